Source: an optimization exercise on an open RTL-to-GDS flow (aim: small area, a short achievable clock period and few clock cycles). Production flows keep margins and buffers that such runs may drop.
RTL that was checked went through simulation tests only; none was proved equivalent to the original.
Runs are listed by start time; runs that overlapped did not see each other's results, and the first one shown may already differ from the original design.
Not every run is shown, and edits may drop behaviour that the tests do not exercise.
Only the layout flow was run in runs 3 to 5; the RTL was not checked for function there.
Power figures rest on the tool's default switching activity, not on a simulated workload.

<file path="flow/run.sh">
#!/bin/bash
# synth_recipe.tcl (not shown) runs the flow's synth.tcl, then flattens the netlist and writes it again
# the make line also repeats each setting of config.mk as NAME=value (left out here)
make -C /OpenROAD-flow-scripts/flow DESIGN_CONFIG=/design/flow/config.mk WORK_HOME=/design/flow/orfs CLKGATE_MAP_FILE= SYNTH_SCRIPT=/design/flow/synth_recipe.tcl finish
</file>
<file path="flow/config.mk">
export PLATFORM = sky130hd
export DESIGN_NAME = price_time_order_match
export DESIGN_NICKNAME = price_time_order_match
export VERILOG_FILES = /design/flow/design.v
export SDC_FILE = /design/flow/constraint.sdc
export NUM_CORES = 4
export LEC_CHECK = 0
export CAP_MARGIN = 20
export CORE_MARGIN = 2
export CORE_UTILIZATION = 40
export SLEW_MARGIN = 20
</file>
<file path="flow/constraint.sdc">
create_clock -name core_clock -period 9.0 [get_ports {clock}]
set_input_delay 1.8000 -clock core_clock [delete_from_list [all_inputs] [get_ports {clock}]]
set_output_delay 1.8000 -clock core_clock [all_outputs]
set_load 0.01 [all_outputs]
</file>
<file path="flow/design.v">
package ptom_pkg;
   localparam int DefaultBookDepth = 16;
   localparam logic [1:0] STATUS_OK        = 2'd0;
   localparam logic [1:0] STATUS_FULL      = 2'd1;
   localparam logic [1:0] STATUS_SELL_IGN  = 2'd2;
   localparam logic ACTION_ADD   = 1'b0;
   localparam logic ACTION_MATCH = 1'b1;
   localparam logic SIDE_BUY     = 1'b0;
   localparam logic SIDE_SELL    = 1'b1;
   typedef struct packed {
      logic        action;
      logic [31:0] order_id;
      logic        side;
      logic [23:0] price;
      logic [19:0] quantity;
   } req_type;
   typedef struct packed {
      logic        trade_valid;
      logic [31:0] maker_id;
      logic [31:0] taker_id;
      logic [23:0] trade_price;
      logic [19:0] trade_quantity;
      logic [19:0] remaining_quantity;
      logic [1:0]  status;
      logic        best_valid;
      logic [31:0] best_id;
      logic [23:0] best_price;
      logic [19:0] best_quantity;
      logic        last;
   } rsp_type;
   typedef struct packed {
      logic        used;
      logic [31:0] id;
      logic [23:0] price;
      logic [19:0] quantity;
   } entry_type;
   typedef struct packed {
      logic        insert;
      logic        pop;
      logic        set_head_qty;
      logic [19:0] head_qty;
      entry_type   new_entry;
   } cell_cmd_type;
   typedef enum logic [1:0] {
      ST_IDLE,
      ST_MATCH
   } state_type;
endpackage
module ptom_cell (
   input  logic                  clock,
   input  logic                  reset,
   input  ptom_pkg::cell_cmd_type cmd,
   input  ptom_pkg::entry_type   prev_entry,
   input  ptom_pkg::entry_type   next_entry,
   input  logic                  prev_goes_ahead,
   input  logic                  is_head,
   output ptom_pkg::entry_type   entry,
   output logic                  goes_ahead
);
   ptom_pkg::entry_type entry_ff, entry_in;
   logic      used_ff, used_in;
   assign goes_ahead = used_ff && (entry_ff.price >= cmd.new_entry.price);
   always_comb begin
      entry_in      = entry_ff;
      entry_in.used = used_ff;
      if (cmd.insert) begin
         if (!goes_ahead) begin
            entry_in = prev_goes_ahead ? cmd.new_entry : prev_entry;
         end
      end else if (cmd.pop) begin
         entry_in = next_entry;
      end else if (cmd.set_head_qty && is_head) begin
         entry_in.quantity = cmd.head_qty;
      end
      used_in = entry_in.used;
   end
   always_ff @(posedge clock) begin
      if (reset) begin
         used_ff <= 1'b0;
      end else begin
         used_ff <= used_in;
      end
      entry_ff <= entry_in;
   end
   always_comb begin
      entry      = entry_ff;
      entry.used = used_ff;
   end
endmodule
module ptom_ctrl (
   input  logic                   clock,
   input  logic                   reset,
   input  logic                   start,
   input  ptom_pkg::req_type      req_data,
   input  ptom_pkg::entry_type    head,
   input  ptom_pkg::entry_type    second,
   input  logic                   full,
   output logic                   busy,
   output logic                   rsp_strobe,
   output ptom_pkg::rsp_type      rsp_data,
   output ptom_pkg::cell_cmd_type cmd
);
   ptom_pkg::state_type   state_ff, state_in;
   logic [31:0] sell_id_ff, sell_id_in;
   logic [23:0] sell_price_ff, sell_price_in;
   logic [19:0] rem_ff, rem_in;
   logic        strobe_ff, strobe_in;
   ptom_pkg::rsp_type     rsp_ff, rsp_in;
   logic        report_ff, report_in;
   logic [1:0]  rstat_ff, rstat_in;
   logic        rtrade_ff, rtrade_in;
   logic [31:0] rbuyer_ff, rbuyer_in;
   logic [23:0] rtp_ff, rtp_in;
   logic [19:0] rtq_ff, rtq_in;
   logic [19:0] rrem_ff, rrem_in;
   logic        rseller_ff, rseller_in;
   logic        rlast_ff, rlast_in;
   logic        can_trade;
   logic [19:0] tq;
   logic [19:0] rq_left;
   logic [19:0] rem_left;
   logic        head_pops;
   ptom_pkg::entry_type   after_head;
   logic        more;
   always_comb begin
      can_trade  = (rem_ff != '0) && head.used && (sell_price_ff <= head.price);
      tq         = (rem_ff < head.quantity) ? rem_ff : head.quantity;
      rq_left    = head.quantity - tq;
      rem_left   = rem_ff - tq;
      head_pops  = (rq_left == '0);
      after_head = head_pops ? second : head;
      if (!head_pops) after_head.quantity = rq_left;
      more = (rem_left != '0) && after_head.used && (sell_price_ff <= after_head.price);
   end
   always_comb begin
      state_in      = state_ff;
      sell_id_in    = sell_id_ff;
      sell_price_in = sell_price_ff;
      rem_in        = rem_ff;
      report_in     = 1'b0;
      rstat_in      = ptom_pkg::STATUS_OK;
      rtrade_in     = 1'b0;
      rbuyer_in     = '0;
      rtp_in        = '0;
      rtq_in        = '0;
      rrem_in       = '0;
      rseller_in    = 1'b0;
      rlast_in      = 1'b1;
      cmd           = '0;
      cmd.new_entry.used     = 1'b1;
      cmd.new_entry.id       = req_data.order_id;
      cmd.new_entry.price    = req_data.price;
      cmd.new_entry.quantity = req_data.quantity;
      busy          = (state_ff != ptom_pkg::ST_IDLE) || report_ff;
      unique case (state_ff)
         ptom_pkg::ST_IDLE: begin
            if (start && !busy) begin
               if (req_data.action == ptom_pkg::ACTION_ADD) begin
                  report_in = 1'b1;
                  if (req_data.side != ptom_pkg::SIDE_BUY) begin
                     rstat_in = ptom_pkg::STATUS_SELL_IGN;
                  end else if (full) begin
                     rstat_in = ptom_pkg::STATUS_FULL;
                  end else begin
                     cmd.insert = 1'b1;
                  end
               end else begin
                  sell_id_in    = req_data.order_id;
                  sell_price_in = req_data.price;
                  rem_in        = req_data.quantity;
                  state_in      = ptom_pkg::ST_MATCH;
               end
            end
         end
         ptom_pkg::ST_MATCH: begin
            report_in  = 1'b1;
            rseller_in = 1'b1;
            if (can_trade) begin
               rtrade_in = 1'b1;
               rbuyer_in = head.id;
               rtp_in    = head.price;
               rtq_in    = tq;
               rrem_in   = rem_left;
               rem_in    = rem_left;
               rlast_in  = !more;
               cmd.pop          = head_pops;
               cmd.set_head_qty = !head_pops;
               cmd.head_qty     = rq_left;
               if (!more) state_in = ptom_pkg::ST_IDLE;
            end else begin
               rrem_in  = rem_ff;
               state_in = ptom_pkg::ST_IDLE;
            end
         end
         default: state_in = ptom_pkg::ST_IDLE;
      endcase
   end
   always_comb begin
      rsp_in = '0;
      rsp_in.trade_valid        = rtrade_ff;
      rsp_in.maker_id           = rbuyer_ff;
      rsp_in.taker_id           = rseller_ff ? sell_id_ff : '0;
      rsp_in.trade_price        = rtp_ff;
      rsp_in.trade_quantity     = rtq_ff;
      rsp_in.remaining_quantity = rrem_ff;
      rsp_in.status             = rstat_ff;
      rsp_in.best_valid         = head.used;
      rsp_in.best_id            = head.used ? head.id : '0;
      rsp_in.best_price         = head.used ? head.price : '0;
      rsp_in.best_quantity      = head.used ? head.quantity : '0;
      rsp_in.last               = rlast_ff;
      strobe_in                 = report_ff;
   end
   always_ff @(posedge clock) begin
      if (reset) begin
         state_ff  <= ptom_pkg::ST_IDLE;
         report_ff <= 1'b0;
         strobe_ff <= 1'b0;
      end else begin
         state_ff  <= state_in;
         report_ff <= report_in;
         strobe_ff <= strobe_in;
      end
      sell_id_ff    <= sell_id_in;
      sell_price_ff <= sell_price_in;
      rem_ff        <= rem_in;
      rstat_ff      <= rstat_in;
      rtrade_ff     <= rtrade_in;
      rbuyer_ff     <= rbuyer_in;
      rtp_ff        <= rtp_in;
      rtq_ff        <= rtq_in;
      rrem_ff       <= rrem_in;
      rseller_ff    <= rseller_in;
      rlast_ff      <= rlast_in;
      rsp_ff        <= rsp_in;
   end
   assign rsp_strobe = strobe_ff;
   assign rsp_data   = rsp_ff;
endmodule
module price_time_order_match #(
   parameter int BookDepth = ptom_pkg::DefaultBookDepth
) (
   input  logic        clock,
   input  logic        reset,
   input  logic        start,
   output logic        busy,
   input  logic        req_action,
   input  logic [31:0] req_order_id,
   input  logic        req_side,
   input  logic [23:0] req_price,
   input  logic [19:0] req_quantity,
   output logic        rsp_strobe,
   output logic        rsp_trade_valid,
   output logic [31:0] rsp_maker_id,
   output logic [31:0] rsp_taker_id,
   output logic [23:0] rsp_trade_price,
   output logic [19:0] rsp_trade_quantity,
   output logic [19:0] rsp_remaining_quantity,
   output logic [1:0]  rsp_status,
   output logic        rsp_best_valid,
   output logic [31:0] rsp_best_id,
   output logic [23:0] rsp_best_price,
   output logic [19:0] rsp_best_quantity,
   output logic        rsp_last
);
   localparam int EW = 1 + 32 + 24 + 20;   
   ptom_pkg::cell_cmd_type cmd;
   ptom_pkg::req_type      req_data;
   ptom_pkg::rsp_type      rsp_data;
   logic [BookDepth*EW-1:0] entries;
   logic [BookDepth-1:0]    ahead;
   assign req_data.action   = req_action;
   assign req_data.order_id = req_order_id;
   assign req_data.side     = req_side;
   assign req_data.price    = req_price;
   assign req_data.quantity = req_quantity;
   for (genvar g = 0; g < BookDepth; g++) begin : g_cell
      ptom_pkg::entry_type prev_e, next_e, ent;
      logic                prev_ahead;
      if (g == 0) begin : g_first
         assign prev_e     = '0;
         assign prev_ahead = 1'b1;
      end else begin : g_mid
         assign prev_e     = entries[(g-1)*EW +: EW];
         assign prev_ahead = ahead[g-1];
      end
      if (g == BookDepth - 1) begin : g_last
         assign next_e = '0;
      end else begin : g_notlast
         assign next_e = entries[(g+1)*EW +: EW];
      end
      assign entries[g*EW +: EW] = ent;
      ptom_cell u_cell (
         .clock          (clock),
         .reset          (reset),
         .cmd            (cmd),
         .prev_entry     (prev_e),
         .next_entry     (next_e),
         .prev_goes_ahead(prev_ahead),
         .is_head        (g == 0),
         .entry          (ent),
         .goes_ahead     (ahead[g])
      );
   end
   ptom_ctrl u_ctrl (
      .clock     (clock),
      .reset     (reset),
      .start     (start),
      .req_data  (req_data),
      .head      (entries[0 +: EW]),
      .second    (entries[EW +: EW]),
      .full      (entries[(BookDepth-1)*EW + EW - 1]),
      .busy      (busy),
      .rsp_strobe(rsp_strobe),
      .rsp_data  (rsp_data),
      .cmd       (cmd)
   );
   assign rsp_trade_valid        = rsp_data.trade_valid;
   assign rsp_maker_id           = rsp_data.maker_id;
   assign rsp_taker_id           = rsp_data.taker_id;
   assign rsp_trade_price        = rsp_data.trade_price;
   assign rsp_trade_quantity     = rsp_data.trade_quantity;
   assign rsp_remaining_quantity = rsp_data.remaining_quantity;
   assign rsp_status             = rsp_data.status;
   assign rsp_best_valid         = rsp_data.best_valid;
   assign rsp_best_id            = rsp_data.best_id;
   assign rsp_best_price         = rsp_data.best_price;
   assign rsp_best_quantity      = rsp_data.best_quantity;
   assign rsp_last               = rsp_data.last;
endmodule
</file>
==> results of run 1 <==
placed cells by master (no fill, tap or decap), types with 51 or more instances in the layout:
cell type	synthesis	final
sky130_fd_sc_hd__a21oi_1	298	292
sky130_fd_sc_hd__clkbuf_16	0	187
sky130_fd_sc_hd__inv_1	112	109
sky130_fd_sc_hd__clkdlybuf4s50_1	0	291
sky130_fd_sc_hd__dfxtp_1	329	327
sky130_fd_sc_hd__clkbuf_1	569	51
sky130_fd_sc_hd__a211oi_1	185	185
sky130_fd_sc_hd__a21o_1	163	163
sky130_fd_sc_hd__nor3_1	118	117
sky130_fd_sc_hd__o211ai_1	117	117
sky130_fd_sc_hd__mux2i_1	970	970
sky130_fd_sc_hd__nor2_1	485	484
sky130_fd_sc_hd__ha_1	447	447
sky130_fd_sc_hd__edfxtp_1	1292	1292
sky130_fd_sc_hd__and2_1	149	149
sky130_fd_sc_hd__nand3_1	142	142
sky130_fd_sc_hd__nor2b_1	57	57
sky130_fd_sc_hd__nand2_1	1221	1215
sky130_fd_sc_hd__o21ai_0	1025	1019
sky130_fd_sc_hd__buf_4	2	138
cell usage after synthesis (12+ instances only):
| cell type | n | area (um^2) |
|---|---|---|
| sky130_fd_sc_hd__and2_1 | 149 | 932 |
| sky130_fd_sc_hd__nand4_1 | 45 | 282 |
| sky130_fd_sc_hd__o21ai_0 | 1025 | 5130 |
| sky130_fd_sc_hd__a21o_1 | 163 | 1220 |
| sky130_fd_sc_hd__nand2_1 | 1221 | 4580 |
| sky130_fd_sc_hd__mux2i_1 | 970 | 9710 |
| sky130_fd_sc_hd__o21a_1 | 28 | 210 |
| sky130_fd_sc_hd__nand3_1 | 142 | 711 |
| sky130_fd_sc_hd__and3_1 | 18 | 113 |
| sky130_fd_sc_hd__o2111ai_1 | 13 | 114 |
| sky130_fd_sc_hd__a211o_1 | 12 | 105 |
| sky130_fd_sc_hd__o211ai_1 | 117 | 878 |
| sky130_fd_sc_hd__nand2b_1 | 39 | 244 |
| sky130_fd_sc_hd__buf_1 | 60 | 225 |
| sky130_fd_sc_hd__a21oi_1 | 298 | 1490 |
| sky130_fd_sc_hd__a31oi_1 | 14 | 87.6 |
| sky130_fd_sc_hd__ha_1 | 447 | 5590 |
| sky130_fd_sc_hd__nor2_1 | 485 | 1820 |
| sky130_fd_sc_hd__clkbuf_1 | 569 | 2140 |
| sky130_fd_sc_hd__a211oi_1 | 185 | 1390 |
| sky130_fd_sc_hd__edfxtp_1 | 1292 | 38800 |
| sky130_fd_sc_hd__nor4_1 | 15 | 93.8 |
| sky130_fd_sc_hd__dfxtp_1 | 329 | 6590 |
| sky130_fd_sc_hd__nor3_1 | 118 | 591 |
| sky130_fd_sc_hd__inv_1 | 112 | 420 |
| sky130_fd_sc_hd__xnor2_1 | 22 | 193 |
| sky130_fd_sc_hd__nor2b_1 | 57 | 357 |
| sky130_fd_sc_hd__o21ai_1 | 15 | 75.1 |
metal layers:
metal	up-vias	share of wire, %
li1	29600	-
met1	31800	44
met2	2838	44
met3	445	8.1
met4	10	3.2
met5	-	0.023
critical path: cells and delay by family (launching register included):
family,cells,cell delay (ns)
AO/OA/AOI/OAI,17,3.21
AND/OR/NAND/NOR,8,2.54
adder cells (fa/ha/maj),3,0.99
flip-flops,1,0.48
buffers and inverters,2,0.42
multiplexers,1,0.39
cells by family after synthesis:
family / share of synthesized area, %
xor gates and xnor gates: 0.328
buffers and inverters: 3.36
and+or+nand+nor: 11.8
adders and majority gates: 6.59
AOI/OAI and AO/OA: 13.4
muxes: 11.5
DFF: 53.1
worst min path at each step:
stage / start / endpoint / slack [ns] / depth (start not counted)
2_1_floorplan: u_ctrl.rlast_ff$_SDFF_PN1_ / u_ctrl.rsp_ff[0]$_DFF_P_ / 0.31 / 0
3_3_place_gp: u_ctrl.rbuyer_ff[16]$_SDFF_PN0_ / u_ctrl.rsp_ff[192]$_DFF_P_ / 0.31 / 0
3_5_place_dp: u_ctrl.rrem_ff[11]$_SDFF_PN0_ / u_ctrl.rsp_ff[91]$_DFF_P_ / 0.31 / 0
4_1_cts: u_ctrl.rbuyer_ff[31]$_SDFF_PN0_ / u_ctrl.rsp_ff[207]$_DFF_P_ / 0.32 / 0
5_1_grt: u_ctrl.rtp_ff[23]$_SDFF_PN0_ / u_ctrl.rsp_ff[143]$_DFF_P_ / 0.33 / 0
6_report: u_ctrl.rtp_ff[23]$_SDFF_PN0_ / u_ctrl.rsp_ff[143]$_DFF_P_ / 0.32 / 0
area by class of cell:
type / count / area [um^2] / share of cell area (%)
Tap cell: 2821 / 3530 / 3.62
Clock buffer: 265 / 5240 / 5.37
Inverter: 112 / 424 / 0.435
Antenna cell: 6 / 15.0 / 0.0154
Clock inverter: 74 / 803 / 0.823
Multi-Input combinational cell: 5740 / 37600 / 38.5
Sequential cell: 1621 / 45400 / 46.5
Timing Repair Buffer: 464 / 4640 / 4.75
metrics by stage:
step                utilization (%)  hold WS [ns]  instances
floorplan                         -         0.310       8116
global placement               43.1         0.312      10800
detailed placement             43.1         0.312      10800
CTS                            46.0         0.320      11100
global route                   46.0         0.326      11100
finish                         46.0         0.315      11100
power groups by stage:
| stage | Clock [mW] | Combinational [mW] | Sequential, mW |
|---|---|---|---|
| 5_1_grt | 7.98 | 2.14 | 8.52 |
| 3_5_place_dp | 0 | 1.93 | 8.66 |
| 6_report | 7.56 | 1.96 | 8.51 |
| 3_3_place_gp | 0 | 1.90 | 8.65 |
| 4_1_cts | 7.71 | 1.94 | 8.50 |
| 2_1_floorplan | 0 | 1.22 | 8.62 |
registers in the layout, indices dropped and copies added, names as in the netlist, 2 cells and up:
register / cells
u_ctrl.rstat_ff: 2
u_ctrl.rem_ff: 20
g_cell.u_cell.used_ff: 16
u_ctrl.rtq_ff: 20
g_cell.u_cell.entry_ff: 1216
u_ctrl.rtp_ff: 24
u_ctrl.sell_id_ff: 32
u_ctrl.sell_price_ff: 24
u_ctrl.rrem_ff: 20
u_ctrl.rbuyer_ff: 32
u_ctrl.rsp_ff: 209
==> run notes, run 1 <==
- The placed instance area is 91500 um^2.
- The leftover overflow at the end of global routing is 0.
- The overall power after layout is 18.0 mW.
- The horizontal die dimension is 466 um.
- After routing, the total negative slack on setup checks comes to 0 ns.
- The met3 usage is 4.03%.
- The netlist uses 84 different library cells.
- The sequential fraction of design power is 47.2%.
- In this run the critical register-to-register path is launched from g_cell[0].u_cell.entry_ff[2]$_DFFE_PP_.
- The internal power summed over all cells is 13.3 mW.
- The global routing usage on met2 is 39.0%.
- The post-route fraction of the period consumed by the critical path is 90.6%.
- The most frequent cell on the critical path is sky130_fd_sc_hd__a21oi_1.
- The actual slew at the worst max-slew pin is 1.24 ns.
- The number of nets handed over by synthesis was 8644.
- The post-layout instance area is 97600 um^2.
- The worst setup timing slack at the placement stage is 0.947 ns.
- Detailed placement finished with a half-perimeter wire length of 178000 um.
- The largest single stage delay on the critical path is 0.57 ns.
- The worst setup path is launched from a register.
- The count of nets after finishing is 8648.
- Net switching is 26.3% of the power.
- The termination of the worst setup path is u_ctrl.state_ff[0]$_SDFFE_PP0P_.
- From synthesis to final layout, the design area changed by 14.2%.
- The number of slew-limit violations in the final report is 0.
- In this run the power spent charging and discharging nets is 4.74 mW.
- The clock drives 1621 sinks.
- In this run the standard cell core region covers 212000 um^2.
- The maximum fanout along the worst path is 19.
- The first global-routing pass estimated 415000 um of wire.
- The number of CTS-inserted buffers is 181.
- The global routing stage identified its most utilized layer as met2.
- The floorplan step defined a die boundary enclosing 217000 um^2.
- The final setup skew is 0.0514 ns.
- The met1 track demand over resource in global routing is 35.8%.
- The number of top-level pins is 292.
- The run finished with no timing, DRC or antenna violations.
- The peak clock frequency supported by timing is 0.123 GHz.
- The library cell used as clock root buffer is sky130_fd_sc_hd__clkbuf_16.
- The power density over the cells is 185 nW/um^2.
- The synthesized area per cell is 10.5 um^2.
- Of all flip-flops after synthesis, the portion carrying an async set or reset was 0%.
- The clock network fraction of total power is 41.9%.
- The warning count from the yosys run is 2.
- The launch point of the critical path is g_cell[0].u_cell.entry_ff[2]$_DFFE_PP_.
- For this block, the routed nets add up to 281000 um of wire.
- The number of DRC markers after the initial detailed-route iteration is 7416.
- The final setup violation count is 0.
- The worst pin sits at a relative slew slack of 16.6%.
- The setup slack of the most critical reg-to-reg path is 0.85 ns.
- Setup slack closes at 0.846 ns.
- The die span in y is 466 um.
- The synthesized netlist cell count is 8116.
- The post-CTS setup buffer count is 0.
- Sequential cells were found to cover 53.1% of the synthesized design area.
- The total routing usage reported by global routing is 25.1%.
- Summed over all cells, the static leakage comes to 37.1 nW.
- The post-cts hold buffer count is 0.
- At the later pin of the worst-skew pair, clock insertion delay measures 0.86 ns.
- The number of global-route vias before repair is 62.6k.
- The count of port buffers added during placement is 291.
- The setup path with the least slack is of type register to register.
- The TritonCTS clock tree is built.
- The worst register-to-register path has a depth of 31.
- STA classifies the critical path endpoint as a register.
- Setup repair after global routing left no endpoint under its margin.
- Detailed routing inserted a total of 64.7k vias.
- Among all flip-flop cells after synthesis, the most frequent one is sky130_fd_sc_hd__edfxtp_1.
- Max-cap violations in this run came to 0.
- The worst hold path class is register to register.
- Gates resized during post-CTS repair numbered 0.
- The number of flops mapped to enable cells by yosys is 1292.
- Once detail routing completed, the nets flagged for antenna violations numbered 0.
- After clock tree synthesis, the clock-pin slew on the worst setup and hold paths is 0.07 ns.
- Entering global routing, the biggest net connects 263 pins.
- The initial cell density of the core is 40.2%.
- The data required time at the worst endpoint is 9.76 ns.
- The mean routed wirelength per cell is 25.3 um.
- The H-tree was split into 4 levels.
- The final count of hold timing violations is 0.
- The number of synthesized register bits is 1621.
- On the critical path, the stage with the largest delay is an instance of sky130_fd_sc_hd__nor4_4.
- Cells with a size suffix above 1 make up 6.17% of the layout.
- Using the TritonRoute via totals, the vias-per-cell ratio works out to 5.83.
- The global placement routability congestion is 0.917.
- The floorplan has 169 rows.
- The mapped netlist covers 85400 um^2.
- The residual DRC count is 0.
- The number of optimization iterations in the first detailed-route pass is 6.
- The capture point of the worst reg-to-reg path is u_ctrl.state_ff[0]$_SDFFE_PP0P_.
- The initial antenna violation count came to 15.
- The minimum clock period after layout is 8.15 ns.
- The number of inserted filler cells in the final layout is 19.7k.
- For the worst setup path, the data arrival time is 8.91 ns.
- Across the VDD grid, the largest voltage drop is 0.232 mV.
- The maximum buffer depth of the clock tree is 3.
- In this run, the combinational gates consume 10.9% of the power.
Testbench counts, summed over its fixed seeds: cycles 11,267.
==> run 2: changes to the inputs <==
==> flow/design.v (replaced) <==
package ptom_pkg;
   localparam int DefaultBookDepth = 16;
   localparam logic [1:0] STATUS_OK        = 2'd0;
   localparam logic [1:0] STATUS_FULL      = 2'd1;
   localparam logic [1:0] STATUS_SELL_IGN  = 2'd2;
endpackage
module ptom_cell (
   input  logic        clock,
   input  logic        reset,
   input  logic        ins_new,
   input  logic        ins_prev,
   input  logic        pop,
   input  logic        set_qty,
   input  logic [19:0] qty_in,
   input  logic [31:0] new_id,
   input  logic [23:0] new_price,
   input  logic [19:0] new_qty,
   input  logic        prev_used,
   input  logic [31:0] prev_id,
   input  logic [23:0] prev_price,
   input  logic [19:0] prev_qty,
   input  logic        next_used,
   input  logic [31:0] next_id,
   input  logic [23:0] next_price,
   input  logic [19:0] next_qty,
   output logic        used,
   output logic [31:0] id,
   output logic [23:0] price,
   output logic [19:0] qty
);
   always_ff @(posedge clock) begin
      if (reset) used <= 1'b0;
      else if (ins_new) used <= 1'b1;
      else if (ins_prev) used <= prev_used;
      else if (pop) used <= next_used;
      if (ins_new) begin
         id    <= new_id;
         price <= new_price;
         qty   <= new_qty;
      end else if (ins_prev) begin
         id    <= prev_id;
         price <= prev_price;
         qty   <= prev_qty;
      end else if (pop) begin
         id    <= next_id;
         price <= next_price;
         qty   <= next_qty;
      end else if (set_qty) begin
         qty   <= qty_in;
      end
   end
endmodule
module price_time_order_match #(
   parameter int BookDepth = ptom_pkg::DefaultBookDepth
) (
   input  logic        clock,
   input  logic        reset,
   input  logic        start,
   output logic        busy,
   input  logic        req_action,
   input  logic [31:0] req_order_id,
   input  logic        req_side,
   input  logic [23:0] req_price,
   input  logic [19:0] req_quantity,
   output logic        rsp_strobe,
   output logic        rsp_trade_valid,
   output logic [31:0] rsp_maker_id,
   output logic [31:0] rsp_taker_id,
   output logic [23:0] rsp_trade_price,
   output logic [19:0] rsp_trade_quantity,
   output logic [19:0] rsp_remaining_quantity,
   output logic [1:0]  rsp_status,
   output logic        rsp_best_valid,
   output logic [31:0] rsp_best_id,
   output logic [23:0] rsp_best_price,
   output logic [19:0] rsp_best_quantity,
   output logic        rsp_last
);
   localparam int D = BookDepth;
   logic        busy_q;
   logic        req_v;
   logic        req_act_q;
   logic [31:0] req_id_q;
   logic        req_side_q;
   logic [23:0] req_price_q;
   logic [19:0] req_qty_q;
   always_ff @(posedge clock) begin
      if (!busy_q) begin
         req_act_q   <= req_action;
         req_id_q    <= req_order_id;
         req_side_q  <= req_side;
         req_price_q <= req_price;
         req_qty_q   <= req_quantity;
      end
   end
   logic [D-1:0]    used;
   logic [31:0]     id   [D];
   logic [23:0]     price[D];
   logic [19:0]     qty  [D];
   logic [D-1:0]    ahead;      
   logic [D-1:0]    ins_new, ins_prev;
   logic            insert, pop, set_qty;
   logic [19:0]     head_qty_new;
   for (genvar g = 0; g < D; g++) begin : g_ahead
      assign ahead[g] = used[g] && (price[g] >= req_price_q);
   end
   for (genvar g = 0; g < D; g++) begin : g_cell
      logic        pu, nu;
      logic [31:0] pi, ni;
      logic [23:0] pp, np;
      logic [19:0] pq, nq;
      if (g == 0) begin : g_first
         assign pu = 1'b0; assign pi = '0; assign pp = '0; assign pq = '0;
         assign ins_new[g]  = insert && !ahead[g];
         assign ins_prev[g] = 1'b0;
      end else begin : g_mid
         assign pu = used[g-1]; assign pi = id[g-1]; assign pp = price[g-1]; assign pq = qty[g-1];
         assign ins_new[g]  = insert && !ahead[g] && ahead[g-1];
         assign ins_prev[g] = insert && !ahead[g-1];
      end
      if (g == D - 1) begin : g_last
         assign nu = 1'b0; assign ni = '0; assign np = '0; assign nq = '0;
      end else begin : g_notlast
         assign nu = used[g+1]; assign ni = id[g+1]; assign np = price[g+1]; assign nq = qty[g+1];
      end
      ptom_cell u_cell (
         .clock     (clock),
         .reset     (reset),
         .ins_new   (ins_new[g]),
         .ins_prev  (ins_prev[g]),
         .pop       (pop),
         .set_qty   (set_qty && (g == 0)),
         .qty_in    (head_qty_new),
         .new_id    (req_id_q),
         .new_price (req_price_q),
         .new_qty   (req_qty_q),
         .prev_used (pu),
         .prev_id   (pi),
         .prev_price(pp),
         .prev_qty  (pq),
         .next_used (nu),
         .next_id   (ni),
         .next_price(np),
         .next_qty  (nq),
         .used      (used[g]),
         .id        (id[g]),
         .price     (price[g]),
         .qty       (qty[g])
      );
   end
   logic        mip;           
   logic [31:0] sell_id_q;
   logic [23:0] sell_price_q;
   logic [19:0] rem_q;
   logic        run_req;       
   logic        is_match, is_add, add_sell, add_full;
   logic [31:0] sid;
   logic [23:0] sp;
   logic [19:0] rem;
   logic        can_first, can;
   logic [20:0] diff;
   logic        head_le;       
   logic [19:0] tq, rem_left;
   logic        more, mip_in;
   assign run_req  = req_v && !mip;
   assign is_match = mip || (run_req && req_act_q);
   assign is_add   = run_req && !req_act_q;
   assign add_sell = req_side_q;
   assign add_full = used[D-1];
   assign insert   = is_add && !add_sell && !add_full;
   assign sid = mip ? sell_id_q    : req_id_q;
   assign sp  = mip ? sell_price_q : req_price_q;
   assign rem = mip ? rem_q        : req_qty_q;
   assign can_first = (req_qty_q != '0) && used[0] && (req_price_q <= price[0]);
   assign can       = mip || (run_req && req_act_q && can_first);
   assign diff         = {1'b0, rem} - {1'b0, qty[0]};
   assign head_le      = !diff[20];
   assign pop          = can && head_le;
   assign set_qty      = can && !head_le;
   assign head_qty_new = qty[0] - rem;
   assign tq           = head_le ? qty[0] : rem;
   assign rem_left     = head_le ? diff[19:0] : '0;
   assign more         = head_le && (diff[19:0] != '0) && used[1] && (sp <= price[1]);
   assign mip_in       = can && more;
   always_ff @(posedge clock) begin
      if (reset) begin
         mip    <= 1'b0;
         req_v  <= 1'b0;
         busy_q <= 1'b0;
      end else begin
         mip    <= mip_in;
         req_v  <= busy_q || start;
         busy_q <= (busy_q || start) && mip_in;
      end
      sell_id_q    <= sid;
      sell_price_q <= sp;
      rem_q        <= rem_left;
   end
   logic        strobe_q;
   logic        r_trade_q;
   logic [31:0] r_maker_q;
   logic [31:0] r_taker_q;
   logic [23:0] r_price_q;
   logic [19:0] r_tq_q;
   logic [19:0] r_rem_q;
   logic [1:0]  r_status_q;
   logic        r_last_q;
   always_ff @(posedge clock) begin
      if (reset) strobe_q <= 1'b0;
      else       strobe_q <= mip || req_v;
      r_trade_q  <= can;
      r_maker_q  <= can ? id[0]    : '0;
      r_price_q  <= can ? price[0] : '0;
      r_tq_q     <= can ? tq       : '0;
      r_taker_q  <= is_match ? sid : '0;
      r_rem_q    <= !is_match ? '0 : can ? rem_left : rem;
      r_status_q <= !is_add ? ptom_pkg::STATUS_OK :
                    add_sell ? ptom_pkg::STATUS_SELL_IGN :
                    add_full ? ptom_pkg::STATUS_FULL : ptom_pkg::STATUS_OK;
      r_last_q   <= !mip_in;
   end
   assign busy                   = busy_q;
   assign rsp_strobe             = strobe_q;
   assign rsp_trade_valid        = r_trade_q;
   assign rsp_maker_id           = r_maker_q;
   assign rsp_taker_id           = r_taker_q;
   assign rsp_trade_price        = r_price_q;
   assign rsp_trade_quantity     = r_tq_q;
   assign rsp_remaining_quantity = r_rem_q;
   assign rsp_status             = r_status_q;
   assign rsp_last               = r_last_q;
   assign rsp_best_valid         = used[0];
   assign rsp_best_id            = used[0] ? id[0]    : '0;
   assign rsp_best_price         = used[0] ? price[0] : '0;
   assign rsp_best_quantity      = used[0] ? qty[0]   : '0;
endmodule
==> run 2 against run 1 <==
Compared with the run above: still clean on timing, DRC and antenna; first-iteration DRC count up 22%; die area down 6.3%; design area down 6.7%; synthesized cell count down 4.5%; power down 8.5%; setup slack better by 1.8 ns; final cell count down 5.3%; synthesized area down 6.3%; critical path depth down 17; non-clock buffer count down 29; via count about the same; critical path type unchanged; critical endpoint is now g_cell[6].u_cell.id[5]$_DFFE_PP_; largest cell class unchanged; highest routed layer unchanged.
==> run notes, run 2 <==
- The most common library cell in the layout ignoring fill and taps is sky130_fd_sc_hd__edfxtp_1.
- The fraction of power spent switching nets came to 25.0% (-1.3 points).
- The power density over the cells is 181 nW/um^2 (-1.9%).
- The initial cell density of the core was 40.2% (-0.080 points).
- The combinational fraction of design power is 7.5% (-3.4 points).
- The minimum clock period after layout came to 6.32 ns (-1.84 ns).
- The number of standard cells in the layout, taps in and fillers out came to 10.5k (-5.3%).
- The worst path arrival time is 6.86 ns (-2.05 ns).
- The H-tree level count is 4 (unchanged).
- The post-cts repair resize count is 0 (unchanged).
- The sink count of the clock tree was 1522 (-6.1%).
- The number of top-level pins is 292 (unchanged).
- The library cell used as clock root buffer is sky130_fd_sc_hd__clkbuf_16.
- The maximum number of pins on one net before global-route repair was 153 (-42%).
- The share of flip-flops with an asynchronous set or reset after synthesis was 0% (unchanged).
- The synthesized area per cell is 10.3 um^2 (-1.9%).
- The number of cells after detailed placement is 10.2k (-5.3%).
- The final setup violation count came to 0 (unchanged).
- The net switching component of the power is 4.13 mW (-13%).
- The number of slew-limit violations in the final report is 0 (unchanged).
- The post-CTS setup buffer count is 0 (unchanged).
- The worst supply voltage drop on vdd was 0.192 mV (-17%).
- The final sum of negative setup slack was 0 ns (unchanged).
- Relative to the synthesized area, the layout overhead comes to 13.8%.
- The clock network fraction of total power is 44.0% (+2.1 points).
- The largest register by flop count is g_cell.u_cell.id.
- The internal power summed over all cells is 12.4 mW (-6.9%).
- The horizontal die dimension was 451 um (-3.2%).
- The warning count from the yosys run is 5 (+3).
- Leaving out fill and tap cells, the most frequent cells in the layout are 1294 x sky130_fd_sc_hd__edfxtp_1, 1194 x sky130_fd_sc_hd__nand2_1, 663 x sky130_fd_sc_hd__nor2_1, 481 x sky130_fd_sc_hd__a21oi_1, 444 x sky130_fd_sc_hd__mux2i_1.
- The leakage power summed over all cells is 33.3 nW (-10%).
- Among all flip-flop cells after synthesis, the most frequent one is sky130_fd_sc_hd__edfxtp_1.
- The number of inserted filler cells in the final layout was 18.4k (-6.3%).
- The routed via count was 64.7k (-0.088%).
- The sequential fraction of design power is 48.6% (+1.4 points).
- The number of max-cap violations is 0 (unchanged).
- Setup repair after global routing left no endpoint under its margin.
- The maximum fanout along the worst path is 81 (+62).
- The leftover overflow at the end of global routing is 0 (unchanged).
- The number of routed nets with antenna violations is 0 (unchanged).
- The largest registers in the layout are g_cell.u_cell.id: 512 flops, g_cell.u_cell.price: 384 flops, g_cell.u_cell.qty: 320 flops.
- STA classifies the critical path startpoint as a register.
- The depth of the most critical reg-to-reg path came to 14 (-55%).
- The initial antenna violation count is 8 (-7).
- The run finished with no timing, DRC or antenna violations.
- The synthesized net count came to 8260 (-4.4%).
- The clock network latency to the later pin of the worst-skew pair was 0.86 ns (about the same).
- The cell depth of the worst min-delay path came to 2 (+2).
- The most used standard cell by instance count after synthesis is sky130_fd_sc_hd__edfxtp_1.
- The sequential area share after synthesis came to 54.3% (+1.1 points).
- The peak clock frequency supported by timing is 0.158 GHz (+29%).
- The post-synthesis instance area came to 80000 um^2 (-6.3%).
- The number of optimization iterations in the first detailed-route pass is 8 (+2).
- The fraction of layout instances using a drive strength above 1 is 6.71% (+0.53 points).
- The site row count is 164 (-3.0%).
- The residual DRC count is 0 (unchanged).
- The count of different cell masters after synthesis came to 84 (unchanged).
- The number of synthesized register bits is 1522 (-6.1%).
- The final count of hold timing violations is 0 (unchanged).
- The die span in y is 451 um (-3.2%).
- The largest total area in the synthesized netlist belongs to sky130_fd_sc_hd__edfxtp_1.
- The data required time at the worst endpoint was 9.55 ns (-0.21 ns).
- The post-route fraction of the period consumed by the critical path is 70.2% (-20 points).
- The wire length of the first global-routing pass is 441000 um (+6.1%).
- The number of flops mapped to enable cells by yosys is 1294 (+0.15%).
- The total inserted antenna cells came to 0 (-6).
- The worst hold path class is register to register.
- The relative slew slack came to 20.1% (+3.4 points).
- The final wirelength is 308000 um (+9.6%).
- The maximum buffer depth of the clock tree is 3 (unchanged).
- The number of global-route vias before repair was 62.1k (-0.79%).
- The total routing usage reported by global routing is 29.4% (+4.2 points).
- The number of DRC markers after the initial detailed-route iteration was 9062 (+22%).
- The number of vias per cell is 6.15 (+5.5%).
- The mean routed wirelength per cell came to 29.3 um (+16%).
- The final setup skew is 0.0350 ns (-0.0164 ns).
- The flip-flop count of the largest register after layout came to 512 (-58%).
- The post-cts hold buffer count came to 0 (unchanged).
- By area the synthesized netlist is led by sky130_fd_sc_hd__edfxtp_1 49%, sky130_fd_sc_hd__ha_1 6.7%, sky130_fd_sc_hd__dfxtp_1 5.7%, sky130_fd_sc_hd__nand2_1 5.7%, sky130_fd_sc_hd__mux2i_1 5.6%.
- The clock slew at the register clock pins of the worst setup and hold paths is 0.06 ns (about the same).
- The number of CTS-inserted buffers is 173 (-4.4%).
- The die footprint is 204000 um^2 (-6.3%).
- The count of nets after finishing is 8222 (-4.9%).
- The synthesized netlist cell count is 7748 (-4.5%).
- The critical setup path kind is register to register.
- The commonest cells after synthesis are 1294 x sky130_fd_sc_hd__edfxtp_1, 1209 x sky130_fd_sc_hd__nand2_1, 671 x sky130_fd_sc_hd__nor2_1, 489 x sky130_fd_sc_hd__a21oi_1, 456 x sky130_fd_sc_hd__clkbuf_1.
- TritonCTS built the clock tree.
- The global placement routability congestion is 1.01 (+10%).
- The share of the synthesized area in the top cell type is 48.6% (+3.1 points).
- The actual slew at the worst max-slew pin came to 1.19 ns (-0.0519 ns).
- The count of port buffers added during placement is 291 (unchanged).
- The floorplan core area is 199000 um^2 (-6.1%).
- STA classifies the critical path endpoint as a register.
- The placed wire-length estimate was 192000 um (+7.9%).
-- run 2: changes by cell type in the layout (fill, tap and decap cells not counted), sizes merged, moves of 101 or more --
cell,previous run,this run
a21oi,299,491
mux2i,971,444
nor2,485,672
a211oi,185,44
inv,125,264
o22ai,8,211
a31oi,14,173
dfxtp,329,228
o21ai,1040,503
a22oi,2,164
-- run 2: critical path, cell delays in order (launching register included) --
cell,delay [ns]
sky130_fd_sc_hd__edfxtp_1,0.76
sky130_fd_sc_hd__inv_1,0.62
sky130_fd_sc_hd__ha_1,0.50
sky130_fd_sc_hd__nand4_1,0.19
sky130_fd_sc_hd__nor4_1,0.67
sky130_fd_sc_hd__nand4_1,0.17
sky130_fd_sc_hd__o311a_1,0.43
sky130_fd_sc_hd__a21oi_4,0.15
sky130_fd_sc_hd__buf_4,0.64
sky130_fd_sc_hd__nand2b_4,0.49
sky130_fd_sc_hd__a21oi_4,0.05
sky130_fd_sc_hd__buf_4,0.43
sky130_fd_sc_hd__buf_4,0.52
sky130_fd_sc_hd__nand2_1,0.16
sky130_fd_sc_hd__o21ai_0,0.10
-- run 2: path summary, 6_finish.rpt --
check,startpoint,endpoint,slack [ns]
worst max-delay path,req_price_q[23]$_DFFE_PN_,g_cell[6].u_cell.id[5]$_DFFE_PP_,2.68
worst min-delay path,sell_id_q[12]$_DFF_P_,sell_id_q[12]$_DFF_P_,0.46
worst max register to register,req_price_q[23]$_DFFE_PN_,g_cell[6].u_cell.id[5]$_DFFE_PP_,2.68
worst min register to register,sell_id_q[12]$_DFF_P_,sell_id_q[12]$_DFF_P_,0.46
-- run 2: cell families (layout without fill, tap and decap cells) --
family	Yosys count	count (layout)	share of synthesized area, %
xor gates and xnor gates	31	31	0.339
muxes	477	477	6.02
adders and majority gates	431	431	6.76
and+or+nand+nor	2407	2407	12.7
DFF	1522	1522	54.3
AOI/OAI and AO/OA	1979	1979	15.5
buffers and inverters	901	1009	4.47
-- run 2: power by group through the flow --
stage | logic (mW) | clock network, mW | registers, mW
after global routing | 1.32 | 7.58 | 8.02
after floorplan | 0.783 | 0 | 8.04
after detailed placement | 1.20 | 0 | 8.15
final | 1.23 | 7.26 | 8.01
after global placement | 1.18 | 0 | 8.15
after CTS | 1.21 | 7.34 | 8.00
-- run 2: metal layers --
layer	track usage [%]	vias up	share of wire [%]
met5	0	-	0.0042
met2	45.7	4002	45
met3	6.47	665	11
li1	-	28300	-
met1	39.6	31700	40
met4	11.7	2	4.2
-- run 2: area by class of cell --
cell class / instances / area [um^2] / area share [%]
clock buffer: 235 / 4800 / 5.27
clock inverter: 86 / 843 / 0.926
inverter: 253 / 952 / 1.05
multi-input combinational: 5325 / 33700 / 37.0
sequential: 1522 / 43400 / 47.7
tap: 2656 / 3320 / 3.65
timing repair buffer: 435 / 4060 / 4.45
-- run 2: stage by stage --
| step | area [um^2] | power, mW | util, % | setup slack, ns | hold WS (ns) |
|---|---|---|---|---|---|
| floorplan | 80000 | 8.82 | - | 2.94 | 0.430 |
| global placement | 85400 | 9.33 | 42.9 | 2.85 | 0.440 |
| detailed placement | 85400 | 9.35 | 42.9 | 2.82 | 0.444 |
| CTS | 91100 | 16.6 | 45.7 | 2.81 | 0.459 |
| global route | 91100 | 16.9 | 45.7 | 2.40 | 0.475 |
| finish | 91100 | 16.5 | 45.7 | 2.68 | 0.455 |
Testbench counts for the RTL of run 2, summed over its fixed seeds: cycles 5,491.
==> run 3: changes to the inputs <==
--- a/flow/design.v
+++ b/flow/design.v
@@ -28,26 +28,20 @@
    output logic [23:0] price,
    output logic [19:0] qty
 );
+   logic hold;
+   logic [76:0] cur, nxt;
+   assign hold = !(ins_new || ins_prev || pop);
+   assign cur  = {used, id, price, qty};
+   assign nxt  = ({77{hold}}     & cur)
+               | ({77{ins_new}}  & {1'b1, new_id, new_price, new_qty})
+               | ({77{ins_prev}} & {prev_used, prev_id, prev_price, prev_qty})
+               | ({77{pop}}      & {next_used, next_id, next_price, next_qty});
    always_ff @(posedge clock) begin
       if (reset) used <= 1'b0;
-      else if (ins_new) used <= 1'b1;
-      else if (ins_prev) used <= prev_used;
-      else if (pop) used <= next_used;
-      if (ins_new) begin
-         id    <= new_id;
-         price <= new_price;
-         qty   <= new_qty;
-      end else if (ins_prev) begin
-         id    <= prev_id;
-         price <= prev_price;
-         qty   <= prev_qty;
-      end else if (pop) begin
-         id    <= next_id;
-         price <= next_price;
-         qty   <= next_qty;
-      end else if (set_qty) begin
-         qty   <= qty_in;
-      end
+      else       used <= nxt[76];
+      id    <= nxt[75:44];
+      price <= nxt[43:20];
+      qty   <= set_qty ? qty_in : nxt[19:0];
    end
 endmodule
 module price_time_order_match #(
@@ -77,33 +71,25 @@
    output logic        rsp_last
 );
    localparam int D = BookDepth;
-   logic        busy_q;
-   logic        req_v;
-   logic        req_act_q;
+   logic        busy_q;        
+   logic        pend;          
+   logic        mip;           
+   logic [D-1:0] ahead_q;
+   logic        req_act_q, req_side_q;
    logic [31:0] req_id_q;
-   logic        req_side_q;
    logic [23:0] req_price_q;
    logic [19:0] req_qty_q;
-   always_ff @(posedge clock) begin
-      if (!busy_q) begin
-         req_act_q   <= req_action;
-         req_id_q    <= req_order_id;
-         req_side_q  <= req_side;
-         req_price_q <= req_price;
-         req_qty_q   <= req_quantity;
-      end
-   end
+   logic        cur_act, cur_side;
+   logic [31:0] cur_id;
+   logic [23:0] cur_price;
+   logic [19:0] cur_qty;      
    logic [D-1:0]    used;
    logic [31:0]     id   [D];
    logic [23:0]     price[D];
    logic [19:0]     qty  [D];
-   logic [D-1:0]    ahead;      
    logic [D-1:0]    ins_new, ins_prev;
    logic            insert, pop, set_qty;
    logic [19:0]     head_qty_new;
-   for (genvar g = 0; g < D; g++) begin : g_ahead
-      assign ahead[g] = used[g] && (price[g] >= req_price_q);
-   end
    for (genvar g = 0; g < D; g++) begin : g_cell
       logic        pu, nu;
       logic [31:0] pi, ni;
@@ -111,12 +97,12 @@
       logic [19:0] pq, nq;
       if (g == 0) begin : g_first
          assign pu = 1'b0; assign pi = '0; assign pp = '0; assign pq = '0;
-         assign ins_new[g]  = insert && !ahead[g];
+         assign ins_new[g]  = insert && !ahead_q[g];
          assign ins_prev[g] = 1'b0;
       end else begin : g_mid
          assign pu = used[g-1]; assign pi = id[g-1]; assign pp = price[g-1]; assign pq = qty[g-1];
-         assign ins_new[g]  = insert && !ahead[g] && ahead[g-1];
-         assign ins_prev[g] = insert && !ahead[g-1];
+         assign ins_new[g]  = insert && !ahead_q[g] && ahead_q[g-1];
+         assign ins_prev[g] = insert && !ahead_q[g-1];
       end
       if (g == D - 1) begin : g_last
          assign nu = 1'b0; assign ni = '0; assign np = '0; assign nq = '0;
@@ -131,9 +117,9 @@
          .pop       (pop),
          .set_qty   (set_qty && (g == 0)),
          .qty_in    (head_qty_new),
-         .new_id    (req_id_q),
-         .new_price (req_price_q),
-         .new_qty   (req_qty_q),
+         .new_id    (cur_id),
+         .new_price (cur_price),
+         .new_qty   (cur_qty),
          .prev_used (pu),
          .prev_id   (pi),
          .prev_price(pp),
@@ -148,53 +134,87 @@
          .qty       (qty[g])
       );
    end
-   logic        mip;           
-   logic [31:0] sell_id_q;
-   logic [23:0] sell_price_q;
-   logic [19:0] rem_q;
-   logic        run_req;       
    logic        is_match, is_add, add_sell, add_full;
-   logic [31:0] sid;
-   logic [23:0] sp;
-   logic [19:0] rem;
-   logic        can_first, can;
+   logic        can;
    logic [20:0] diff;
    logic        head_le;       
    logic [19:0] tq, rem_left;
    logic        more, mip_in;
-   assign run_req  = req_v && !mip;
-   assign is_match = mip || (run_req && req_act_q);
-   assign is_add   = run_req && !req_act_q;
-   assign add_sell = req_side_q;
+   assign is_match = mip || (pend && cur_act);
+   assign is_add   = pend && !cur_act;
+   assign add_sell = cur_side;
    assign add_full = used[D-1];
    assign insert   = is_add && !add_sell && !add_full;
-   assign sid = mip ? sell_id_q    : req_id_q;
-   assign sp  = mip ? sell_price_q : req_price_q;
-   assign rem = mip ? rem_q        : req_qty_q;
-   assign can_first = (req_qty_q != '0) && used[0] && (req_price_q <= price[0]);
-   assign can       = mip || (run_req && req_act_q && can_first);
-   assign diff         = {1'b0, rem} - {1'b0, qty[0]};
+   assign can = mip || (pend && cur_act && (cur_qty != '0) && ahead_q[0]);
+   assign diff         = {1'b0, cur_qty} - {1'b0, qty[0]};
    assign head_le      = !diff[20];
    assign pop          = can && head_le;
    assign set_qty      = can && !head_le;
-   assign head_qty_new = qty[0] - rem;
-   assign tq           = head_le ? qty[0] : rem;
+   assign head_qty_new = qty[0] - cur_qty;
+   assign tq           = head_le ? qty[0] : cur_qty;
    assign rem_left     = head_le ? diff[19:0] : '0;
-   assign more         = head_le && (diff[19:0] != '0) && used[1] && (sp <= price[1]);
+   assign more         = head_le && (diff[19:0] != '0) && used[1] && (cur_price <= price[1]);
    assign mip_in       = can && more;
+   logic        nx_act, nx_side;
+   logic [31:0] nx_id;
+   logic [23:0] nx_price;
+   logic [19:0] nx_qty;
+   logic [D-1:0] raw, src, nav;
+   logic        cmp_new;
+   assign nx_act   = busy_q ? req_act_q   : req_action;
+   assign nx_side  = busy_q ? req_side_q  : req_side;
+   assign nx_id    = busy_q ? req_id_q    : req_order_id;
+   assign nx_price = busy_q ? req_price_q : req_price;
+   assign nx_qty   = busy_q ? req_qty_q   : req_quantity;
+   for (genvar g = 0; g < D; g++) begin : g_raw
+      assign raw[g] = used[g] && (price[g] >= req_price);
+   end
+   assign cmp_new = cur_price >= req_price;
+   assign src     = busy_q ? ahead_q : raw;
+   for (genvar g = 0; g < D; g++) begin : g_nav
+      logic sp_, sn_;
+      logic hold_;
+      if (g == 0) begin : g_first
+         assign sp_ = 1'b0;
+      end else begin : g_mid
+         assign sp_ = src[g-1];
+      end
+      if (g == D - 1) begin : g_last
+         assign sn_ = 1'b0;
+      end else begin : g_notlast
+         assign sn_ = src[g+1];
+      end
+      assign hold_  = !(ins_new[g] || ins_prev[g] || pop);
+      assign nav[g] = (hold_ && src[g]) || (ins_new[g] && cmp_new) || (ins_prev[g] && sp_)
+                   || (pop && sn_);
+   end
    always_ff @(posedge clock) begin
       if (reset) begin
          mip    <= 1'b0;
-         req_v  <= 1'b0;
+         pend   <= 1'b0;
          busy_q <= 1'b0;
       end else begin
          mip    <= mip_in;
-         req_v  <= busy_q || start;
-         busy_q <= (busy_q || start) && mip_in;
-      end
-      sell_id_q    <= sid;
-      sell_price_q <= sp;
-      rem_q        <= rem_left;
+         pend   <= !mip_in && (busy_q || start);
+         busy_q <= mip_in && (busy_q || start);
+      end
+      if (!busy_q) begin
+         req_act_q   <= req_action;
+         req_id_q    <= req_order_id;
+         req_side_q  <= req_side;
+         req_price_q <= req_price;
+         req_qty_q   <= req_quantity;
+      end
+      ahead_q <= nav;
+      if (mip_in) begin
+         cur_qty <= rem_left;
+      end else begin
+         cur_act   <= nx_act;
+         cur_side  <= nx_side;
+         cur_id    <= nx_id;
+         cur_price <= nx_price;
+         cur_qty   <= nx_qty;
+      end
    end
    logic        strobe_q;
    logic        r_trade_q;
@@ -207,13 +227,13 @@
    logic        r_last_q;
    always_ff @(posedge clock) begin
       if (reset) strobe_q <= 1'b0;
-      else       strobe_q <= mip || req_v;
+      else       strobe_q <= mip || pend;
       r_trade_q  <= can;
       r_maker_q  <= can ? id[0]    : '0;
       r_price_q  <= can ? price[0] : '0;
       r_tq_q     <= can ? tq       : '0;
-      r_taker_q  <= is_match ? sid : '0;
-      r_rem_q    <= !is_match ? '0 : can ? rem_left : rem;
+      r_taker_q  <= is_match ? cur_id : '0;
+      r_rem_q    <= !is_match ? '0 : can ? rem_left : cur_qty;
       r_status_q <= !is_add ? ptom_pkg::STATUS_OK :
                     add_sell ? ptom_pkg::STATUS_SELL_IGN :
                     add_full ? ptom_pkg::STATUS_FULL : ptom_pkg::STATUS_OK;
--- a/flow/config.mk
+++ b/flow/config.mk
@@ -8,4 +8,5 @@
 export CAP_MARGIN = 20
 export CORE_MARGIN = 2
 export CORE_UTILIZATION = 40
+export SETUP_SLACK_MARGIN = 5
 export SLEW_MARGIN = 20
==> run 3 against run 2 <==
Compared with the run above: critical endpoint is now ahead_q[1]$_DFF_P_; highest routed layer unchanged; final cell count fell by 0.89%; sequential cell count grew 18; still clean on timing, DRC and antenna; hold slack better by 0.0036 ns; utilization grew 1.8 points; setup slack improved by 2.2 ns.
==> run notes, run 3 <==
- The share of the core filled with cells is 47.5% (+1.8 points).
- The number of top-level pins is 292 (unchanged).
- The routed via count came to 67.4k (+4.2%).
- The initial cell density of the core is 40.3% (+0.097 points).
- The total routing usage reported by global routing is 29.9% (+0.59 points).
- The synthesized netlist cell count is 7924 (+2.3%).
- The placed wire-length estimate was 160000 um (-17%).
- Yosys attributes the largest share of cell area to sky130_fd_sc_hd__dfxtp_1 42%, sky130_fd_sc_hd__a222oi_1 16%, sky130_fd_sc_hd__nand2_1 13%, sky130_fd_sc_hd__ha_1 8.3%, sky130_fd_sc_hd__clkbuf_1 2.8%.
- The post-cts hold buffer count is 0 (unchanged).
- The leftover overflow at the end of global routing is 0 (unchanged).
- The type of element launching the critical path is a primary input.
- The critical path goes through clkdlybuf4s50_1, inv_1, buf_4, ha_1, o21ai_1, a2111oi_4, buf_2, o2111ai_2, nand3_2, a31oi_1, nor2b_1, or3_1.
- The synthesized area per cell is 8.96 um^2 (-13%).
- The wire length of the first global-routing pass is 416000 um (-5.5%).
- The count of nets after finishing came to 8485 (+3.2%).
- The number of synthesized register bits was 1540 (+1.2%).
- The final wirelength is 286000 um (-7.2%).
- The number of routed nets with antenna violations is 0 (unchanged).
- The post-synthesis instance area is 71000 um^2 (-11%).
- The most used standard cell by instance count after synthesis is sky130_fd_sc_hd__nand2_1.
- The stage delay of the slowest cell on the critical path is 0.44 ns (-0.32 ns).
- The top cell types in the final layout, fill and taps aside, are 2395 x sky130_fd_sc_hd__nand2_1, 1464 x sky130_fd_sc_hd__dfxtp_1, 1141 x sky130_fd_sc_hd__a222oi_1, 459 x sky130_fd_sc_hd__ha_1, 210 x sky130_fd_sc_hd__clkdlybuf4s50_1.
- The post-route fraction of the period consumed by the critical path is 45.5% (-25 points).
- The count of different cell masters after synthesis came to 80 (-4.8%).
- The horizontal die dimension is 425 um (-5.8%).
- The largest delay contributor family on the critical path is compound AO/OA/AOI/OAI gates.
- The warning count from the yosys run is 5 (unchanged).
- The number of slew-limit violations in the final report is 0 (unchanged).
- The actual slew at the worst max-slew pin is 1.18 ns (-0.00361 ns).
- In the final layout, the registers with the most flip-flops are g_cell.u_cell.id: 512 flops, g_cell.u_cell.price: 384 flops, g_cell.u_cell.qty: 320 flops.
- The global placement routability congestion is 0.937 (-7.4%).
- The power density over the cells is 207 nW/um^2 (+14%).
- The initial antenna violation count came to 13 (+5).
- The sink count of the clock tree is 1540 (+1.2%).
- The nature of the critical path endpoint is a register.
- The number of DRC markers after the initial detailed-route iteration is 13.9k (+53%).
- The run finished with no timing, DRC or antenna violations.
- The leakage power summed over all cells was 38.1 nW (+14%).
- The share of the synthesized area in the top cell type is 41.8% (-6.8 points).
- The maximum fanout along the worst path is 18 (-78%).
- The residual DRC count came to 0 (unchanged).
- The total buffers and inverters traversed by the critical path was 4 (unchanged).
- The sequential area share after synthesis is 44.3% (-10 points).
- The synthesized net count is 8479 (+2.7%).
- The number of vias per cell came to 6.47 (+5.2%).
- The fraction of layout instances using a drive strength above 1 is 9.88% (+3.2 points).
- The most instantiated flip-flop cell in the synthesis netlist is sky130_fd_sc_hd__dfxtp_1.
- The number of CTS-inserted buffers is 171 (-1.2%).
- The die span in y came to 425 um (-5.8%).
- The relative slew slack was 21.0% (+0.89 points).
- The worst hold path class is register to register.
- The clock slew at the register clock pins of the worst setup and hold paths came to 0.06 ns (about the same).
- The clock network latency to the later pin of the worst-skew pair is 0.88 ns (+0.02 ns).
- Leaving out fill and tap cells, the most frequent cell in the layout is sky130_fd_sc_hd__nand2_1.
- The worst supply voltage drop on vdd is 0.170 mV (-11%).
- The final setup skew came to 0.0694 ns (+0.0344 ns).
- The minimum clock period after layout is 4.09 ns (-2.22 ns).
- Counting flops per register, the top entry is g_cell.u_cell.id.
- The site row count is 154 (-6.1%).
- By count the netlist is led by 2396 x sky130_fd_sc_hd__nand2_1, 1482 x sky130_fd_sc_hd__dfxtp_1, 1141 x sky130_fd_sc_hd__a222oi_1, 537 x sky130_fd_sc_hd__clkbuf_1, 472 x sky130_fd_sc_hd__ha_1.
- The final sum of negative setup slack is 0 ns (unchanged).
- The mean routed wirelength per cell is 27.4 um (-6.3%).
- The count of port buffers added during placement was 291 (unchanged).
- The data required time at the worst endpoint is 9.70 ns (+0.15 ns).
- The flip-flop count of the largest register after layout is 512 (unchanged).
- The die footprint is 181000 um^2 (-11%).
- The number of flops mapped to enable cells by yosys was 58 (-96%).
- The synthesized design spends more area on one cell type than any other, namely sky130_fd_sc_hd__dfxtp_1.
- The overall power after layout is 17.3 mW (+5.0%).
- The number of max-cap violations was 0 (unchanged).
- The maximum number of pins on one net before global-route repair is 129 (-16%).
- The critical setup path kind is primary input to register.
- The library cell used as clock root buffer is sky130_fd_sc_hd__clkbuf_16.
- The final count of hold timing violations is 0 (unchanged).
- Setup repair after global routing could not meet its margin everywhere.
- The share of flip-flops with an asynchronous set or reset after synthesis was 0% (unchanged).
- The peak clock frequency supported by timing is 0.244 GHz (+54%).
- The area growth from synthesis to layout is 18.0%.
- The TritonCTS clock tree is built.
- The H-tree level count is 4 (unchanged).
- The worst path arrival time was 4.79 ns (-2.07 ns).
- The number of optimization iterations in the first detailed-route pass is 15 (+7).
- The number of global-route vias before repair is 63.7k (+2.6%).
- The maximum buffer depth of the clock tree came to 3 (unchanged).
- Among all stages on the critical path, the largest delay is contributed by sky130_fd_sc_hd__o21ai_1.
- The floorplan core area was 176000 um^2 (-12%).
- The final setup violation count is 0 (unchanged).
run 3: final timing paths:
kind | from | end | slack, ns | cells after the start
worst max-delay path | req_price[6] | ahead_q[1]$_DFF_P_ | 4.91 | 12
worst min-delay path | g_cell[3].u_cell.qty[14]$_DFF_P_ | g_cell[3].u_cell.qty[14]$_DFF_P_ | 0.46 | 2
worst max register to register | cur_act$_DFFE_PN_ | ahead_q[4]$_DFF_P_ | 4.98 | 8
worst min register to register | g_cell[3].u_cell.qty[14]$_DFF_P_ | g_cell[3].u_cell.qty[14]$_DFF_P_ | 0.46 | 2
run 3: area by class of cell:
cell class | count | area [um^2]
inverter | 208 | 801
sequential | 1540 | 31500
clock inverter | 72 | 835
multi-input combinational | 5429 | 36500
clock buffer | 239 | 4830
antenna | 10 | 25.0
tap | 2340 | 2930
timing repair buffer | 580 | 6370
fill | 16300 | 92500
run 3: where the power goes:
| group | internal, mW | leakage [nW] | switching, mW |
|---|---|---|---|
| combinational | 0.865 | 22.6 | 1.39 |
| sequential | 7.36 | 12.7 | 0.619 |
| clock | 4.01 | 2.75 | 3.07 |
| total | 12.2 | 38.1 | 5.08 |
run 3: tightest hold or removal path, delay by kind of cell, from the launching register on:
kind | cells | cell delay (ns)
flops | 1 | 0.32
simple gates | 2 | 0.09
run 3: cell families (layout without fill, tap and decap cells):
kind of cell | count (synthesis) | after routing | synth area share, %
AO/OA/AOI/OAI | 1886 | 1887 | 23.1
XOR/XNOR | 30 | 30 | 0.370
adder cells (fa/ha/maj) | 474 | 474 | 8.38
buffers and inverters | 963 | 1099 | 5.50
flip-flops | 1540 | 1540 | 44.3
multiplexers | 71 | 71 | 1.11
other | 0 | 10 | 0
AND/OR/NAND/NOR | 2960 | 2967 | 17.3
run 3: routing by layer:
metal / vias to the layer above / global-route usage [%] / wire [um]
met2: 4231 / 46.6 / 127000
met5: - / 0 / 56
met3: 684 / 7.07 / 32600
met4: 8 / 17.1 / 16300
li1: 29800 / - / -
met1: 32600 / 37.9 / 110000
run 3: timing repair:
action | in CTS | in global routing
setup endpoints to repair | 1454 | 1073
gates cloned | 29 | 10
resized for setup | 215 | 174
pin swaps | 19 | 32
setup buffers | 72 | 31
run 3: per-stage QoR:
step                      setup slack, ns  hold WS, ns  area [um^2]  cells
after floorplan                      4.79        0.428        71100   7924
after global placement               2.45        0.441        75300   9952
after detailed placement             3.15        0.450        75400   9955
after CTS                            4.76        0.458        82900  10400
after global routing                 4.89        0.468        83800  10400
final                                4.91        0.459        83800  10400
==> run 4: changes to the inputs <==
--- a/flow/config.mk
+++ b/flow/config.mk
@@ -5,8 +5,9 @@
 export SDC_FILE = /design/flow/constraint.sdc
 export NUM_CORES = 4
 export LEC_CHECK = 0
+export ABC_CLOCK_PERIOD_IN_PS = 3000
 export CAP_MARGIN = 20
 export CORE_MARGIN = 2
-export CORE_UTILIZATION = 40
+export CORE_UTILIZATION = 50
 export SETUP_SLACK_MARGIN = 5
 export SLEW_MARGIN = 20
==> run 4 against run 3 <==
Compared with the run above: final cell count is 4.6% lower; largest power group unchanged; clock power is 3.2% lower; synthesized cell count stayed put; routed wire length is 5.2% lower; utilization is 11 points higher.
==> run notes, run 4 <==
- The H-tree level count was 4 (unchanged).
- The residual DRC count is 0 (unchanged).
- The count of different cell masters after synthesis is 80 (unchanged).
- The mean routed wirelength per cell came to 27.2 um (-0.66%).
- The most common library cell in the layout ignoring fill and taps is sky130_fd_sc_hd__nand2_1.
- The most used standard cell by instance count after synthesis is sky130_fd_sc_hd__nand2_1.
- The share of the synthesized area in the top cell type was 41.8% (unchanged).
- Traced cell by cell, the critical path runs through buf_4, buf_16, and2_1, clkdlybuf4s50_1.
- The number of global-route vias before repair is 63.0k (-1.2%).
- The count of nets after finishing is 8465 (-0.24%).
- The total routing usage reported by global routing is 35.4% (+5.4 points).
- Yosys attributes the largest share of cell area to sky130_fd_sc_hd__dfxtp_1 42%, sky130_fd_sc_hd__a222oi_1 16%, sky130_fd_sc_hd__nand2_1 13%, sky130_fd_sc_hd__ha_1 8.3%, sky130_fd_sc_hd__clkbuf_1 2.8%.
- The post-cts hold buffer count was 0 (unchanged).
- The top cell type by total area after synthesis is sky130_fd_sc_hd__dfxtp_1.
- In this run the critical register-to-register path is launched from cur_side$_DFFE_PN_.
- The final sum of negative setup slack is 0 ns (unchanged).
- In the final layout, the registers with the most flip-flops are g_cell.u_cell.id: 512 flops, g_cell.u_cell.price: 384 flops, g_cell.u_cell.qty: 320 flops.
- The worst path arrival time came to 2.20 ns (-2.59 ns).
- The floorplan core area is 141000 um^2 (-20%).
- The final wirelength was 271000 um (-5.2%).
- The number of DRC markers after the initial detailed-route iteration came to 12.8k (-8.1%).
- The commonest cells after synthesis are 2396 x sky130_fd_sc_hd__nand2_1, 1482 x sky130_fd_sc_hd__dfxtp_1, 1141 x sky130_fd_sc_hd__a222oi_1, 537 x sky130_fd_sc_hd__clkbuf_1, 472 x sky130_fd_sc_hd__ha_1.
- The number of synthesized register bits is 1540 (unchanged).
- The flip-flop count of the largest register after layout came to 512 (unchanged).
- The final setup skew is 0.0485 ns (-0.0210 ns).
- The run finished with no timing, DRC or antenna violations.
- The global placement routability congestion is 0.949 (+1.3%).
- The warning count from the yosys run came to 5 (unchanged).
- The initial cell density of the core came to 50.3% (+10 points).
- The wire length of the first global-routing pass is 402000 um (-3.5%).
- The number of max-cap violations is 0 (unchanged).
- Leaving out fill and tap cells, the most frequent cells in the layout are 2396 x sky130_fd_sc_hd__nand2_1, 1458 x sky130_fd_sc_hd__dfxtp_1, 1141 x sky130_fd_sc_hd__a222oi_1, 450 x sky130_fd_sc_hd__ha_1, 223 x sky130_fd_sc_hd__clkdlybuf4s50_1.
- The worst hold slack across all endpoints is 0.458 ns (-0.000896 ns).
- The synthesized netlist cell count is 7924 (unchanged).
- The number of CTS-inserted buffers was 168 (-1.8%).
- The leakage power summed over all cells was 37.9 nW (-0.47%).
- The relative slew slack is 15.7% (-5.3 points).
- The power density over the cells came to 206 nW/um^2 (-0.10%).
- The fraction of layout instances using a drive strength above 1 is 9.42% (-0.46 points).
- The number of standard cells in the layout, taps in and fillers out is 9941 (-4.6%).
- The count of port buffers added during placement is 291 (unchanged).
- The post-synthesis instance area came to 71000 um^2 (unchanged).
- The type of element launching the critical path is a register.
- The stage delay of the slowest cell on the critical path is 0.54 ns (+0.10 ns).
- The setup path with the least slack is of type register to output pin.
- The maximum fanout along the worst path was 8 (-10).
- The maximum number of pins on one net before global-route repair is 182 (+41%).
- The number of cells after detailed placement is 9500 (-4.6%).
- The synthesized net count is 8479 (unchanged).
- The die footprint is 145000 um^2 (-20%).
- The placed wire-length estimate came to 156000 um (-2.3%).
- The worst supply voltage drop on vdd was 0.156 mV (-8.4%).
- The number of top-level pins is 292 (unchanged).
- The number of vias per cell is 6.72 (+3.9%).
- The number of optimization iterations in the first detailed-route pass is 13 (-2).
- The data required time at the worst endpoint is 7.20 ns (-2.50 ns).
- The peak clock frequency supported by timing came to 0.250 GHz (+2.3%).
- The initial antenna violation count is 8 (-5).
- The endpoint identified for the worst register-to-register timing path is g_cell[3].u_cell.used$_SDFF_PP0_.
- The clock network latency to the later pin of the worst-skew pair is 0.83 ns (-0.05 ns).
- The horizontal die dimension was 381 um (-10%).
- The share of flip-flops with an asynchronous set or reset after synthesis is 0% (unchanged).
- The number of slew-limit violations in the final report was 0 (unchanged).
- The launch point of the critical path is g_cell[0].u_cell.used$_SDFF_PP0_.
- The leftover overflow at the end of global routing is 0 (unchanged).
- The number of routed nets with antenna violations is 0 (unchanged).
- The site row count is 138 (-10%).
- The nature of the critical path endpoint is an output pin.
- TritonCTS built the clock tree.
- The die span in y was 381 um (-10%).
- The post-route fraction of the period consumed by the critical path is 44.5% (-1.0 points).
- The clock slew at the register clock pins of the worst setup and hold paths came to 0.06 ns (about the same).
- The sequential area share after synthesis is 44.3% (unchanged).
- The number of flops mapped to enable cells by yosys is 58 (unchanged).
- The tree is rooted in a sky130_fd_sc_hd__clkbuf_16.
- The final setup violation count is 0 (unchanged).
- The worst hold path class is register to register.
- The maximum buffer depth of the clock tree is 3 (unchanged).
- Setup repair after global routing could not meet its margin everywhere.
- In this run the worst setup path terminates at rsp_best_quantity[10].
- The depth of the most critical reg-to-reg path is 9 (+1).
- The overall power after layout is 17.0 mW (-1.6%).
- The layout overhead on the synthesized area is 16.3%.
- The actual slew at the worst max-slew pin is 1.26 ns (+0.0765 ns).
- Among all stages on the critical path, the largest delay is contributed by sky130_fd_sc_hd__clkdlybuf4s50_1.
- The sink count of the clock tree is 1540 (unchanged).
- The minimum clock period after layout is 4.00 ns (-0.0938 ns).
- The setup slack of the most critical reg-to-reg path came to 5.01 ns (+0.03 ns).
- The synthesized area per cell is 8.96 um^2 (unchanged).
- The routed via count came to 66.8k (-0.89%).
- In the synthesized netlist the dominant register cell turns out to be sky130_fd_sc_hd__dfxtp_1.
- The final count of hold timing violations is 0 (unchanged).
- More flip-flops sit in one register than any other, and that register is g_cell.u_cell.id.
[run 4: changes by cell type in the layout (fill, tap and decap cells not counted), moves of 7 or more]
cell                              before  now
sky130_fd_sc_hd__dlymetal6s2s_1       11   24
sky130_fd_sc_hd__clkdlybuf4s50_1     210  223
sky130_fd_sc_hd__buf_8                15    6
sky130_fd_sc_hd__clkbuf_8             30   38
sky130_fd_sc_hd__clkbuf_1             40   53
sky130_fd_sc_hd__buf_4               172  188
sky130_fd_sc_hd__buf_16               23   15
sky130_fd_sc_hd__clkinv_1             15    7
sky130_fd_sc_hd__and2_1              132  139
sky130_fd_sc_hd__ha_1                459  450
sky130_fd_sc_hd__clkbuf_2             21    3
[run 4: through the flow]
step	util, %	setup WS [ns]	area (um^2)
3_5_place_dp	52.9	3.06	74800
6_report	58.5	5.00	82600
3_3_place_gp	52.9	3.07	74700
2_1_floorplan	-	4.79	71100
4_1_cts	57.8	4.82	81600
5_1_grt	58.5	4.95	82600
[run 4: critical path: cells and delay by family (launching register included)]
family	cells	cell delay [ns]
and+or+nand+nor	1	0.16
DFF	1	0.38
buffers and inverters	3	0.85
[run 4: worst min path at each step]
stage                                                start                                to  depth (start not counted)
after floorplan                      req_qty_q[17]$_DFF_P_             req_qty_q[17]$_DFF_P_                          2
after global placement             req_price_q[11]$_DFF_P_           req_price_q[11]$_DFF_P_                          2
after detailed placement   g_cell[1].u_cell.qty[2]$_DFF_P_   g_cell[1].u_cell.qty[2]$_DFF_P_                          2
after CTS                  g_cell[1].u_cell.qty[2]$_DFF_P_   g_cell[1].u_cell.qty[2]$_DFF_P_                          2
after global routing       g_cell[1].u_cell.qty[2]$_DFF_P_   g_cell[1].u_cell.qty[2]$_DFF_P_                          2
final                     g_cell[12].u_cell.qty[2]$_DFF_P_  g_cell[12].u_cell.qty[2]$_DFF_P_                          2
[run 4: timing repair]
item / 4_1_cts / 5_1_grt
pin swaps: 22 / 34
setup buffers: 67 / 41
gates resized for setup: 180 / 136
gates cloned: 14 / 8
endpoints found under the hold margin: 0 / 0
endpoints found under the setup margin: 1381 / 1148
[run 4: cells by family (layout without fill, tap and decap cells)]
logic type	count (synthesis)	in the layout	share of synthesized area, %
DFF	1540	1540	44.3
AOI/OAI and AO/OA	1886	1887	23.1
buffers and inverters	963	1082	5.50
muxes	71	71	1.11
other	0	4	0
and+or+nand+nor	2960	2963	17.3
xor gates and xnor gates	30	30	0.370
adders and majority gates	474	474	8.38
[run 4: power by group]
part	internal, mW	switching [mW]	total, mW
Combinational	0.858	1.35	2.21
Sequential	7.36	0.625	7.99
Clock	3.91	2.94	6.85
Total	12.1	4.92	17.0
[run 4: metal layers]
| layer | vias to the layer above | wire length (um) | global-route usage [%] |
|---|---|---|---|
| li1 | 29800 | - | - |
| met1 | 32500 | 110000 | 47.6 |
| met2 | 3911 | 119000 | 55.0 |
| met3 | 579 | 31200 | 7.57 |
| met4 | 2 | 11100 | 14.6 |
| met5 | - | 13 | 0 |
[run 4: layout make-up]
class,count,area [um^2]
antenna,4,10.0
clock buffer,258,4950
clock inverter,49,467
fill,12600,58700
inverter,208,807
multi-input combinational,5425,36500
sequential,1540,31500
tap,1890,2360
timing repair buffer,566,5960
timing repair inverter,1,5.00
==> run 5: changes to the inputs <==
--- a/flow/design.v
+++ b/flow/design.v
@@ -4,7 +4,9 @@
    localparam logic [1:0] STATUS_FULL      = 2'd1;
    localparam logic [1:0] STATUS_SELL_IGN  = 2'd2;
 endpackage
-module ptom_cell (
+module ptom_cell #(
+   parameter bit IsHead = 1'b0
+) (
    input  logic        clock,
    input  logic        reset,
    input  logic        ins_new,
@@ -30,18 +32,25 @@
 );
    logic hold;
    logic [76:0] cur, nxt;
+   logic        used_in;
    assign hold = !(ins_new || ins_prev || pop);
    assign cur  = {used, id, price, qty};
    assign nxt  = ({77{hold}}     & cur)
                | ({77{ins_new}}  & {1'b1, new_id, new_price, new_qty})
                | ({77{ins_prev}} & {prev_used, prev_id, prev_price, prev_qty})
                | ({77{pop}}      & {next_used, next_id, next_price, next_qty});
+   assign used_in = !reset && nxt[76];
    always_ff @(posedge clock) begin
-      if (reset) used <= 1'b0;
-      else       used <= nxt[76];
-      id    <= nxt[75:44];
-      price <= nxt[43:20];
-      qty   <= set_qty ? qty_in : nxt[19:0];
+      used <= used_in;
+      if (IsHead) begin
+         id    <= used_in ? nxt[75:44] : '0;
+         price <= used_in ? nxt[43:20] : '0;
+         qty   <= !used_in ? '0 : set_qty ? qty_in : nxt[19:0];
+      end else begin
+         id    <= nxt[75:44];
+         price <= nxt[43:20];
+         qty   <= nxt[19:0];
+      end
    end
 endmodule
 module price_time_order_match #(
@@ -75,6 +84,9 @@
    logic        pend;          
    logic        mip;           
    logic [D-1:0] ahead_q;
+   logic        addbuy_q;      
+   logic        mstart_q;      
+   logic [D-1:0] sell_ahead_q;  
    logic        req_act_q, req_side_q;
    logic [31:0] req_id_q;
    logic [23:0] req_price_q;
@@ -109,7 +121,7 @@
       end else begin : g_notlast
          assign nu = used[g+1]; assign ni = id[g+1]; assign np = price[g+1]; assign nq = qty[g+1];
       end
-      ptom_cell u_cell (
+      ptom_cell #(.IsHead(g == 0)) u_cell (
          .clock     (clock),
          .reset     (reset),
          .ins_new   (ins_new[g]),
@@ -144,16 +156,18 @@
    assign is_add   = pend && !cur_act;
    assign add_sell = cur_side;
    assign add_full = used[D-1];
-   assign insert   = is_add && !add_sell && !add_full;
-   assign can = mip || (pend && cur_act && (cur_qty != '0) && ahead_q[0]);
+   assign insert   = addbuy_q && !add_full;
+   assign can = mip || (mstart_q && ahead_q[0]);
+   logic        more_price;    
+   assign more_price   = mip ? sell_ahead_q[1] : ahead_q[1];
    assign diff         = {1'b0, cur_qty} - {1'b0, qty[0]};
-   assign head_le      = !diff[20];
+   assign head_le      = qty[0] <= cur_qty;
    assign pop          = can && head_le;
    assign set_qty      = can && !head_le;
    assign head_qty_new = qty[0] - cur_qty;
    assign tq           = head_le ? qty[0] : cur_qty;
    assign rem_left     = head_le ? diff[19:0] : '0;
-   assign more         = head_le && (diff[19:0] != '0) && used[1] && (cur_price <= price[1]);
+   assign more         = head_le && (cur_qty != qty[0]) && more_price;
    assign mip_in       = can && more;
    logic        nx_act, nx_side;
    logic [31:0] nx_id;
@@ -193,10 +207,18 @@
          mip    <= 1'b0;
          pend   <= 1'b0;
          busy_q <= 1'b0;
+         addbuy_q <= 1'b0;
+         mstart_q <= 1'b0;
       end else begin
          mip    <= mip_in;
          pend   <= !mip_in && (busy_q || start);
          busy_q <= mip_in && (busy_q || start);
+         addbuy_q <= !mip_in && (busy_q || start) && !nx_act && !nx_side;
+         mstart_q <= !mip_in && (busy_q || start) && nx_act && (nx_qty != '0);
+      end
+      for (int i = 0; i < D; i++) begin
+         if (pop) sell_ahead_q[i] <= (i == D - 1) ? 1'b0 : (mip ? sell_ahead_q[i+1] : ahead_q[i+1]);
+         else     sell_ahead_q[i] <= mip ? sell_ahead_q[i] : ahead_q[i];
       end
       if (!busy_q) begin
          req_act_q   <= req_action;
@@ -250,7 +272,7 @@
    assign rsp_status             = r_status_q;
    assign rsp_last               = r_last_q;
    assign rsp_best_valid         = used[0];
-   assign rsp_best_id            = used[0] ? id[0]    : '0;
-   assign rsp_best_price         = used[0] ? price[0] : '0;
-   assign rsp_best_quantity      = used[0] ? qty[0]   : '0;
+   assign rsp_best_id            = id[0];
+   assign rsp_best_price         = price[0];
+   assign rsp_best_quantity      = qty[0];
 endmodule
==> run 5 against run 4 <==
Compared with the run above: global-route usage shrank 0.13 points; sequential power shrank about 10%; clock-buffer cell count is 17 lower; maximum frequency fell by 0.79%; clock skew decreased by 0.016 ns; synthesized cell count is 2.6% lower; non-clock buffer count is 65 lower; critical path type is now primary input to register; highest routed layer is now met4.
==> run notes, run 5 <==
- The residual DRC count is 0 (unchanged).
- The maximum fanout along the worst path came to 11 (+3).
- Leaving out fill and tap cells, the most frequent cell in the layout is sky130_fd_sc_hd__nand2_1.
- The final sum of negative setup slack is 0 ns (unchanged).
- The die span in y is 379 um (-0.59%).
- The number of synthesized register bits is 1557 (+1.1%).
- The total routing usage reported by global routing came to 35.3% (-0.13 points).
- The sink count of the clock tree came to 1557 (+1.1%).
- The initial cell density of the core is 50.3% (+0.076 points).
- The initial antenna violation count is 4 (-4).
- The warning count from the yosys run is 6 (+1).
- The worst reg2reg path startpoint is g_cell[15].u_cell.used$_DFF_P_.
- The synthesized netlist cell count is 7716 (-2.6%).
- Counting flops per register, the top entry is g_cell.u_cell.id.
- The number of slew-limit violations in the final report is 0 (unchanged).
- The share of the core filled with cells was 58.3% (-0.19 points).
- The worst path arrival time came to 4.73 ns (+2.53 ns).
- The leftover overflow at the end of global routing is 0 (unchanged).
- The worst hold slack across all endpoints is 0.454 ns (-0.00365 ns).
- The actual slew at the worst max-slew pin is 1.19 ns (-0.0744 ns).
- The global placement routability congestion is 0.979 (+3.1%).
- The post-cts hold buffer count is 0 (unchanged).
- The synthesized area per cell came to 9.09 um^2 (+1.5%).
- The launch point of the critical path is req_price[16].
- The final worst setup slack is 4.97 ns (-0.0318 ns).
- Ranked by total cell area, the synthesized netlist is headed by sky130_fd_sc_hd__dfxtp_1 43%, sky130_fd_sc_hd__a222oi_1 16%, sky130_fd_sc_hd__nand2_1 12%, sky130_fd_sc_hd__ha_1 8.0%, sky130_fd_sc_hd__clkbuf_1 2.7%.
- The top cell type by total area after synthesis is sky130_fd_sc_hd__dfxtp_1.
- The count of nets after finishing came to 8168 (-3.5%).
- The site row count was 137 (-0.72%).
- The setup slack of the most critical reg-to-reg path came to 5.00 ns (about the same).
- The worst supply voltage drop on vdd was 0.177 mV (+14%).
- The depth of the most critical reg-to-reg path is 7 (-2).
- The TritonCTS clock tree is built.
- The count of different cell masters after synthesis is 81 (+1.3%).
- The number of global-route vias before repair was 60.5k (-3.9%).
- The floorplan core area is 139000 um^2 (-1.3%).
- The share of the synthesized area in the top cell type is 42.8% (+0.99 points).
- The maximum buffer depth of the clock tree was 3 (unchanged).
- Counting instances in the post-synthesis netlist gives the leading cell types as 2327 x sky130_fd_sc_hd__nand2_1, 1499 x sky130_fd_sc_hd__dfxtp_1, 1152 x sky130_fd_sc_hd__a222oi_1, 496 x sky130_fd_sc_hd__clkbuf_1, 447 x sky130_fd_sc_hd__ha_1.
- The overall power after layout came to 15.1 mW (-11%).
- The final setup violation count was 0 (unchanged).
- The final count of hold timing violations is 0 (unchanged).
- The number of optimization iterations in the first detailed-route pass is 14 (+1).
- The H-tree level count is 4 (unchanged).
- The clock slew at the register clock pins of the worst setup and hold paths is 0.06 ns (about the same).
- The power density over the cells is 186 nW/um^2 (-9.8%).
- The tree is rooted in a sky130_fd_sc_hd__clkbuf_16.
- The critical setup path kind is primary input to register.
- The flip-flop count of the largest register after layout is 512 (unchanged).
- The worst setup timing slack at the placement stage was 3.38 ns (+0.316 ns).
- The minimum clock period after layout is 4.03 ns (+0.0318 ns).
- The synthesized net count is 8246 (-2.7%).
- Setup repair after global routing left no endpoint under its margin.
- The fraction of layout instances using a drive strength above 1 was 9.53% (+0.11 points).
- The number of routed nets with antenna violations is 0 (unchanged).
- The number of CTS-inserted buffers is 169 (+0.60%).
- The horizontal die dimension is 379 um (-0.59%).
- In the final layout, the registers with the most flip-flops are g_cell.u_cell.id: 512 flops, g_cell.u_cell.price: 384 flops, g_cell.u_cell.qty: 320 flops.
- The post-route fraction of the period consumed by the critical path is 44.8% (+0.35 points).
- The peak clock frequency supported by timing is 0.248 GHz (-0.79%).
- The termination of the worst setup path is ahead_q[5]$_DFF_P_.
- The relative slew slack came to 20.9% (+5.2 points).
- The nature of the critical path endpoint is a register.
- The multi-input combinational cell area is 35500 um^2 (-2.8%).
- The number of flops mapped to enable cells by yosys was 58 (unchanged).
- The clock network latency to the later pin of the worst-skew pair is 0.81 ns (-0.02 ns).
- The sequential area share after synthesis came to 45.3% (+1.0 points).
- The number of inserted filler cells in the final layout came to 12.1k (-4.0%).
- In the layout the commonest cells are 2324 x sky130_fd_sc_hd__nand2_1, 1475 x sky130_fd_sc_hd__dfxtp_1, 1152 x sky130_fd_sc_hd__a222oi_1, 426 x sky130_fd_sc_hd__ha_1, 282 x sky130_fd_sc_hd__clkdlybuf4s50_1.
- The endpoint identified for the worst register-to-register timing path is ahead_q[8]$_DFF_P_.
- In this run the worst hold path is classified as register to register.
- The number of vias per cell was 6.72 (about the same).
- The data required time at the worst endpoint came to 9.70 ns (+2.50 ns).
- The run finished with no timing, DRC or antenna violations.
- The wire length of the first global-routing pass is 390000 um (-2.8%).
- The placed wire-length estimate is 156000 um (-0.36%).
- The maximum number of pins on one net before global-route repair came to 156 (-14%).
- The number of max-cap violations was 0 (unchanged).
- The share of flip-flops with an asynchronous set or reset after synthesis is 0% (unchanged).
- The final wirelength is 262000 um (-3.3%).
- The post-synthesis instance area is 70100 um^2 (-1.2%).
- The mean routed wirelength per cell is 27.1 um (-0.44%).
- The routed via count is 64.9k (-2.9%).
- The number of DRC markers after the initial detailed-route iteration was 12.7k (-0.70%).
- The leakage power summed over all cells is 35.7 nW (-5.7%).
- From synthesis to final layout, the design area changed by 15.8%.
- The final setup skew is 0.0327 ns (-0.0158 ns).
- The type of element launching the critical path is a primary input.
- The count of port buffers added during placement is 291 (unchanged).
- The die footprint came to 143000 um^2 (-1.2%).
- The footprint of the flip-flops and latches is 31800 um^2 (+1.0%).
- Among all cell types in the netlist, the one instantiated most often is sky130_fd_sc_hd__nand2_1.
- The number of top-level pins is 292 (unchanged).
- The most instantiated flip-flop cell in the synthesis netlist is sky130_fd_sc_hd__dfxtp_1.
## run 5: final cells by class
class,instances,area share (%)
clock inverter,68,1.04
inverter,191,0.938
multi-input combinational,5218,43.7
sequential,1557,39.2
clock buffer,241,5.98
tap,1876,2.89
timing repair buffer,501,6.28
antenna,2,0.00616
## run 5: critical path, cell delays in order
cell	delay (ns)
sky130_fd_sc_hd__clkdlybuf4s50_1	0.50
sky130_fd_sc_hd__clkinvlp_4	0.15
sky130_fd_sc_hd__buf_4	0.22
sky130_fd_sc_hd__ha_1	0.29
sky130_fd_sc_hd__nand4_1	0.46
sky130_fd_sc_hd__nor4b_4	0.59
sky130_fd_sc_hd__a2bb2oi_1	0.20
sky130_fd_sc_hd__a21o_1	0.22
sky130_fd_sc_hd__nand3_1	0.09
sky130_fd_sc_hd__nand2_1	0.06
sky130_fd_sc_hd__o211ai_1	0.13
## run 5: logic make-up (layout without fill, tap and decap cells)
family,count (synthesis),after routing,share of synthesized area (%)
and+or+nand+nor,2765,2767,16.0
buffers and inverters,944,1001,5.45
DFF,1557,1557,45.3
adders and majority gates,449,449,8.03
xor gates and xnor gates,32,32,0.400
other,0,2,0
AOI/OAI and AO/OA,1896,1897,23.5
muxes,73,73,1.36
## run 5: where the power goes
| part | leakage (nW) | internal (mW) | switching, mW | total, mW |
|---|---|---|---|---|
| Combinational | 20.2 | 0.254 | 0.538 | 0.792 |
| Sequential | 12.7 | 7.03 | 0.149 | 7.18 |
| Clock | 2.80 | 4.17 | 2.99 | 7.16 |
## run 5: worst min path at each step
stage	startpoint	endpoint	slack (ns)	cells past startpoint
after floorplan	cur_side$_DFFE_PP_	r_status_q[0]$_SDFF_PP0_	0.41	1
after global placement	cur_side$_DFFE_PP_	r_status_q[0]$_SDFF_PP0_	0.44	1
after detailed placement	cur_side$_DFFE_PP_	r_status_q[0]$_SDFF_PP0_	0.44	1
after CTS	cur_side$_DFFE_PP_	r_status_q[0]$_SDFF_PP0_	0.45	1
after global routing	g_cell[10].u_cell.qty[0]$_DFF_P_	g_cell[10].u_cell.qty[0]$_DFF_P_	0.47	2
final	cur_side$_DFFE_PP_	r_status_q[0]$_SDFF_PP0_	0.45	1
## run 5: repair_timing
item,in CTS,in global routing
setup endpoints to repair,1281,696
pin swaps,23,39
gates cloned,7,1
endpoints found under the hold margin,0,0
gates resized for setup,140,108
setup buffers,50,23
## run 5: metal layers
layer | GRT usage [%] | wire [um] | vias up
met5 | 0 | 0 | -
li1 | - | - | 29100
met1 | 47.9 | 108000 | 31500
met3 | 7.04 | 27100 | 624
met2 | 54.2 | 115000 | 3681
met4 | 15.4 | 11800 | 0
## run 5: metrics by stage
step | instances | area, um^2
3_5_place_dp | 9262 | 73700
4_1_cts | 9628 | 80500
3_3_place_gp | 9259 | 73700
5_1_grt | 9652 | 81200
2_1_floorplan | 7716 | 70200
6_report | 9654 | 81200
==> run 6: changes to the inputs <==
==> flow/design.v (replaced) <==
package ptom_pkg;
   localparam int DefaultBookDepth = 16;
   localparam logic [1:0] STATUS_OK        = 2'd0;
   localparam logic [1:0] STATUS_FULL      = 2'd1;
   localparam logic [1:0] STATUS_SELL_IGN  = 2'd2;
endpackage
module ptom_cell #(
   parameter bit IsHead = 1'b0
) (
   input  logic        clock,
   input  logic        reset,
   input  logic        ins_new,
   input  logic        ins_prev,
   input  logic        pop,
   input  logic        set_qty,
   input  logic [19:0] qty_in,
   input  logic [31:0] new_id,
   input  logic [23:0] new_price,
   input  logic [19:0] new_qty,
   input  logic        prev_used,
   input  logic [31:0] prev_id,
   input  logic [23:0] prev_price,
   input  logic [19:0] prev_qty,
   input  logic        next_used,
   input  logic [31:0] next_id,
   input  logic [23:0] next_price,
   input  logic [19:0] next_qty,
   output logic        used,
   output logic [31:0] id,
   output logic [23:0] price,
   output logic [19:0] qty
);
   logic hold;
   logic [76:0] cur, nxt;
   assign hold = !(ins_new || ins_prev || pop);
   assign cur  = {used, id, price, qty};
   assign nxt  = ({77{hold}}     & cur)
               | ({77{ins_new}}  & {1'b1, new_id, new_price, new_qty})
               | ({77{ins_prev}} & {prev_used, prev_id, prev_price, prev_qty})
               | ({77{pop}}      & {next_used, next_id, next_price, next_qty});
   always_ff @(posedge clock) begin
      if (reset) used <= 1'b0;
      else       used <= nxt[76];
      if (IsHead && reset) begin
         id    <= '0;
         price <= '0;
         qty   <= '0;
      end else begin
         id    <= nxt[75:44];
         price <= nxt[43:20];
         qty   <= set_qty ? qty_in : nxt[19:0];
      end
   end
endmodule
module price_time_order_match #(
   parameter int BookDepth = ptom_pkg::DefaultBookDepth
) (
   input  logic        clock,
   input  logic        reset,
   input  logic        start,
   output logic        busy,
   input  logic        req_action,
   input  logic [31:0] req_order_id,
   input  logic        req_side,
   input  logic [23:0] req_price,
   input  logic [19:0] req_quantity,
   output logic        rsp_strobe,
   output logic        rsp_trade_valid,
   output logic [31:0] rsp_maker_id,
   output logic [31:0] rsp_taker_id,
   output logic [23:0] rsp_trade_price,
   output logic [19:0] rsp_trade_quantity,
   output logic [19:0] rsp_remaining_quantity,
   output logic [1:0]  rsp_status,
   output logic        rsp_best_valid,
   output logic [31:0] rsp_best_id,
   output logic [23:0] rsp_best_price,
   output logic [19:0] rsp_best_quantity,
   output logic        rsp_last
);
   localparam int D = BookDepth;
   logic         busy_q;        
   logic         pend;          
   logic         mip;           
   logic         addbuy_q;      
   logic         mstart_q;      
   logic [D-1:0] ahead;
   logic [D-1:0] ahead_q;       
   logic [D-1:0] raw_q;         
   logic         cmp_new_q;     
   logic         wait_q;        
   logic         ins_q, pop_q;  
   logic [D-1:0] sell_ahead_q;
   logic         req_act_q, req_side_q;
   logic [31:0]  req_id_q;
   logic [23:0]  req_price_q;
   logic [19:0]  req_qty_q;
   logic [19:0]  rem_q;         
   logic [31:0]  sell_id_q;     
   logic [D-1:0]    used;
   logic [31:0]     id   [D];
   logic [23:0]     price[D];
   logic [19:0]     qty  [D];
   logic [D-1:0]    ins_new, ins_prev;
   logic            insert, pop, set_qty;
   logic [19:0]     head_qty_new;
   for (genvar g = 0; g < D; g++) begin : g_cell
      logic        pu, nu;
      logic [31:0] pi, ni;
      logic [23:0] pp, np;
      logic [19:0] pq, nq;
      if (g == 0) begin : g_first
         assign pu = 1'b0; assign pi = '0; assign pp = '0; assign pq = '0;
         assign ins_new[g]  = insert && !ahead[g];
         assign ins_prev[g] = 1'b0;
      end else begin : g_mid
         assign pu = used[g-1]; assign pi = id[g-1]; assign pp = price[g-1]; assign pq = qty[g-1];
         assign ins_new[g]  = insert && !ahead[g] && ahead[g-1];
         assign ins_prev[g] = insert && !ahead[g-1];
      end
      if (g == D - 1) begin : g_last
         assign nu = 1'b0; assign ni = '0; assign np = '0; assign nq = '0;
      end else if (g == 0) begin : g_head
         assign nu = used[1];
         assign ni = used[1] ? id[1]    : '0;
         assign np = used[1] ? price[1] : '0;
         assign nq = used[1] ? qty[1]   : '0;
      end else begin : g_notlast
         assign nu = used[g+1]; assign ni = id[g+1]; assign np = price[g+1]; assign nq = qty[g+1];
      end
      ptom_cell #(.IsHead(g == 0)) u_cell (
         .clock     (clock),
         .reset     (reset),
         .ins_new   (ins_new[g]),
         .ins_prev  (ins_prev[g]),
         .pop       (pop && used[g]),   
         .set_qty   (set_qty && (g == 0)),
         .qty_in    (head_qty_new),
         .new_id    (req_id_q),
         .new_price (req_price_q),
         .new_qty   (req_qty_q),
         .prev_used (pu),
         .prev_id   (pi),
         .prev_price(pp),
         .prev_qty  (pq),
         .next_used (nu),
         .next_id   (ni),
         .next_price(np),
         .next_qty  (nq),
         .used      (used[g]),
         .id        (id[g]),
         .price     (price[g]),
         .qty       (qty[g])
      );
   end
   logic        is_match, is_add, add_sell, add_full;
   logic        can;
   logic [20:0] diff;
   logic        head_le;       
   logic        more_price;    
   logic [19:0] tq, rem_left;
   logic        more, mip_in;
   assign is_match = mip || (pend && req_act_q);
   assign is_add   = pend && !req_act_q;
   assign add_sell = req_side_q;
   assign add_full = used[D-1];
   assign insert   = addbuy_q && !add_full;
   assign can = mip || (mstart_q && ahead[0]);
   assign more_price   = mip ? sell_ahead_q[1] : ahead[1];
   assign diff         = {1'b0, rem_q} - {1'b0, qty[0]};
   assign head_le      = qty[0] <= rem_q;
   assign pop          = can && head_le;
   assign set_qty      = can && !head_le;
   assign head_qty_new = qty[0] - rem_q;
   assign tq           = head_le ? qty[0] : rem_q;
   assign rem_left     = head_le ? diff[19:0] : '0;
   assign more         = head_le && (rem_q != qty[0]) && more_price;
   assign mip_in       = can && more;
   logic         taken;        
   logic         nx_act, nx_side;
   logic [19:0]  nx_qty;
   logic [D-1:0] raw, src;
   assign taken   = busy_q || start;
   assign nx_act  = busy_q ? req_act_q  : req_action;
   assign nx_side = busy_q ? req_side_q : req_side;
   assign nx_qty  = busy_q ? req_qty_q  : req_quantity;
   for (genvar g = 0; g < D; g++) begin : g_raw
      assign raw[g] = used[g] && (price[g] >= req_price);
   end
   assign src = wait_q ? ahead_q : raw_q;
   for (genvar g = 0; g < D; g++) begin : g_ahead
      logic sp_, sn_, at_;
      if (g == 0) begin : g_first
         assign sp_ = 1'b0;
         assign at_ = 1'b1;
      end else begin : g_mid
         assign sp_ = src[g-1];
         assign at_ = ahead_q[g-1];
      end
      if (g == D - 1) begin : g_last
         assign sn_ = 1'b0;
      end else begin : g_notlast
         assign sn_ = src[g+1];
      end
      assign ahead[g] = pop_q                  ? sn_ :
                        (ins_q && !ahead_q[g]) ? (at_ ? cmp_new_q : sp_) : src[g];
   end
   always_ff @(posedge clock) begin
      if (reset) begin
         mip      <= 1'b0;
         pend     <= 1'b0;
         busy_q   <= 1'b0;
         addbuy_q <= 1'b0;
         mstart_q <= 1'b0;
      end else begin
         mip      <= mip_in;
         pend     <= !mip_in && taken;
         busy_q   <= mip_in && taken;
         addbuy_q <= !mip_in && taken && !nx_act && !nx_side;
         mstart_q <= !mip_in && taken && nx_act && (nx_qty != '0);
      end
      if (!busy_q) begin
         req_act_q   <= req_action;
         req_id_q    <= req_order_id;
         req_side_q  <= req_side;
         req_price_q <= req_price;
         req_qty_q   <= req_quantity;
      end
      ahead_q   <= ahead;
      raw_q     <= raw;
      cmp_new_q <= req_price_q >= req_price;
      wait_q    <= busy_q;
      ins_q     <= insert;
      pop_q     <= pop;
      for (int i = 0; i < D; i++) begin
         if (pop) sell_ahead_q[i] <= (i == D - 1) ? 1'b0 : (mip ? sell_ahead_q[i+1] : ahead[i+1]);
         else     sell_ahead_q[i] <= mip ? sell_ahead_q[i] : ahead[i];
      end
      rem_q <= mip_in ? rem_left : nx_qty;
      if (!mip) sell_id_q <= req_act_q ? req_id_q : '0;
   end
   logic        strobe_q;
   logic        r_trade_q;
   logic [31:0] r_maker_q;
   logic [23:0] r_price_q;
   logic [19:0] r_tq_q;
   logic [19:0] r_rem_q;
   logic [1:0]  r_status_q;
   logic        r_last_q;
   always_ff @(posedge clock) begin
      if (reset) strobe_q <= 1'b0;
      else       strobe_q <= mip || pend;
      r_trade_q  <= can;
      r_maker_q  <= can ? id[0]    : '0;
      r_price_q  <= can ? price[0] : '0;
      r_tq_q     <= can ? tq       : '0;
      r_rem_q    <= !is_match ? '0 : can ? rem_left : rem_q;
      r_status_q <= !is_add ? ptom_pkg::STATUS_OK :
                    add_sell ? ptom_pkg::STATUS_SELL_IGN :
                    add_full ? ptom_pkg::STATUS_FULL : ptom_pkg::STATUS_OK;
      r_last_q   <= !mip_in;
   end
   assign busy                   = busy_q;
   assign rsp_strobe             = strobe_q;
   assign rsp_trade_valid        = r_trade_q;
   assign rsp_maker_id           = r_maker_q;
   assign rsp_taker_id           = sell_id_q;
   assign rsp_trade_price        = r_price_q;
   assign rsp_trade_quantity     = r_tq_q;
   assign rsp_remaining_quantity = r_rem_q;
   assign rsp_status             = r_status_q;
   assign rsp_last               = r_last_q;
   assign rsp_best_valid         = used[0];
   assign rsp_best_id            = id[0];
   assign rsp_best_price         = price[0];
   assign rsp_best_quantity      = qty[0];
endmodule
==> run 6 against run 5 <==
Compared with the run above: maximum frequency grew 1.6%; utilization fell by 0.057 points; sequential cell count down 38; largest power group unchanged; synthesized area shrank 0.20%; still clean; register-to-register slack improved by 0.08 ns; clock skew up 0.0085 ns; first-iteration DRC count is 15% higher; routed wire length increased by 9.6%; non-clock buffer count up 35; design area shrank 0.22%; sequential share of layout area fell by 0.52 points; hold slack lost 0.0035 ns.
==> run notes, run 6 <==
- The flow ran to the end and the layout has no timing, DRC or antenna violations.
- The number of vias per cell came to 6.88 (+2.3%).
- The share of flip-flops with an asynchronous set or reset after synthesis is 0% (unchanged).
- The combinational fraction of design power is 9.0% (+3.8 points).
- The library cell used as clock root buffer is sky130_fd_sc_hd__clkbuf_16.
- The initial cell density of the core was 50.3% (about the same).
- The clock network fraction of total power is 42.8% (-4.5 points).
- The final count of hold timing violations is 0 (unchanged).
- The critical path in this run is classified as primary input to register.
- The share of the synthesized area in the top cell type is 40.9% (-1.9 points).
- The sequential area share after synthesis is 44.7% (-0.57 points).
- The total buffers and inverters traversed by the critical path is 4 (+1).
- The horizontal die dimension is 378 um (about the same).
- In the layout the commonest cells are 1875 x sky130_fd_sc_hd__nand2_1, 1416 x sky130_fd_sc_hd__dfxtp_1, 1140 x sky130_fd_sc_hd__a222oi_1, 434 x sky130_fd_sc_hd__ha_1, 398 x sky130_fd_sc_hd__inv_1.
- The leftover overflow at the end of global routing is 0 (unchanged).
- The number of standard cells in the layout, taps in and fillers out was 9683 (+0.30%).
- In the final layout, the registers with the most flip-flops are g_cell.u_cell.id: 512 flops, g_cell.u_cell.price: 384 flops, g_cell.u_cell.qty: 320 flops.
- The clock slew at the register clock pins of the worst setup and hold paths came to 0.06 ns (about the same).
- The fraction of power spent switching nets is 27.1% (+2.8 points).
- sky130_fd_sc_hd__dfxtp_1 takes more of the synthesized area than any other cell.
- The stage delay of the slowest cell on the critical path is 0.54 ns (-0.05 ns).
- The number of optimization iterations in the first detailed-route pass was 11 (-3).
- The actual slew at the worst max-slew pin is 1.21 ns (+0.0204 ns).
- TritonCTS built the clock tree.
- The post-cts hold buffer count is 0 (unchanged).
- The number of slew-limit violations in the final report came to 0 (unchanged).
- The internal power summed over all cells is 11.9 mW (+3.9%).
- The signal on the critical path passes through clkdlybuf4s50_1, clkinvlp_4, buf_12, buf_4, ha_1, a21o_1, a2111oi_0, o21ai_1, o2111ai_1, nand3_1, a31oi_1, o21ai_0, and2_1.
- The layout overhead on the synthesized area came to 15.7% (about the same).
- The most used standard cell by instance count after synthesis is sky130_fd_sc_hd__nand2_1.
- The number of top-level pins is 292 (unchanged).
- The sequential fraction of design power is 48.2% (+0.7 points).
- The relative slew slack came to 19.6% (-1.4 points).
- The warning count from the yosys run is 6 (unchanged).
- The number of DRC markers after the initial detailed-route iteration was 14.6k (+15%).
- The floorplan core area is 139000 um^2 (-0.12%).
- The number of routed nets with antenna violations was 0 (unchanged).
- The flip-flop count of the largest register after layout is 512 (unchanged).
- The mean routed wirelength per cell is 29.7 um (+9.3%).
- Ranked by instance count, the synthesized netlist is headed by 1876 x sky130_fd_sc_hd__nand2_1, 1431 x sky130_fd_sc_hd__dfxtp_1, 1140 x sky130_fd_sc_hd__a222oi_1, 478 x sky130_fd_sc_hd__clkbuf_1, 447 x sky130_fd_sc_hd__ha_1.
- The H-tree level count is 4 (unchanged).
- The number of inserted filler cells in the final layout was 12.3k (+1.9%).
- The maximum buffer depth of the clock tree is 3 (unchanged).
- The post-synthesis instance area is 70000 um^2 (-0.20%).
- The peak clock frequency supported by timing is 0.252 GHz (+1.6%).
- Broken down by cell family, the worst path's largest delay share belongs to compound AO/OA/AOI/OAI gates.
- The wire length of the first global-routing pass is 416000 um (+6.6%).
- The global placement routability congestion is 0.941 (-3.9%).
- The number of max-cap violations is 0 (unchanged).
- The worst supply voltage drop on vdd is 0.161 mV (-9.2%).
- The net switching component of the power came to 4.42 mW (+20%).
- The site row count is 137 (unchanged).
- The slowest stage of the critical path belongs to the cell sky130_fd_sc_hd__clkdlybuf4s50_1.
- The most common library cell in the layout ignoring fill and taps is sky130_fd_sc_hd__nand2_1.
- The largest register by flop count is g_cell.u_cell.id.
- The count of different cell masters after synthesis came to 87 (+7.4%).
- The final setup violation count is 0 (unchanged).
- The count of nets after finishing is 8196 (+0.34%).
- The synthesized net count is 8215 (-0.38%).
- The initial antenna violation count is 16 (+12).
- The post-route fraction of the period consumed by the critical path came to 44.1% (-0.70 points).
- The worst hold path class is register to register.
- The placed wire-length estimate was 167000 um (+7.2%).
- The data required time at the worst endpoint came to 9.70 ns (about the same).
- The synthesized netlist cell count is 7685 (-0.40%).
- Setup repair after global routing left no endpoint under its margin.
- The die span in y is 378 um (about the same).
- The fraction of layout instances using a drive strength above 1 was 9.28% (-0.25 points).
- The residual DRC count is 0 (unchanged).
- The leakage power summed over all cells is 34.3 nW (-3.9%).
- The clock network latency to the later pin of the worst-skew pair came to 0.82 ns (about the same).
- The sink count of the clock tree is 1519 (-2.4%).
- The multi-input combinational cell area is 34800 um^2 (-1.9%).
- The number of CTS-inserted buffers is 166 (-1.8%).
- The final sum of negative setup slack is 0 ns (unchanged).
- The minimum clock period after layout came to 3.97 ns (-0.0634 ns).
- The setup slack of the most critical reg-to-reg path is 5.08 ns (+0.08 ns).
- By area the synthesized netlist is led by sky130_fd_sc_hd__dfxtp_1 41%, sky130_fd_sc_hd__a222oi_1 16%, sky130_fd_sc_hd__nand2_1 10%, sky130_fd_sc_hd__ha_1 8.0%, sky130_fd_sc_hd__edfxtp_1 3.8%.
- The synthesized area per cell is 9.11 um^2 (+0.20%).
- The final wirelength is 287000 um (+9.6%).
- The maximum number of pins on one net before global-route repair came to 155 (-0.64%).
- The type of element launching the critical path is a primary input.
- The final setup skew is 0.0412 ns (+0.00851 ns).
- The footprint of the flip-flops and latches is 31300 um^2 (-1.5%).
- The count of port buffers added during placement is 291 (unchanged).
- The routed via count came to 66.6k (+2.6%).
- The number of cells after detailed placement is 9243 (-0.21%).
- The number of global-route vias before repair came to 62.3k (+2.8%).
- Among all flip-flop cells after synthesis, the most frequent one is sky130_fd_sc_hd__dfxtp_1.
- The total routing usage reported by global routing came to 38.3% (+3.1 points).
- The number of synthesized register bits is 1519 (-2.4%).
- The worst path arrival time is 4.67 ns (-0.06 ns).
- The number of flops mapped to enable cells by yosys is 88 (+52%).
- The die footprint is 143000 um^2 (-0.20%).
- The power density over the cells is 201 nW/um^2 (+8.1%).
- The nature of the critical path endpoint is a register.
- The maximum fanout along the worst path is 10 (-1).
run 6: cell count changes after synthesis, moves of 26 or more:
cell,delta
sky130_fd_sc_hd__nand2_1,-451
sky130_fd_sc_hd__o21ai_0,+152
sky130_fd_sc_hd__a21o_1,-26
sky130_fd_sc_hd__edfxtp_1,+30
sky130_fd_sc_hd__o21ai_1,+113
sky130_fd_sc_hd__dfxtp_1,-68
sky130_fd_sc_hd__and2_1,+37
sky130_fd_sc_hd__inv_1,+226
run 6: timing repair:
action / 4_1_cts / 5_1_grt
setup endpoints to repair: 1271 / 1043
resized for setup: 154 / 77
pin swaps: 15 / 12
setup buffers: 78 / 27
gates cloned: 18 / 6
run 6: final cells by class:
cell class	instances	share of cell area, %
antenna	5	0.0154
clock buffer	255	6.12
clock inverter	49	0.721
inverter	420	2.06
multi-input combinational	5022	43.0
sequential	1519	38.6
tap	1876	2.90
timing repair buffer	536	6.56
timing repair inverter	1	0.00618
run 6: cells by family after synthesis:
kind of cell,count (synthesis),synth area share [%]
compound gates,2132,25.1
xor+xnor,32,0.400
fa+ha+maj,449,8.05
buf+inv,1162,6.85
flops,1519,44.7
mux,52,1.03
simple gates,2339,13.9
run 6: power groups by stage:
stage | sequential (mW) | clock [mW] | combinational, mW
floorplan | 7.74 | 0 | 0.952
global placement | 7.97 | 0 | 1.30
detailed placement | 7.99 | 0 | 1.34
CTS | 7.84 | 7.03 | 1.40
global route | 7.92 | 7.31 | 1.62
finish | 7.87 | 6.98 | 1.47
run 6: per-stage QoR:
step	total power, mW	hold WS (ns)	instance area (um^2)	setup slack, ns	util (%)
final	16.3	0.451	81000	5.03	58.2
after global routing	16.8	0.470	81000	4.96	58.2
after CTS	16.3	0.450	80400	4.96	57.7
after detailed placement	9.32	0.440	73400	2.98	52.7
after global placement	9.28	0.423	73400	3.02	52.7
after floorplan	8.69	0.392	70000	5.17	-
run 6: routing by layer:
metal / wire, um / share of wire, % / vias to the layer above / global-route usage [%]
li1: - / - / 29100 / -
met1: 110000 / 38 / 32300 / 49.4
met2: 124000 / 43 / 4406 / 58.9
met3: 38000 / 13 / 774 / 10.7
met4: 14900 / 5.2 / 12 / 18.7
met5: 117 / 0.041 / - / 0
run 6: final timing paths:
kind,start,end,depth (start not counted)
max,req_price[3],raw_q[8]$_DFF_P_,13
min,req_side_q$_DFF_P_,r_status_q[0]$_SDFF_PP0_,1
max reg2reg,wait_q$_DFF_P_,g_cell[10].u_cell.id[14]$_DFF_P_,12
min reg2reg,req_side_q$_DFF_P_,r_status_q[0]$_SDFF_PP0_,1
Testbench counts for the RTL of run 6, summed over its fixed seeds: cycles 5,491.
==> run 7: changes to the inputs <==
==> flow/flow/run.sh (new file) <==
#!/bin/bash
# The standard layout (standard.sh: the ORFS flow and its standard synthesis), with two
# changes made through ORFS variables on make's command line:
#   - the buffers ORFS puts on every input and output port are buf_2 cells.
# ORFS writes each tool's full log under orfs/logs/; make's own output goes to standard.log.
bash standard.sh SETUP_SLACK_MARGIN=5.5 "BUFFER_PORTS_ARGS=-buffer_cell sky130_fd_sc_hd__buf_2" finish > standard.log 2>&1
==> flow/standard.sh (new file) <==
#!/bin/bash
# synth_recipe.tcl (not shown) runs the flow's synth.tcl, then flattens the netlist and writes it again
# the make line also repeats each setting of config.mk as NAME=value (left out here)
make -C /OpenROAD-flow-scripts/flow DESIGN_CONFIG=/design/flow/config.mk WORK_HOME=/design/flow/orfs CLKGATE_MAP_FILE= SYNTH_SCRIPT=/design/flow/synth_recipe.tcl "${@:-finish}"
--- a/flow/config.mk
+++ b/flow/config.mk
@@ -5,9 +5,10 @@
 export SDC_FILE = /design/flow/constraint.sdc
 export NUM_CORES = 4
 export LEC_CHECK = 0
-export ABC_CLOCK_PERIOD_IN_PS = 3000
 export CAP_MARGIN = 20
 export CORE_MARGIN = 2
 export CORE_UTILIZATION = 50
+export CTS_CLUSTER_DIAMETER = 70
+export CTS_CLUSTER_SIZE = 30
 export SETUP_SLACK_MARGIN = 5
 export SLEW_MARGIN = 20
removed: flow/run.sh
==> run 7 against run 6 <==
Compared with the run above: die area is the same; power fell by 5.5%; still clean on timing, DRC and antenna; design area is 1.4% higher; first-iteration DRC count rose by 19%; critical path type is now register to register; maximum frequency grew 10%.
==> run notes, run 7 <==
- The flow ran to the end and the layout has no timing, DRC or antenna violations.
- The number of cells after detailed placement is 9246 (+0.032%).
- The number of max-cap violations came to 0 (unchanged).
- The number of DRC markers after the initial detailed-route iteration is 17.4k (+19%).
- The horizontal die dimension was 378 um (unchanged).
- The placed wire-length estimate is 175000 um (+4.8%).
- The post-synthesis instance area is 70000 um^2 (unchanged).
- The leakage power summed over all cells is 35.7 nW (+4.1%).
- The clock network latency to the later pin of the worst-skew pair is 0.80 ns (-0.02 ns).
- The peak clock frequency supported by timing is 0.278 GHz (+10%).
- The routed via count is 69.8k (+4.7%).
- The critical setup path kind is register to register.
- The final wirelength is 322000 um (+12%).
- The number of standard cells in the layout, taps in and fillers out is 9771 (+0.91%).
- The H-tree level count is 3 (-1).
- The TritonCTS clock tree is built.
- The floorplan core area was 139000 um^2 (unchanged).
- The synthesized net count came to 8215 (unchanged).
- In this run the most critical hold path is launched from req_side_q$_DFF_P_.
- The data required time at the worst endpoint came to 9.65 ns (-0.05 ns).
- The actual slew at the worst max-slew pin is 1.13 ns (-0.0776 ns).
- The most instantiated flip-flop cell in the synthesis netlist is sky130_fd_sc_hd__dfxtp_1.
- The die footprint was 143000 um^2 (unchanged).
- The final setup violation count is 0 (unchanged).
- The leftover overflow at the end of global routing came to 0 (unchanged).
- The commonest cells after synthesis are 1876 x sky130_fd_sc_hd__nand2_1, 1431 x sky130_fd_sc_hd__dfxtp_1, 1140 x sky130_fd_sc_hd__a222oi_1, 478 x sky130_fd_sc_hd__clkbuf_1, 447 x sky130_fd_sc_hd__ha_1.
- The count of nets after finishing is 8307 (+1.4%).
- The nature of the critical path endpoint is a register.
- The area share of fa/ha/maj cells after synthesis is 8.05% (unchanged).
- The warning count from the yosys run is 6 (unchanged).
- The number of top-level pins was 292 (unchanged).
- The initial antenna violation count is 18 (+2).
- The initial cell density of the core was 50.3% (unchanged).
- The type of element launching the critical path is a register.
- The number of global-route vias before repair is 62.2k (-0.16%).
- The multiplexer share of the synthesized area is 1.03% (unchanged).
- The number of vias per cell came to 7.14 (+3.8%).
- The clock slew at the register clock pins of the worst setup and hold paths is 0.08 ns (+0.02 ns).
- The global placement routability congestion is 0.977 (+3.8%).
- The wire length of the first global-routing pass is 439000 um (+5.4%).
- The share of the synthesized area in the top cell type is 40.9% (unchanged).
- The xor and xnor area share after synthesis is 0.400% (unchanged).
- The launch point of the critical path is g_cell[0].u_cell.qty[11]$_SDFF_PP0_.
- The site row count is 137 (unchanged).
- The worst path arrival time is 4.25 ns (-0.42 ns).
- The number of inserted filler cells in the final layout came to 12.2k (-0.98%).
- The die span in y came to 378 um (unchanged).
- The layout overhead on the synthesized area is 17.3%.
- The most common library cell in the layout ignoring fill and taps is sky130_fd_sc_hd__nand2_1.
- The fraction of layout instances using a drive strength above 1 came to 15.4% (+6.1 points).
- Ranked by total cell area, the synthesized netlist is headed by sky130_fd_sc_hd__dfxtp_1 41%, sky130_fd_sc_hd__a222oi_1 16%, sky130_fd_sc_hd__nand2_1 10%, sky130_fd_sc_hd__ha_1 8.0%, sky130_fd_sc_hd__edfxtp_1 3.8%.
- The synthesized design spends more area on one cell type than any other, namely sky130_fd_sc_hd__dfxtp_1.
- The count of different cell masters after synthesis was 87 (unchanged).
- The library cells used most frequently in the layout, excluding fill and tap cells, are 1875 x sky130_fd_sc_hd__nand2_1, 1404 x sky130_fd_sc_hd__dfxtp_1, 1140 x sky130_fd_sc_hd__a222oi_1, 417 x sky130_fd_sc_hd__ha_1, 399 x sky130_fd_sc_hd__inv_1.
- Following the worst setup path forward leads to its endpoint at g_cell[7].u_cell.id[12]$_DFF_P_.
- The synthesized area per cell was 9.11 um^2 (unchanged).
- The post-route fraction of the period consumed by the critical path is 40.0% (-4.1 points).
- The maximum fanout along the worst path was 28 (+18).
- The depth of the most critical reg-to-reg path is 17 (+5).
- The number of flops mapped to enable cells by yosys is 88 (unchanged).
- The number of optimization iterations in the first detailed-route pass is 15 (+4).
- CTS placed an instance of sky130_fd_sc_hd__clkbuf_16 at the clock tree root.
- The final setup skew is 0.0475 ns (+0.00632 ns).
- The worst register-to-register path ends at g_cell[7].u_cell.id[12]$_DFF_P_.
- The final sum of negative setup slack was 0 ns (unchanged).
- The final count of hold timing violations is 0 (unchanged).
- The largest register by flop count is g_cell.u_cell.id.
- The number of routed nets with antenna violations is 0 (unchanged).
- The flip-flop count of the largest register after layout is 512 (unchanged).
- The power density over the cells was 188 nW/um^2 (-6.8%).
- The synthesized netlist cell count came to 7685 (unchanged).
- The most used standard cell by instance count after synthesis is sky130_fd_sc_hd__nand2_1.
- The worst supply voltage drop on vdd is 0.219 mV (+36%).
- The maximum buffer depth of the clock tree came to 3 (unchanged).
- The maximum number of pins on one net before global-route repair came to 78 (-50%).
- The largest registers in the layout are g_cell.u_cell.id: 512 flops, g_cell.u_cell.price: 384 flops, g_cell.u_cell.qty: 320 flops.
- The synthesized-area fraction occupied by ao, oa, aoi and oai cells came to 25.1% (unchanged).
- The startpoint identified for the worst register-to-register timing path is g_cell[0].u_cell.qty[11]$_SDFF_PP0_.
- The mean routed wirelength per cell is 33.0 um (+11%).
- The minimum clock period after layout was 3.60 ns (-0.370 ns).
- The count of port buffers added during placement is 291 (unchanged).
- The relative slew slack is 24.7% (+5.2 points).
- The residual DRC count was 0 (unchanged).
- The share of flip-flops with an asynchronous set or reset after synthesis is 0% (unchanged).
- The simple-gate portion of the synthesized area is 13.9% (unchanged).
- The sink count of the clock tree is 1519 (unchanged).
- The sequential area share after synthesis is 44.7% (unchanged).
- The setup slack of the most critical reg-to-reg path came to 5.40 ns (+0.32 ns).
- The number of synthesized register bits is 1519 (unchanged).
- The number of slew-limit violations in the final report is 0 (unchanged).
- The largest family of logic cells by synthesized area is compound AO/OA/AOI/OAI gates.
- The min-delay analysis places its worst path in the category register to register.
- The number of CTS-inserted buffers is 115 (-31%).
- The total routing usage reported by global routing came to 40.9% (+2.5 points).
- The post-cts hold buffer count is 0 (unchanged).
- Setup repair after global routing could not meet its margin everywhere.
## run 7: cell counts after synthesis
Identical to the previous run, type by type.
## run 7: per-stage QoR
| stage | area [um^2] | setup WS, ns | power (mW) | hold WS (ns) | util, % |
|---|---|---|---|---|---|
| final | 82100 | 5.40 | 15.4 | 0.450 | 59.0 |
| after detailed placement | 72200 | 3.17 | 9.35 | 0.433 | 51.8 |
| after global routing | 82100 | 5.36 | 15.9 | 0.470 | 59.0 |
| after floorplan | 70100 | 5.26 | 8.69 | 0.392 | - |
| after CTS | 79300 | 5.40 | 15.2 | 0.444 | 57.0 |
| after global placement | 72100 | 3.23 | 9.30 | 0.420 | 51.8 |
## run 7: worst max-delay path: stages, from the launching register on
cell and delay (ns):
sky130_fd_sc_hd__dfxtp_4 0.39, sky130_fd_sc_hd__inv_1 0.08, sky130_fd_sc_hd__ha_4 0.25, sky130_fd_sc_hd__buf_4 0.15, sky130_fd_sc_hd__a21o_1 0.18, sky130_fd_sc_hd__a31oi_2 0.19
sky130_fd_sc_hd__o21ai_1 0.14, sky130_fd_sc_hd__a211o_4 0.36, sky130_fd_sc_hd__nand2_8 0.10, sky130_fd_sc_hd__nand2_8 0.09, sky130_fd_sc_hd__clkinv_16 0.07, sky130_fd_sc_hd__buf_16 0.12
sky130_fd_sc_hd__buf_12 0.13, sky130_fd_sc_hd__buf_6 0.10, sky130_fd_sc_hd__and2_4 0.36, sky130_fd_sc_hd__nand2b_4 0.38, sky130_fd_sc_hd__buf_16 0.27, sky130_fd_sc_hd__o21ai_1 0.09
## run 7: worst min path at each step
stage / cells past startpoint / slack (ns) / end
floorplan: 0 / 0.39 / wait_q$_DFF_P_
global placement: 1 / 0.42 / r_status_q[0]$_SDFF_PP0_
detailed placement: 1 / 0.43 / r_status_q[0]$_SDFF_PP0_
global route: 2 / 0.47 / g_cell[9].u_cell.qty[11]$_DFF_P_
finish: 1 / 0.45 / r_status_q[0]$_SDFF_PP0_
CTS: 1 / 0.44 / r_status_q[0]$_SDFF_PP0_
## run 7: area by class of cell
cell class	instances	area [um^2]	share of cell area, %
clock buffer	123	3010	3.67
multi-input combinational	5026	35500	43.2
tap	1876	2350	2.86
sequential	1519	31400	38.2
timing repair buffer	695	6870	8.36
clock inverter	96	1310	1.60
inverter	420	1690	2.06
antenna	16	40.0	0.0487
## run 7: cell families after synthesis
family | after synthesis
fa+ha+maj | 449
mux | 52
compound gates | 2132
flops | 1519
xor+xnor | 32
buf+inv | 1162
simple gates | 2339
## run 7: where the power goes
part / total [mW] / switching (mW) / internal [mW]
Combinational: 1.62 / 0.989 / 0.626
Clock: 5.90 / 3.15 / 2.74
Sequential: 7.91 / 0.634 / 7.28
Total: 15.4 / 4.78 / 10.6
## run 7: metal layers
layer  vias to the layer above  wire, um  global-route usage (%)  share of wire [%]
li1                      29400         -                       -                  -
met1                     33600    120000                    55.0                 37
met2                      5612    131000                    59.8                 41
met3                      1103     50700                    12.6                 16
met4                        14     19700                    18.4                6.1
met5                         -       372                       0               0.12
## run 7: what timing repair did
| item | in CTS | in global routing |
|---|---|---|
| pin swaps | 41 | 161 |
| setup endpoints to repair | 1326 | 1168 |
| setup buffers | 95 | 110 |
| gates resized for setup | 271 | 251 |
| cloned | 42 | 43 |
==> run 8: changes to the inputs <==
--- a/flow/config.mk
+++ b/flow/config.mk
@@ -7,7 +7,7 @@
 export LEC_CHECK = 0
 export CAP_MARGIN = 20
 export CORE_MARGIN = 2
-export CORE_UTILIZATION = 50
+export CORE_UTILIZATION = 60
 export CTS_CLUSTER_DIAMETER = 70
 export CTS_CLUSTER_SIZE = 30
 export SETUP_SLACK_MARGIN = 5
==> run 8 against run 7 <==
Compared with the run above: design area fell by 2.8%; still clean on timing, DRC and antenna; maximum frequency is essentially flat; global-route usage rose by 6.3 points; via count decreased by 0.34%; critical endpoint is now raw_q[13]$_DFF_P_.
==> run notes, run 8 <==
- The run finished with no timing, DRC or antenna violations.
- The minimum clock period after layout is 3.60 ns (-0.00205 ns).
- The number of max-cap violations is 0 (unchanged).
- The global placement routability congestion was 0.995 (+1.9%).
- The final setup violation count is 0 (unchanged).
- The layout overhead on the synthesized area is 14.1%.
- The synthesized net count is 8215 (unchanged).
- Counting instances in the post-synthesis netlist gives the leading cell types as 1876 x sky130_fd_sc_hd__nand2_1, 1431 x sky130_fd_sc_hd__dfxtp_1, 1140 x sky130_fd_sc_hd__a222oi_1, 478 x sky130_fd_sc_hd__clkbuf_1, 447 x sky130_fd_sc_hd__ha_1.
- The critical path in this run is classified as primary input to register.
- The largest delay contributor family on the critical path is simple AND/OR/NAND/NOR gates.
- The post-synthesis instance area is 70000 um^2 (unchanged).
- The final sum of negative setup slack is 0 ns (unchanged).
- TritonCTS built the clock tree.
- The number of synthesized register bits came to 1519 (unchanged).
- The cell with the biggest individual delay on the critical path is sky130_fd_sc_hd__nor4_4.
- The top cell type by total area after synthesis is sky130_fd_sc_hd__dfxtp_1.
- The number of routed nets with antenna violations is 0 (unchanged).
- The initial antenna violation count is 18 (unchanged).
- The global routing usage on met2 was 67.5% (+7.8 points).
- The worst supply voltage drop on vdd was 0.190 mV (-13%).
- The horizontal die dimension is 346 um (-8.6%).
- The number of CTS-inserted buffers came to 105 (-8.7%).
- The nature of the critical path endpoint is a register.
- The post-route fraction of the period consumed by the critical path is 40.0% (about the same).
- The placed wire-length estimate was 168000 um (-3.7%).
- The floorplan core area is 116000 um^2 (-17%).
- The mean routed wirelength per cell is 32.5 um (-1.5%).
- The die span in y was 346 um (-8.6%).
- The maximum fanout along the worst path was 4 (-86%).
- The warning count from the yosys run is 6 (unchanged).
- In the post-synthesis netlist, the cell with the most instances is sky130_fd_sc_hd__nand2_1.
- The share of the core filled with cells came to 68.9% (+9.9 points).
- The number of DRC markers after the initial detailed-route iteration is 17.4k (-0.17%).
- The routed via count came to 69.5k (-0.34%).
- The power density over the cells is 191 nW/um^2 (+1.6%).
- The final count of hold timing violations came to 0 (unchanged).
- The site row count is 125 (-8.8%).
- The relative slew slack is 15.3% (-9.5 points).
- The leakage power summed over all cells was 34.8 nW (-2.6%).
- Sorting the synthesized cells by area gives the leading types as sky130_fd_sc_hd__dfxtp_1 41%, sky130_fd_sc_hd__a222oi_1 16%, sky130_fd_sc_hd__nand2_1 10%, sky130_fd_sc_hd__ha_1 8.0%, sky130_fd_sc_hd__edfxtp_1 3.8%.
- The library cell used as clock root buffer is sky130_fd_sc_hd__clkbuf_16.
- The synthesized netlist cell count is 7685 (unchanged).
- The post-cts hold buffer count is 0 (unchanged).
- The number of global-route vias before repair is 63.8k (+2.6%).
- In the final layout, the registers with the most flip-flops are g_cell.u_cell.id: 512 flops, g_cell.u_cell.price: 384 flops, g_cell.u_cell.qty: 320 flops.
- The worst path arrival time is 4.23 ns (-0.02 ns).
- The clock network latency to the later pin of the worst-skew pair was 0.78 ns (-0.02 ns).
- The maximum number of pins on one net before global-route repair is 80 (+2.6%).
- The met1 track demand over resource in global routing is 60.7% (+5.7 points).
- The sequential area share after synthesis is 44.7% (unchanged).
- The number of flops mapped to enable cells by yosys is 88 (unchanged).
- The number of vias per cell is 7.47 (+4.6%).
- The number of optimization iterations in the first detailed-route pass is 22 (+7).
- The share of the synthesized area in the top cell type is 40.9% (unchanged).
- Walking the worst path, the cells encountered are buf_2, clkinvlp_4, buf_6, ha_4, nand4_1, nor4_4, o41ai_4, a21o_1, a31oi_4.
- The number of top-level pins is 292 (unchanged).
- The most instantiated flip-flop cell in the synthesis netlist is sky130_fd_sc_hd__dfxtp_1.
- STA classifies the critical path startpoint as a primary input.
- Leaving out fill and tap cells, the most frequent cell in the layout is sky130_fd_sc_hd__nand2_1.
- The count of different cell masters after synthesis came to 87 (unchanged).
- The actual slew at the worst max-slew pin is 1.27 ns (+0.142 ns).
- Leaving out fill and tap cells, the most frequent cells in the layout are 1876 x sky130_fd_sc_hd__nand2_1, 1407 x sky130_fd_sc_hd__dfxtp_1, 1140 x sky130_fd_sc_hd__a222oi_1, 413 x sky130_fd_sc_hd__ha_1, 400 x sky130_fd_sc_hd__inv_1.
- The flip-flop count of the largest register after layout is 512 (unchanged).
- The peak clock frequency supported by timing is 0.278 GHz (about the same).
- The share of flip-flops with an asynchronous set or reset after synthesis is 0% (unchanged).
- The count of nets after finishing is 8198 (-1.3%).
- The die footprint is 119000 um^2 (-16%).
- The H-tree level count is 3 (unchanged).
- The wire length of the first global-routing pass is 428000 um (-2.3%).
- The final setup skew is 0.0537 ns (+0.00618 ns).
- The residual DRC count is 0 (unchanged).
- The fraction of layout instances using a drive strength above 1 is 14.0% (-1.4 points).
- The maximum buffer depth of the clock tree was 3 (unchanged).
- The count of port buffers added during placement is 291 (unchanged).
- The clock slew at the register clock pins of the worst setup and hold paths is 0.10 ns (+0.02 ns).
- The synthesized area per cell is 9.11 um^2 (unchanged).
- The met3 usage is 18.0% (+5.4 points).
- The final wirelength is 303000 um (-6.1%).
- The min-delay analysis places its worst path in the category register to register.
- The data required time at the worst endpoint was 9.63 ns (-0.02 ns).
- The sink count of the clock tree is 1519 (unchanged).
- The total buffers and inverters traversed by the critical path came to 3 (-4).
- The largest register by flop count is g_cell.u_cell.id.
- met2 is the most crowded layer.
- Setup repair after global routing could not meet its margin everywhere.
- The initial cell density of the core is 60.4% (+10 points).
- The total routing usage reported by global routing came to 47.1% (+6.3 points).
- The stage delay of the slowest cell on the critical path is 0.47 ns (+0.08 ns).
- The number of slew-limit violations in the final report was 0 (unchanged).
- The leftover overflow at the end of global routing came to 0 (unchanged).
## run 8: layout make-up
type | count | area (um^2)
clock buffer | 115 | 2770
antenna | 21 | 52.6
timing repair inverter | 1 | 8.76
inverter | 420 | 1650
fill | 9053 | 36000
multi-input combinational | 5030 | 35500
timing repair buffer | 591 | 5240
clock inverter | 85 | 1390
sequential | 1519 | 31300
tap | 1524 | 1910
## run 8: per-layer routing
metal	share of wire, %	vias up
met2	40	6261
met1	35	32800
met5	0.18	-
met4	6.6	18
met3	18	1317
li1	-	29100
## run 8: what timing repair did
action | in CTS | in global routing
hold endpoints to repair | 0 | 0
resized for setup | 279 | 166
endpoints found under the setup margin | 1323 | 1162
setup buffers | 100 | 50
gates cloned | 39 | 12
pin swaps | 42 | 55
## run 8: kinds of logic (layout without fill, tap and decap cells)
family / after synthesis / count (layout) / share of synthesized area [%]
compound gates: 2132 / 2132 / 25.1
mux: 52 / 52 / 1.03
fa+ha+maj: 449 / 449 / 8.05
flops: 1519 / 1519 / 44.7
xor+xnor: 32 / 32 / 0.400
simple gates: 2339 / 2365 / 13.9
buf+inv: 1162 / 1212 / 6.85
other cells: 0 / 21 / 0
## run 8: worst paths after layout
path,from,cells past startpoint,endpoint,slack [ns]
worst max-delay path,req_price[9],9,raw_q[13]$_DFF_P_,5.40
worst max register to register,wait_q$_DFF_P_,10,g_cell[14].u_cell.id[19]$_DFF_P_,5.43
worst min register to register,req_side_q$_DFF_P_,1,r_status_q[0]$_SDFF_PP0_,0.45
worst min-delay path,req_side_q$_DFF_P_,1,r_status_q[0]$_SDFF_PP0_,0.45
## run 8: where the power goes
part	leakage [nW]	internal [mW]	switching [mW]	total, mW
clock	1.99	2.65	3.10	5.75
combinational	20.2	0.606	0.982	1.59
sequential	12.6	7.28	0.615	7.89
## run 8: metrics by stage
step                      cells  setup WS [ns]  power [mW]  instance area, um^2  hold slack, ns
after floorplan            7685           5.26        8.69                70100           0.392
after global placement     8882           3.33        9.26                71600           0.423
after detailed placement   8883           3.16        9.31                71600           0.442
after CTS                  9222           5.46        15.0                78400           0.451
after global routing       9286           5.43        15.6                79800           0.472
final                      9306           5.40        15.2                79900           0.454

==> re-timing with driven ports <==
The results above use ideal ports. As a check the final layouts listed here were re-extracted and re-timed, cells and wires unchanged. Step 1 (the two cells are an assumption about what drives the block):
set clk [get_ports {clock}]
set_driving_cell -lib_cell sky130_fd_sc_hd__clkbuf_16 $clk
set_driving_cell -lib_cell sky130_fd_sc_hd__buf_2 [delete_from_list [all_inputs] $clk]
Step 2 times the ports against the registers' clock, not the clock port: input delays grow and output delays shrink by t, the midpoint of the rising clock arrivals with the driver on. a / b / c = no drivers / after step 1 / after step 2; a / b = the first two.
| run | t (ns) | slack for setup (ns) | latest minus earliest clock arrival (ns) |
|---|---|---|---|
| run 1 | 0.920 | 0.846 / 0.846 / 0.846 | 0.052 / 0.052 |
| run 2 | 0.934 | 2.685 / 2.685 / 2.685 | 0.036 / 0.036 |
| run 3 | 0.928 | 4.906 / 4.854 / 4.041 | 0.069 / 0.070 |
| run 4 | 0.887 | 4.999 / 4.914 / 4.169 | 0.053 / 0.052 |
| run 5 | 0.870 | 4.968 / 4.989 / 4.150 | 0.036 / 0.036 |
| run 6 | 0.885 | 5.031 / 4.986 / 4.207 | 0.041 / 0.041 |
| run 7 | 0.858 | 5.401 / 5.369 / 4.615 | 0.048 / 0.048 |
| run 8 | 0.835 | 5.403 / 5.432 / 4.633 | 0.054 / 0.053 |
After both steps every run listed still meets setup and hold. For run 3, which loses most, drivers alone change the setup slack by -0.052 ns; drivers and shift together by -0.865 ns.
